What follows belongs to an exercise in optimizing a design on an open flow for a short achievable clock period and few clock cycles; a production flow would make more cautious choices. At most, simulation tests tie the RTL to the original design; equivalence was not proved. Order is by start time. A run may have started before the one above it ended, and the first run may already hold edits. The series may have gaps, and a smaller design here may also do less where the tests do not look. Only the layout flow was run in runs 2 to 4; the RTL was not checked for function there. No activity file was given, so power comes from the tool's default toggle rates.

==> flow/run.sh <==
#!/bin/bash
# synth_recipe.tcl (not shown) runs the flow's synth.tcl, then flattens the netlist and writes it again
# the make line also repeats each setting of config.mk as NAME=value (left out here)
make -C /OpenROAD-flow-scripts/flow DESIGN_CONFIG=/design/flow/config.mk WORK_HOME=/design/flow/orfs CLKGATE_MAP_FILE= SYNTH_SCRIPT=/design/flow/synth_recipe.tcl finish
==> flow/design.v <==
package ifu_pkg;
  typedef enum logic [1:0] {
    IFU_IDLE   = 2'd0,
    IFU_LOOKUP = 2'd1,
    IFU_REFILL = 2'd2
  } ifu_state_e;
  localparam int unsigned SAT_MAX_W = 64;
  function automatic integer off_w(input integer line_words);
    off_w = $clog2(line_words);
  endfunction
  function automatic integer idx_w(input integer num_lines);
    idx_w = $clog2(num_lines);
  endfunction
  function automatic integer tag_w(input integer num_lines,
                                   input integer line_words);
    tag_w = 30 - off_w(line_words) - idx_w(num_lines);
  endfunction
  function automatic logic [SAT_MAX_W-1:0] sat_inc(input logic [SAT_MAX_W-1:0] val,
                                                   input integer width);
    logic [SAT_MAX_W-1:0] max_val;
    max_val = (width >= SAT_MAX_W) ? '1 : ((SAT_MAX_W'(1) << width) - SAT_MAX_W'(1));
    sat_inc = (val >= max_val) ? val : val + SAT_MAX_W'(1);
  endfunction
endpackage
module icache_dm
#(
  parameter int unsigned  NUM_LINES  = 16,
  parameter int unsigned  LINE_WORDS = 4,
  localparam int unsigned OFF_W      = ifu_pkg::off_w(LINE_WORDS),
  localparam int unsigned IDX_W      = ifu_pkg::idx_w(NUM_LINES),
  localparam int unsigned TAG_W      = ifu_pkg::tag_w(NUM_LINES, LINE_WORDS)
) (
  input  logic             clock,
  input  logic             reset,
  input  logic             i_rd_en,
  input  logic [IDX_W-1:0] i_rd_index,
  input  logic [OFF_W-1:0] i_rd_word,
  output logic             o_rd_valid,
  output logic [TAG_W-1:0] o_rd_tag,
  output logic [31:0]      o_rd_data,
  input  logic             i_wr_en,
  input  logic [IDX_W-1:0] i_wr_index,
  input  logic [OFF_W-1:0] i_wr_word,
  input  logic [31:0]      i_wr_data,
  input  logic             i_set_en,
  input  logic [IDX_W-1:0] i_set_index,
  input  logic [TAG_W-1:0] i_set_tag,
  input  logic             i_inv_en,
  input  logic [IDX_W-1:0] i_inv_index,
  input  logic             i_flush_all
);
  logic [NUM_LINES-1:0] r_valid;
  logic [TAG_W-1:0]     r_tag  [NUM_LINES];
  logic [31:0]          r_data [NUM_LINES*LINE_WORDS];
  logic                 r_rd_valid;
  logic [TAG_W-1:0]     r_rd_tag;
  logic [31:0]          r_rd_data;
  logic [IDX_W+OFF_W-1:0] w_rd_addr;
  logic [IDX_W+OFF_W-1:0] w_wr_addr;
  assign w_rd_addr = {i_rd_index, i_rd_word};
  assign w_wr_addr = {i_wr_index, i_wr_word};
  always_ff @(posedge clock or posedge reset) begin
    if (reset) begin
      r_valid <= '0;
    end else if (i_flush_all) begin
      r_valid <= '0;
    end else begin
      if (i_inv_en) r_valid[i_inv_index] <= 1'b0;
      if (i_set_en) r_valid[i_set_index] <= 1'b1;
    end
  end
  always_ff @(posedge clock or posedge reset) begin
    if (reset) begin
      r_rd_valid <= 1'b0;
    end else if (i_rd_en) begin
      r_rd_valid <= r_valid[i_rd_index] & ~i_flush_all;
    end
  end
  always_ff @(posedge clock) begin
    if (i_rd_en) begin
      r_rd_tag  <= r_tag[i_rd_index];
      r_rd_data <= r_data[w_rd_addr];
    end
    if (i_set_en) r_tag[i_set_index] <= i_set_tag;
    if (i_wr_en)  r_data[w_wr_addr]  <= i_wr_data;
  end
  assign o_rd_valid = r_rd_valid;
  assign o_rd_tag   = r_rd_tag;
  assign o_rd_data  = r_rd_data;
endmodule
module ifu_line_fetch
#(
  parameter int unsigned NUM_LINES  = 16,
  parameter int unsigned LINE_WORDS = 4,
  parameter int unsigned CNT_W      = 16   
) (
  input  logic             clock,
  input  logic             reset,
  input  logic [31:0]      pc,
  input  logic             reqValid,
  output logic             respValid,
  output logic [31:0]      inst,
  input  logic             flush,
  output logic             busy,
  output logic [31:0]      io_addr,
  output logic             io_reqValid,
  input  logic             io_respValid,
  input  logic [31:0]      io_rdata,
  output logic [CNT_W-1:0] hit_count,
  output logic [CNT_W-1:0] miss_count
);
  localparam int unsigned      OFF_W     = ifu_pkg::off_w(LINE_WORDS);
  localparam int unsigned      IDX_W     = ifu_pkg::idx_w(NUM_LINES);
  localparam int unsigned      TAG_W     = ifu_pkg::tag_w(NUM_LINES, LINE_WORDS);
  localparam logic [OFF_W-1:0] LAST_BEAT = OFF_W'(LINE_WORDS - 1);
  ifu_pkg::ifu_state_e       r_state, w_state_next;
  logic [29:0]      r_pc;           
  logic [OFF_W-1:0] r_beat, w_beat_next;
  logic [31:0]      r_word_buf;     
  logic             r_flush_pend;
  logic             r_resp_valid, w_resp_valid_next;
  logic [31:0]      r_inst, w_inst_next;
  logic [CNT_W-1:0] r_hit_count, r_miss_count;
  logic             w_accept, w_hit, w_miss, w_capture;
  logic             w_wr_en, w_set_en, w_inv_en, w_flush_all;
  logic             w_rd_valid;
  logic [TAG_W-1:0] w_rd_tag;
  logic [31:0]      w_rd_data;
  logic [OFF_W-1:0] w_word;
  logic [IDX_W-1:0] w_index;
  logic [TAG_W-1:0] w_tag;
  logic             w_unused;
  assign w_unused = ^pc[1:0];
  assign w_word  = r_pc[OFF_W-1:0];
  assign w_index = r_pc[OFF_W+IDX_W-1:OFF_W];
  assign w_tag   = r_pc[29:OFF_W+IDX_W];
  assign w_flush_all = (r_state == ifu_pkg::IFU_IDLE) && (flush || r_flush_pend);
  icache_dm #(
    .NUM_LINES  (NUM_LINES),
    .LINE_WORDS (LINE_WORDS)
  ) u_icache (
    .clock       (clock),
    .reset       (reset),
    .i_rd_en     (w_accept),
    .i_rd_index  (pc[OFF_W+IDX_W+1:OFF_W+2]),
    .i_rd_word   (pc[OFF_W+1:2]),
    .o_rd_valid  (w_rd_valid),
    .o_rd_tag    (w_rd_tag),
    .o_rd_data   (w_rd_data),
    .i_wr_en     (w_wr_en),
    .i_wr_index  (w_index),
    .i_wr_word   (r_beat),
    .i_wr_data   (io_rdata),
    .i_set_en    (w_set_en),
    .i_set_index (w_index),
    .i_set_tag   (w_tag),
    .i_inv_en    (w_inv_en),
    .i_inv_index (w_index),
    .i_flush_all (w_flush_all)
  );
  always_comb begin
    w_state_next      = r_state;
    w_beat_next       = r_beat;
    w_accept          = 1'b0;
    w_hit             = 1'b0;
    w_miss            = 1'b0;
    w_capture         = 1'b0;
    w_wr_en           = 1'b0;
    w_set_en          = 1'b0;
    w_inv_en          = 1'b0;
    w_resp_valid_next = 1'b0;
    w_inst_next       = '0;
    unique case (r_state)
      ifu_pkg::IFU_IDLE: begin
        if (reqValid && !r_resp_valid) begin
          w_accept     = 1'b1;
          w_state_next = ifu_pkg::IFU_LOOKUP;
        end
      end
      ifu_pkg::IFU_LOOKUP: begin
        if (w_rd_valid && (w_rd_tag == w_tag)) begin
          w_hit             = 1'b1;
          w_resp_valid_next = 1'b1;
          w_inst_next       = w_rd_data;
          w_state_next      = ifu_pkg::IFU_IDLE;
        end else begin
          w_miss       = 1'b1;
          w_inv_en     = 1'b1;
          w_beat_next  = '0;
          w_state_next = ifu_pkg::IFU_REFILL;
        end
      end
      ifu_pkg::IFU_REFILL: begin
        if (io_respValid) begin
          w_wr_en     = 1'b1;
          w_beat_next = r_beat + 1'b1;
          w_capture   = (r_beat == w_word);
          if (r_beat == LAST_BEAT) begin
            w_set_en          = 1'b1;
            w_resp_valid_next = 1'b1;
            w_inst_next       = (r_beat == w_word) ? io_rdata : r_word_buf;
            w_state_next      = ifu_pkg::IFU_IDLE;
          end
        end
      end
      default: w_state_next = ifu_pkg::IFU_IDLE;
    endcase
  end
  always_ff @(posedge clock or posedge reset) begin
    if (reset) begin
      r_state      <= ifu_pkg::IFU_IDLE;
      r_pc         <= '0;
      r_beat       <= '0;
      r_word_buf   <= '0;
      r_flush_pend <= 1'b0;
      r_resp_valid <= 1'b0;
      r_inst       <= '0;
      r_hit_count  <= '0;
      r_miss_count <= '0;
    end else begin
      r_state      <= w_state_next;
      r_beat       <= w_beat_next;
      r_resp_valid <= w_resp_valid_next;
      r_inst       <= w_inst_next;
      if (w_accept)  r_pc       <= pc[31:2];
      if (w_capture) r_word_buf <= io_rdata;
      if (r_state == ifu_pkg::IFU_IDLE) begin
        r_flush_pend <= 1'b0;
      end else if (flush) begin
        r_flush_pend <= 1'b1;
      end
      if (w_hit)  r_hit_count  <= CNT_W'(ifu_pkg::sat_inc(ifu_pkg::SAT_MAX_W'(r_hit_count), CNT_W));
      if (w_miss) r_miss_count <= CNT_W'(ifu_pkg::sat_inc(ifu_pkg::SAT_MAX_W'(r_miss_count), CNT_W));
    end
  end
  assign respValid   = r_resp_valid;
  assign inst        = r_inst;
  assign busy        = (r_state != ifu_pkg::IFU_IDLE);
  assign io_reqValid = (r_state == ifu_pkg::IFU_REFILL);
  assign io_addr     = (r_state == ifu_pkg::IFU_REFILL) ? {r_pc[29:OFF_W], r_beat, 2'b00} : '0;
  assign hit_count   = r_hit_count;
  assign miss_count  = r_miss_count;
endmodule
==> flow/constraint.sdc <==
create_clock -name core_clock -period 4.0 [get_ports {clock}]
set_input_delay 0.8000 -clock core_clock [delete_from_list [all_inputs] [get_ports {clock}]]
set_output_delay 0.8000 -clock core_clock [all_outputs]
set_load 0.01 [all_outputs]
==> flow/config.mk <==
export PLATFORM = sky130hd
export DESIGN_NAME = ifu_line_fetch
export DESIGN_NICKNAME = ifu_line_fetch
export VERILOG_FILES = /design/flow/design.v
export SDC_FILE = /design/flow/constraint.sdc
export NUM_CORES = 4
export LEC_CHECK = 0
export CAP_MARGIN = 20
export CORE_MARGIN = 2
export CORE_UTILIZATION = 40
export SLEW_MARGIN = 20
==> impl_metrics.ini, run 1 <==
[critical_path]
reg2reg_from = r_pc[18]$_DFFE_PP0P_
reg2reg_to = r_inst[19]$_DFF_PP0_
worstRegToRegCells = 9
cp.arrival_ns = 2.80
required_ns = 3.20
rrSetupSlack_ns = 0.92
cp_max_fo = 31
endpoint_kind = output pin
start_kind = flip-flop
worstSetupPathType = flip-flop to output pin

[timing]
setup_slack_ns = 0.397
fin_crit_ns = 3.60
fmax_ghz = 0.278
slew_violations = 0
tightest_slew_ns = 1.12
hold_ws_ns = 0.315
finalClockSkew_ns = 0.0867
setup_tns_ns = 0
finalHoldViolations = 0
relSlewSlack = 0.255
rsz0062_at_grt = no
min_period_over_period = 0.901
setup_viol = 0

[placement]
dp_hpwl_um = 157000
gp_congestion = 0.794
dpl_worst_slack_ns = 0.454
port_buffers = 163

[die]
rows = 185
coreArea_um2 = 253000
start_util = 0.401
dieArea_um2 = 258000
fp.dieH_um = 508
dieWidth_um = 508
io_pins = 168

[cts]
insertion_delay_ns = 0.92
ctsHoldBuffers = 0
htreeDepth = 5
clk_pin_slew_ns = 0.06
cts_made_buffers = 281
cts-root-buf = clkbuf_16
post_cts_resize_count = 0
cts_setup_buffers = 0
clock_path_buffers = 4
cts.sinks = 2637
cts_tree = done

[finish]
drive_gt1_frac = 0.295
multi_input_area_um2 = 22600
final_nets = 5193
final_core_util = 0.469
most-common-layout-cells = 2488 x edfxtp_1, 684 x mux4_2, 290 x clkbuf_16
seq_area_um2 = 78400
syn2layout_area_growth_pct = 17.0
nFillCells = 20700
layout_commonest_cell = edfxtp_1

[power]
pwr-share-seq = 0.509
finalPower_mw = 62.9
comb_power_share = 0.102
ir_drop_mv = 0.493
p_int_mw = 48.0
p_leak_nw = 38.0
switchingPower_mw = 15.0
p_clk_frac = 0.389
power_density_nw_per_um2 = 529
switching_share = 0.238

[drt]
dr.pass1.iters = 6
viasPerCell = 5.73
drt_iter0_drc = 6095
num_vias = 49800
post_drt_wl_per_cell_um = 31.0
drc = 0
antenna_left = 0
drt_wl_total_um = 269000

[synthesis]
synth_top_area_share = 0.735
synth_area_leaders = edfxtp_1 73%, mux4_2 15%, dfrtp_1 3.7%
syn_area_per_cell_um2 = 22.1
netlist_area_um2 = 102000
synth-async-reset-ratio = 0.0565
syn_inst = 4600
seq_area_frac_synth = 0.771
ys_ff_latch = 2637
yosysWarnings = 2
synth_cell_types = 58
synth-edff-count = 2488
synth_top_area_cell = edfxtp_1
synth_ff_type = edfxtp_1

[global_routing]
grt.total_usage = 0.207
antenna_found_initial = 17
grt_max_degree = 66
grt_pass1_vias = 50100
overflow = 0
grt_pass1_wl_um = 378000

[hold_path]
hp-class = primary input to flip-flop
worst_hold_path.endpoint = r_pc[1]$_DFFE_PP0P_
holdCritStartpoint = pc[3]
hold_depth = 3

[run]
max_cap_violations = 0

[status]
outcome = finished clean
## logic make-up after synthesis
group	Yosys count	synth area share
compound gates	261	0.0172
xor+xnor	57	0.00491
fa+ha+maj	10	0.00123
buf+inv	272	0.0132
flops	2637	0.771
mux	842	0.168
other cells	1	0.0000369
simple gates	520	0.0244
## worst max path at each step
| stage | start | to | slack [ns] | cells past startpoint |
|---|---|---|---|---|
| 2_1_floorplan | io_respValid | u_icache.r_data[56][0]$_DFFE_PP_ | 0.24 | 4 |
| 3_3_place_gp | pc[2] | u_icache.r_rd_data[9]$_DFFE_PP_ | 0.44 | 7 |
| 3_5_place_dp | pc[2] | u_icache.r_rd_data[3]$_DFFE_PP_ | 0.45 | 7 |
| 4_1_cts | r_state[0]$_DFFE_PP0P_ | io_addr[2] | 0.34 | 5 |
| 5_1_grt | r_state[0]$_DFFE_PP0P_ | io_addr[2] | 0.22 | 5 |
| 6_report | r_state[0]$_DFFE_PP0P_ | io_addr[2] | 0.40 | 5 |
## power groups by stage
| stage | Clock, mW | Combinational (mW) | Sequential [mW] |
|---|---|---|---|
| after global placement | 0 | 6.33 | 32.6 |
| after global routing | 26.0 | 6.84 | 32.1 |
| after detailed placement | 0 | 6.43 | 32.6 |
| after CTS | 24.9 | 6.45 | 32.0 |
| final | 24.5 | 6.41 | 32.0 |
| after floorplan | 0 | 3.36 | 32.6 |
## cells in the mapped netlist (all sizes together), types with 16 or more instances
master,n
dfrtp,149
nor2,134
o211ai,19
a22oi,87
o21ai,24
xor2,19
mux2i,100
nand3,56
buf,164
clkbuf,96
mux2,58
nand4,27
a211oi,16
xnor2,38
edfxtp,2488
nand2,157
nor2b,46
mux4,684
and2,43
a21oi,70
## stage by stage
step | cell area (µm²) | instances
floorplan | 102000 | 4601
detailed placement | 110000 | 8197
global placement | 110000 | 8197
finish | 119000 | 8686
global route | 119000 | 8677
CTS | 119000 | 8675
## state kept, by name (all words and copies together), names as in the netlist, 2 cells and up
signal              cells
r_beat                  2
r_hit_count            16
r_inst                 32
r_miss_count           16
r_pc                   30
r_state                 2
r_word_buf             32
u_icache.r_data      2048
u_icache.r_rd_data     32
u_icache.r_rd_tag      24
u_icache.r_tag        384
u_icache.r_valid       16
## routing by layer
layer  global-route usage  vias to the layer above  wire [µm]
met5                    0                        -         36
met2                0.338                     2033     132000
li1                     -                    20300          -
met4               0.0599                        6       7710
met1                0.286                    27100     110000
met3               0.0371                      390      20400
## worst max-delay path, stage by stage, from the launching register on
cell	delay, ns
dfrtp_1	0.38
inv_1	0.10
ha_1	0.38
buf_4	0.34
and2_1	0.20
clkdlybuf4s50_1	0.55
## layout make-up
cell class / count / share of cell area
diodes: 11 / 0.000231
clock buffers: 354 / 0.0630
clock inverters: 124 / 0.00820
inverters: 12 / 0.000431
multi-input cells: 1692 / 0.190
flip-flops and latches: 2637 / 0.659
well taps: 3366 / 0.0354
repair buffers: 490 / 0.0435
Testbench counts, summed over its fixed seeds: cycles 17,249.
==> run 2: changes to the inputs <==
==> flow/design.v (replaced) <==
package ifu_pkg;
  function automatic integer off_w(input integer line_words);
    off_w = $clog2(line_words);
  endfunction
  function automatic integer idx_w(input integer num_lines);
    idx_w = $clog2(num_lines);
  endfunction
  function automatic integer tag_w(input integer num_lines,
                                   input integer line_words);
    tag_w = 30 - off_w(line_words) - idx_w(num_lines);
  endfunction
endpackage
module icache_dm
#(
  parameter int unsigned  NUM_LINES  = 16,
  parameter int unsigned  LINE_WORDS = 4,
  localparam int unsigned OFF_W      = ifu_pkg::off_w(LINE_WORDS),
  localparam int unsigned IDX_W      = ifu_pkg::idx_w(NUM_LINES),
  localparam int unsigned TAG_W      = ifu_pkg::tag_w(NUM_LINES, LINE_WORDS)
) (
  input  logic             clock,
  input  logic             reset,
  input  logic [29:0]      i_lk_addr,     
  output logic             o_lk_hit,      
  output logic             o_lk_present,  
  output logic [31:0]      o_lk_data,
  input  logic             i_alloc_en,
  input  logic [IDX_W-1:0] i_alloc_index,
  input  logic [TAG_W-1:0] i_alloc_tag,
  input  logic             i_wr_en,
  input  logic [IDX_W-1:0] i_wr_index,
  input  logic [OFF_W-1:0] i_wr_word,
  input  logic [31:0]      i_wr_data,
  input  logic             i_flush_all
);
  localparam int unsigned NW = NUM_LINES * LINE_WORDS;
  logic [NUM_LINES-1:0] r_valid;
  logic [NW-1:0]        r_present;
  logic [TAG_W-1:0]     r_tag  [NUM_LINES];
  logic [31:0]          r_data [NW];
  logic [IDX_W-1:0]     w_lk_index;
  logic [TAG_W-1:0]     w_lk_tag;
  logic [NUM_LINES-1:0] w_tag_eq;
  assign w_lk_index = i_lk_addr[OFF_W+IDX_W-1:OFF_W];
  assign w_lk_tag   = i_lk_addr[29:OFF_W+IDX_W];
  always_comb begin
    for (int i = 0; i < NUM_LINES; i++)
      w_tag_eq[i] = r_valid[i] && (r_tag[i] == w_lk_tag);
  end
  assign o_lk_hit     = w_tag_eq[w_lk_index];
  assign o_lk_present = r_present[i_lk_addr[OFF_W+IDX_W-1:0]];
  assign o_lk_data    = r_data[i_lk_addr[OFF_W+IDX_W-1:0]];
  always_ff @(posedge clock or posedge reset) begin
    if (reset) begin
      r_valid <= '0;
    end else if (i_flush_all) begin
      r_valid <= '0;
    end else if (i_alloc_en) begin
      r_valid[i_alloc_index] <= 1'b1;
    end
  end
  always_ff @(posedge clock or posedge reset) begin
    if (reset) begin
      r_present <= '0;
    end else begin
      for (int i = 0; i < NW; i++) begin
        if (i_alloc_en && (i_alloc_index == IDX_W'(i / LINE_WORDS)))
          r_present[i] <= 1'b0;
        if (i_wr_en && ({i_wr_index, i_wr_word} == (IDX_W+OFF_W)'(i)))
          r_present[i] <= 1'b1;
      end
    end
  end
  always_ff @(posedge clock) begin
    if (i_alloc_en) r_tag[i_alloc_index]            <= i_alloc_tag;
    if (i_wr_en)    r_data[{i_wr_index, i_wr_word}] <= i_wr_data;
  end
endmodule
module ifu_line_fetch
#(
  parameter int unsigned NUM_LINES  = 16,
  parameter int unsigned LINE_WORDS = 4,
  parameter int unsigned CNT_W      = 16
) (
  input  logic             clock,
  input  logic             reset,
  input  logic [31:0]      pc,
  input  logic             reqValid,
  output logic             respValid,
  output logic [31:0]      inst,
  input  logic             flush,
  output logic             busy,
  output logic [31:0]      io_addr,
  output logic             io_reqValid,
  input  logic             io_respValid,
  input  logic [31:0]      io_rdata,
  output logic [CNT_W-1:0] hit_count,
  output logic [CNT_W-1:0] miss_count
);
  localparam int unsigned OFF_W  = ifu_pkg::off_w(LINE_WORDS);
  localparam int unsigned IDX_W  = ifu_pkg::idx_w(NUM_LINES);
  localparam int unsigned TAG_W  = ifu_pkg::tag_w(NUM_LINES, LINE_WORDS);
  localparam int unsigned LINE_W = 30 - OFF_W;
  logic             r_pend;        
  logic             r_miss_wait;   
  logic [29:0]      r_pc;          
  logic             r_resp_valid;
  logic [31:0]      r_inst;
  logic [CNT_W-1:0] r_hit_count, r_miss_count;
  logic              r_ref_active;  
  logic [LINE_W-1:0] r_ref_line;    
  logic [OFF_W-1:0]  r_ref_beat;    
  logic [OFF_W-1:0]  r_ref_cnt;     
  logic              r_alloc;       
  logic        w_new, w_hit, w_present, w_ready, w_fwd, w_rd_done, w_last;
  logic        w_pend_resp, w_new_resp, w_start_wait;
  logic [31:0] w_lk_data;
  logic [29:0] w_addr;
  logic        w_unused;
  assign w_unused = ^pc[1:0];
  assign w_addr   = pc[31:2];
  icache_dm #(
    .NUM_LINES  (NUM_LINES),
    .LINE_WORDS (LINE_WORDS)
  ) u_icache (
    .clock         (clock),
    .reset         (reset),
    .i_lk_addr     (w_addr),
    .o_lk_hit      (w_hit),
    .o_lk_present  (w_present),
    .o_lk_data     (w_lk_data),
    .i_alloc_en    (r_alloc),
    .i_alloc_index (r_ref_line[IDX_W-1:0]),
    .i_alloc_tag   (r_ref_line[LINE_W-1:IDX_W]),
    .i_wr_en       (w_rd_done),
    .i_wr_index    (r_ref_line[IDX_W-1:0]),
    .i_wr_word     (r_ref_beat),
    .i_wr_data     (io_rdata),
    .i_flush_all   (flush)
  );
  assign w_rd_done = r_ref_active && io_respValid;
  assign w_fwd     = w_rd_done && ({r_ref_line, r_ref_beat} == w_addr);
  assign w_last    = w_rd_done && (r_ref_cnt == OFF_W'(LINE_WORDS - 1));
  assign w_new        = reqValid && !r_pend;
  assign w_ready      = w_present || w_fwd;
  assign w_new_resp   = w_new && !flush && w_hit && w_ready;
  assign w_pend_resp  = r_pend && !r_miss_wait && w_fwd;
  assign w_start_wait = r_miss_wait && w_last;
  always_ff @(posedge clock or posedge reset) begin
    if (reset) begin
      r_pend       <= 1'b0;
      r_miss_wait  <= 1'b0;
      r_pc         <= '0;
      r_resp_valid <= 1'b0;
      r_inst       <= '0;
      r_hit_count  <= '0;
      r_miss_count <= '0;
      r_ref_active <= 1'b0;
      r_ref_line   <= '0;
      r_ref_beat   <= '0;
      r_ref_cnt    <= '0;
      r_alloc      <= 1'b0;
    end else begin
      r_resp_valid <= w_new_resp || w_pend_resp;
      r_inst       <= w_fwd ? io_rdata : w_lk_data;
      if (!r_pend) r_pc <= w_addr;
      if (w_new) r_pend <= !w_new_resp;
      else if (w_pend_resp) r_pend <= 1'b0;
      if (w_new && (flush || !w_hit)) begin
        if (r_miss_count != '1) r_miss_count <= r_miss_count + 1'b1;
      end
      if (w_new && !flush && w_hit) begin
        if (r_hit_count != '1) r_hit_count <= r_hit_count + 1'b1;
      end
      r_alloc <= 1'b0;
      if (!r_ref_active) begin
        r_ref_line <= w_addr[29:OFF_W];
        r_ref_beat <= w_addr[OFF_W-1:0];
        r_ref_cnt  <= '0;
        if ((w_new && (flush || !w_hit)) || r_miss_wait) begin
          r_ref_active <= 1'b1;
          r_alloc      <= 1'b1;
        end
      end else begin
        if (w_rd_done) begin
          r_ref_beat <= r_ref_beat + 1'b1;
          r_ref_cnt  <= r_ref_cnt + 1'b1;
        end
        if (w_start_wait) begin
          r_ref_line <= r_pc[29:OFF_W];
          r_ref_beat <= r_pc[OFF_W-1:0];
          r_alloc    <= 1'b1;
        end else if (w_last) begin
          r_ref_active <= 1'b0;
        end
      end
      if (w_new && (flush || !w_hit) && r_ref_active) r_miss_wait <= 1'b1;
      else if (w_start_wait || !r_ref_active) r_miss_wait <= 1'b0;
    end
  end
  assign respValid   = r_resp_valid;
  assign inst        = r_inst;
  assign busy        = r_pend || r_ref_active;
  assign io_reqValid = r_ref_active;
  assign io_addr     = {r_ref_line, r_ref_beat, 2'b00};
  assign hit_count   = r_hit_count;
  assign miss_count  = r_miss_count;
endmodule
==> run 2 against run 1 <==
Against the previous run:
- synthesized cell count rose by 5.8%
- utilization grew 0.44 points
- largest power group unchanged
- combinational power grew 13%
- hold slack gained 0.094 ns
- highest routed layer unchanged
==> impl_metrics.ini, run 2 <==
[cts]
cts_made_buffers = 284
clk_pin_slew_ns = 0.06
insertion_delay_ns = 0.93
htreeDepth = 5
ctsHoldBuffers = 0
cts-root-buf = clkbuf_16
cts_tree = done
post_cts_resize_count = 0
cts_setup_buffers = 0
clock_path_buffers = 4
cts.sinks = 2643

[die]
io_pins = 168
dieArea_um2 = 263000
coreArea_um2 = 257000
start_util = 0.402
fp.dieH_um = 513
dieWidth_um = 513
rows = 186

[global_routing]
overflow = 0
grt_pass1_wl_um = 400000
grt_pass1_vias = 52300
grt.total_usage = 0.214
antenna_found_initial = 18
grt_max_degree = 68

[timing]
finalClockSkew_ns = 0.0955
finalHoldViolations = 0
rsz0062_at_grt = no
fin_crit_ns = 3.57
slew_violations = 0
setup_slack_ns = 0.427
fmax_ghz = 0.280
relSlewSlack = 0.274
setup_viol = 0
tightest_slew_ns = 1.09
min_period_over_period = 0.893

[placement]
dpl_worst_slack_ns = -0.450
port_buffers = 163
dp_hpwl_um = 166000
gp_congestion = 0.830

[hold_path]
hp-class = primary input to flip-flop

[synthesis]
synth_top_area_share = 0.706
synth_cell_types = 61
synth_area_leaders = edfxtp_1 71%, mux4_2 15%, dfrtp_1 5.1%
synth_ff_type = edfxtp_1
synth_top_area_cell = edfxtp_1
syn_inst = 4865
ys_top_cells_by_count = 2432 x edfxtp_1, 692 x mux4_2, 244 x xnor2_1
ys_ff_latch = 2643
seq_area_frac_synth = 0.757
synth-async-reset-ratio = 0.0798
syn_area_per_cell_um2 = 21.3
netlist_area_um2 = 104000
yosysWarnings = 2
synth_most_common_cell = edfxtp_1
synth-edff-count = 2432

[drt]
dr.pass1.iters = 5
drc = 0
antenna_left = 0
drt_wl_total_um = 284000
post_drt_wl_per_cell_um = 31.4
viasPerCell = 5.77
num_vias = 52100
drt_iter0_drc = 6288

[critical_path]
rrSetupSlack_ns = 0.52
worstSetupPathType = primary input to flip-flop
crit_top_cell = buf_4
cp.arrival_ns = 4.33
start_kind = primary input
crit_path_cell_trace = clkdlybuf4s50_1, buf_12, buf_4, buf_4, xor2_1, nor4_1, nand3_1, o41ai_1, a221o_2, nand3_2, or4b_1, xnor2_1
endpoint_kind = flip-flop
critical_path_buf_inv_count = 4
cp_max_fo = 11
required_ns = 4.75
crit_family = simple AND/OR/NAND/NOR gates
cp_slowest_cell = or4b_1
slowest_delay_ns = 0.59

[finish]
top_regs = u_icache.r_data (2048), u_icache.r_tag (384), u_icache.r_present (64)
largest_register_ffs = 2048
largest_register = u_icache.r_data
layout_commonest_cell = edfxtp_1
most-common-layout-cells = 2432 x edfxtp_1, 692 x mux4_2, 301 x buf_4
nFillCells = 21000
final_nets = 5546
syn2layout_area_growth_pct = 17.7
drive_gt1_frac = 0.282

[run]
max_cap_violations = 0

[power]
ir_drop_mv = 0.501
power_density_nw_per_um2 = 523
p_leak_nw = 39.3
finalPower_mw = 63.7

[status]
outcome = finished clean
run 2: report_power, final:
part / total [mW] / internal (mW) / switching (mW)
sequential: 32.2 / 31.5 / 0.647
combinational: 7.22 / 2.47 / 4.75
clock: 24.4 / 14.1 / 10.2
run 2: cell families after synthesis:
logic type               synth area share
flip-flops                          0.757
multiplexers                        0.155
XOR/XNOR                           0.0380
other                           0.0000362
adder cells (fa/ha/maj)           0.00145
AO/OA/AOI/OAI                     0.00862
buffers and inverters              0.0117
AND/OR/NAND/NOR                    0.0291
run 2: final cells by class:
type / count / area [µm²] / area share
clock inverter: 104 / 795 / 0.00652
sequential: 2643 / 78300 / 0.643
antenna: 2 / 5.00 / 0.0000411
multi-input combinational: 1942 / 24500 / 0.201
clock buffer: 371 / 7630 / 0.0626
tap: 3384 / 4230 / 0.0348
timing repair buffer: 569 / 6260 / 0.0514
inverter: 25 / 106 / 0.000873
run 2: worst paths after layout:
| check | startpoint | endpoint | depth (start not counted) |
|---|---|---|---|
| min | io_rdata[23] | u_icache.r_data[14][23]$_DFFE_PP_ | 1 |
| max reg2reg | u_icache.r_tag[9][18]$_DFFE_PP_ | r_hit_count[15]$_DFFE_PP0P_ | 10 |
| min reg2reg | u_icache.r_present[33]$_DFFE_PP0P_ | u_icache.r_present[33]$_DFFE_PP0P_ | 2 |
| min in group asynchronous | reset | r_miss_count[3]$_DFFE_PP0P_ | 2 |
| max in group asynchronous | reset | r_inst[3]$_DFF_PP0_ | 3 |
| max | pc[21] | r_hit_count[15]$_DFFE_PP0P_ | 12 |
run 2: per-layer routing:
| metal | part of all wire | track usage |
|---|---|---|
| met3 | 0.070 | 0.0337 |
| met5 | 0.00012 | 0 |
| met1 | 0.41 | 0.298 |
| met4 | 0.026 | 0.0552 |
| met2 | 0.49 | 0.354 |
run 2: through the flow:
stage          cell area [µm²]  hold WS, ns   util  cells  TNS (ns)
5_1_grt                 122000        0.408  0.474   9038         0
3_3_place_gp            113000        0.456  0.441   8563    -11.85
2_1_floorplan           104000        0.445      -   4866         0
6_report                122000        0.409  0.474   9040         0
3_5_place_dp            113000        0.469  0.441   8563    -11.97
4_1_cts                 122000        0.418  0.473   9038         0
==> run 3: changes to the inputs <==
--- a/flow/config.mk
+++ b/flow/config.mk
@@ -7,2 +7,3 @@
 export LEC_CHECK = 0
+export ABC_CLOCK_PERIOD_IN_PS = 2500
 export CAP_MARGIN = 20
@@ -10,2 +11,3 @@
 export CORE_UTILIZATION = 40
+export SETUP_SLACK_MARGIN = 1.5
 export SLEW_MARGIN = 20
==> run 3 against run 2 <==
Against the previous run:
- global-route usage up 1.2 points
- clock skew down 0.013 ns
- largest power group unchanged
- setup slack better by 0.52 ns
- sequential share of layout area fell by 1.6 points
- still clean on timing, DRC and antenna
- total power up 2.3%
==> impl_metrics.ini, run 3 <==
[critical_path]
crit_path_end = r_hit_count[9]$_DFFE_PP0P_
rrSetupSlack_ns = 1.01
required_ns = 4.74
crit_start = pc[27]
worstRegToRegCells = 12
worstSetupPathType = primary input to flip-flop
start_kind = primary input
cp.arrival_ns = 3.79
reg2reg_from = u_icache.r_tag[5][19]$_DFFE_PP_
reg2reg_to = r_hit_count[9]$_DFFE_PP0P_
endpoint_kind = flip-flop
cp_max_fo = 8

[hold_path]
hp-class = primary input to async pin

[die]
coreArea_um2 = 257000
io_pins = 168
start_util = 0.402
rows = 186
dieWidth_um = 513
dieArea_um2 = 263000
fp.dieH_um = 513

[global_routing]
grt.total_usage = 0.226
grt_pass1_vias = 53400
antenna_found_initial = 33
grt_max_degree = 75
grt_pass1_wl_um = 418000
overflow = 0

[finish]
final_area_um2 = 125000
largest_register = u_icache.r_data
largest_register_ffs = 2048
top_regs = u_icache.r_data (2048), u_icache.r_tag (384), u_icache.r_present (64)
most-common-layout-cells = 2432 x edfxtp_1, 692 x mux4_2, 345 x buf_4
final_nets = 5689
nFillCells = 20800
drive_gt1_frac = 0.341
syn2layout_area_growth_pct = 20.7
layout_commonest_cell = edfxtp_1

[drt]
drt_iter0_drc = 6375
wl_met2_um = 146000
m1WireLength_um = 120000
antenna_left = 0
highest_layer = met5
dr.pass1.iters = 6
drc = 0
viasPerCell = 5.83
drt_wl_total_um = 300000
num_vias = 53600
met3_length_um = 23900
post_drt_wl_per_cell_um = 32.6

[power]
p_leak_nw = 41.0
ir_drop_mv = 0.440
power_density_nw_per_um2 = 522

[timing]
setup_tns_ns = 0
finalHoldViolations = 0
fmax_ghz = 0.328
finalClockSkew_ns = 0.0826
relSlewSlack = 0.250
fin_crit_ns = 3.05
tightest_slew_ns = 1.13
rsz0062_at_grt = yes
setup_viol = 0
slew_violations = 0
min_period_over_period = 0.762

[cts]
cts_made_buffers = 280
clk_pin_slew_ns = 0.06
ctsHoldBuffers = 0
cts-root-buf = clkbuf_16
htreeDepth = 5
insertion_delay_ns = 0.92
cts.sinks = 2643
clock_path_buffers = 4
cts_tree = done

[status]
outcome = finished clean

[synthesis]
syn_area_per_cell_um2 = 21.3
synth_top_area_share = 0.706
ys_top_cells_by_count = 2432 x edfxtp_1, 692 x mux4_2, 244 x xnor2_1
synth_cell_types = 61
synth_ff_type = edfxtp_1
ys_ff_latch = 2643
synth-async-reset-ratio = 0.0798
netlist_area_um2 = 104000
seq_area_frac_synth = 0.757
synth_most_common_cell = edfxtp_1
synth_top_area_cell = edfxtp_1
synth-edff-count = 2432
syn_inst = 4865
synth_area_leaders = edfxtp_1 71%, mux4_2 15%, dfrtp_1 5.1%
yosysWarnings = 2

[placement]
port_buffers = 163
gp_congestion = 0.827
placed_cell_area_um2 = 113000
dp_hpwl_um = 169000

[run]
max_cap_violations = 0
[run 3: cell count changes in the layout (fill, tap and decap cells not counted), sizes merged]
cell / delta
clkdlybuf4s50: -122
bufbuf: +7
clkinv: -15
dlymetal6s2s: +1
bufinv: +1
clkbuf: +14
diode: +8
buf: +175
clkdlybuf4s15: +17
nand3: +1
dlygate4sd2: +67
[run 3: what timing repair did]
action / CTS / global route
gates cloned: 21 / 0
hold endpoints to repair: 0 / 0
endpoints found under the setup margin: 2122 / 559
pin swaps: 94 / 64
resized for setup: 592 / 97
setup buffers: 116 / 13
[run 3: final cells by class]
| type | count | area [µm²] | area share |
|---|---|---|---|
| Sequential cell | 2643 | 78400 | 0.627 |
| Multi-Input combinational cell | 1943 | 25500 | 0.204 |
| Timing Repair Buffer | 715 | 8200 | 0.0656 |
| Clock buffer | 384 | 7720 | 0.0618 |
| Tap cell | 3384 | 4230 | 0.0339 |
| Clock inverter | 90 | 777 | 0.00622 |
| Inverter | 25 | 115 | 0.000921 |
| Antenna cell | 10 | 25.0 | 0.000200 |
[run 3: critical path: stages]
cell and delay, ns:
dlygate4sd2_1 0.26, buf_6 0.14, buf_12 0.14, xnor2_1 0.20, nand4_1 0.13, nor4_2 0.44
a221oi_4 0.11, buf_4 0.17, a22oi_2 0.17, a221o_2 0.22, buf_12 0.13, nand3_4 0.12
buf_6 0.16, or4_4 0.43, xnor2_2 0.15
[run 3: metal layers]
| metal | track usage | vias up |
|---|---|---|
| li1 | - | 21400 |
| met2 | 0.364 | 2289 |
| met1 | 0.309 | 29400 |
| met4 | 0.0754 | 8 |
| met5 | 0 | - |
| met3 | 0.0458 | 480 |
[run 3: how the worst min path moves through the flow]
stage | end | slack [ns] | cells after the start
2_1_floorplan | u_icache.r_present[10]$_DFFE_PP0P_ | 0.44 | 2
3_3_place_gp | u_icache.r_present[15]$_DFFE_PP0P_ | 0.46 | 2
3_5_place_dp | u_icache.r_present[39]$_DFFE_PP0P_ | 0.47 | 2
4_1_cts | u_icache.r_data[36][30]$_DFFE_PP_ | 0.45 | 1
5_1_grt | r_ref_line[23]$_DFFE_PP0P_ | 0.22 | 2
6_report | r_ref_line[23]$_DFFE_PP0P_ | 0.22 | 2
[run 3: power by group]
| part | internal (mW) | total, mW | switching, mW |
|---|---|---|---|
| combinational | 3.24 | 8.63 | 5.40 |
| clock | 14.3 | 24.6 | 10.3 |
| sequential | 31.5 | 32.0 | 0.410 |
| total | 49.1 | 65.2 | 16.1 |
[run 3: kinds of logic after synthesis]
group | after synthesis | synth area share
compound gates | 139 | 0.00862
fa+ha+maj | 12 | 0.00145
xor+xnor | 447 | 0.0380
other cells | 1 | 0.0000362
flops | 2643 | 0.757
buf+inv | 281 | 0.0117
simple gates | 613 | 0.0291
mux | 729 | 0.155
[run 3: stage by stage]
stage	utilization	hold WS, ns	power (mW)	setup slack, ns	instances
after global placement	0.440	0.456	39.7	-0.237	8559
after global routing	0.486	0.218	67.0	0.903	9190
final	0.486	0.223	65.2	0.951	9194
after CTS	0.483	0.453	65.3	1.06	9170
after floorplan	-	0.445	35.7	0.458	4866
after detailed placement	0.440	0.467	39.8	-0.228	8559
==> run 4: changes to the inputs <==
--- a/flow/config.mk
+++ b/flow/config.mk
@@ -7,3 +7,3 @@
 export LEC_CHECK = 0
-export ABC_CLOCK_PERIOD_IN_PS = 2500
+export ABC_CLOCK_PERIOD_IN_PS = 1800
 export CAP_MARGIN = 20
@@ -11,3 +11,3 @@
 export CORE_UTILIZATION = 40
-export SETUP_SLACK_MARGIN = 1.5
+export SETUP_SLACK_MARGIN = 2.2
 export SLEW_MARGIN = 20
==> run 4 against run 3 <==
Against the previous run:
- hold slack better by 0.15 ns
- synthesized cell count stayed put
- wire length up 27%
- final cell count rose by 8.2%
- first-iteration DRC count grew 42%
- synthesized area is the same
- utilization up 6.0 points
- clock skew is 0.014 ns higher
- cell area rose by 12%
- critical path type unchanged
==> impl_metrics.ini, run 4 <==
[power]
p_leak_nw = 47.5
switching_share = 0.264
switchingPower_mw = 18.4
comb_power_share = 0.183
p_clk_frac = 0.356
p_int_mw = 51.2
ir_drop_mv = 0.511
power_density_nw_per_um2 = 496
pwr-share-seq = 0.460

[timing]
fin_crit_ns = 3.14
relSlewSlack = 0.271
fmax_ghz = 0.319
slew_violations = 0
setup_tns_ns = 0
finalHoldViolations = 0
min_period_over_period = 0.784
finalClockSkew_ns = 0.0962
setup_slack_ns = 0.865
setup_viol = 0
rsz0062_at_grt = yes
tightest_slew_ns = 1.09

[drt]
viasPerCell = 6.10
dr.pass1.iters = 6
drt_iter0_drc = 9072
post_drt_wl_per_cell_um = 38.3
antenna_left = 0
num_vias = 60700
drc = 0
drt_wl_total_um = 381000

[cts]
htreeDepth = 5
cts-root-buf = clkbuf_16
cts_made_buffers = 284
ctsHoldBuffers = 0
insertion_delay_ns = 0.96
clock_path_buffers = 4
clk_pin_slew_ns = 0.07
cts.sinks = 2643
cts_tree = done

[synthesis]
yosysWarnings = 2
syn_area_per_cell_um2 = 21.3
syn_inst = 4865
synth_ff_type = edfxtp_1
synth_most_common_cell = edfxtp_1
yosys.area_share.simple = 0.0291
yosys.area_share.xor_xnor = 0.0380
synth_cell_types = 61
synth_top_area_share = 0.706
synth-edff-count = 2432
synth_comb_area_leader = multiplexers
synth_area_leaders = edfxtp_1 71%, mux4_2 15%, dfrtp_1 5.1%
ys_top_cells_by_count = 2432 x edfxtp_1, 692 x mux4_2, 244 x xnor2_1
ys_ff_latch = 2643
synth-compound-area-share = 0.00862
netlist_area_um2 = 104000
muxShareOfSynthArea = 0.155
synth_top_area_cell = edfxtp_1
synth-async-reset-ratio = 0.0798
seq_area_frac_synth = 0.757
synth_fa_ha_area_frac = 0.00145

[global_routing]
grt_max_degree = 83
grt.total_usage = 0.277
antenna_found_initial = 37
overflow = 0
grt_pass1_vias = 58200
grt_pass1_wl_um = 497000

[finish]
final_nets = 6440
finalNonFillerCells = 9948
final_area_um2 = 140000
drive_gt1_frac = 0.444
syn2layout_area_growth_pct = 35.6
final_core_util = 0.546
largest_register_ffs = 2048
top_regs = u_icache.r_data (2048), u_icache.r_tag (384), u_icache.r_present (64)
most-common-layout-cells = 2432 x edfxtp_1, 692 x mux4_2, 377 x buf_4
layout_commonest_cell = edfxtp_1
largest_register = u_icache.r_data

[die]
coreArea_um2 = 257000
fp.dieH_um = 513
start_util = 0.402
dieArea_um2 = 263000
io_pins = 168
dieWidth_um = 513
rows = 186

[status]
outcome = finished clean

[critical_path]
endpoint_kind = flip-flop
start_kind = primary input
required_ns = 4.75
cp_max_fo = 5
reg2reg_from = u_icache.r_tag[10][8]$_DFFE_PP_
crit_start = pc[21]
rrSetupSlack_ns = 0.90
worstSetupPathType = primary input to flip-flop
reg2reg_to = r_hit_count[3]$_DFFE_PP0P_
crit_path_end = r_hit_count[3]$_DFFE_PP0P_
cp.arrival_ns = 3.89
worstRegToRegCells = 11

[hold_path]
hp-class = primary input to flip-flop
hold_depth = 3

[placement]
gp_congestion = 0.822
placed_cell_area_um2 = 113000
dp_hpwl_um = 167000
port_buffers = 163
dpl_worst_slack_ns = -0.549
dpl.cell_count = 8545

[run]
max_cap_violations = 0
==> run 4: changes by cell type in the layout (fill, tap and decap cells not counted), moves of 18 or more <==
cell,previous run,this run
inv_1,21,3
buf_6,63,307
o21ai_2,0,27
buf_4,345,377
o21ai_0,67,8
buf_16,23,245
buf_12,145,350
nand2_1,155,126
clkbuf_16,288,327
buf_8,10,73
dlygate4sd2_1,67,11
nand2_2,38,59
o21ai_1,1,35
==> run 4: metal layers <==
layer  part of all wire  wire (µm)  up-vias  track usage
met5            0.00010         39        -            0
met4              0.083      31700        6        0.170
met3               0.10      38200     1115       0.0575
met2               0.48     183000     4328        0.451
met1               0.34     128000    32200        0.341
li1                   -          -    23000            -
==> run 4: what timing repair did <==
action | CTS | global route
cloned | 220 | 42
endpoints found under the setup margin | 2707 | 2706
pin swaps | 134 | 149
setup buffers | 519 | 131
resized for setup | 1591 | 373
==> run 4: power by group through the flow <==
stage | clock network (mW) | logic (mW) | registers (mW)
after floorplan | 0 | 2.97 | 32.7
after global placement | 0 | 7.28 | 32.5
after detailed placement | 0 | 7.37 | 32.6
after CTS | 24.9 | 11.1 | 32.0
after global routing | 26.1 | 12.9 | 32.1
final | 24.8 | 12.8 | 32.0
==> run 4: cell families after synthesis <==
family,count (synthesis)
flops,2643
mux,729
simple gates,613
xor+xnor,447
buf+inv,281
compound gates,139
fa+ha+maj,12
other cells,1
==> run 4: worst max-delay path: stages <==
cell,delay [ns]
clkdlybuf4s50_1,0.48
buf_6,0.15
buf_6,0.15
xnor2_1,0.12
nand4_1,0.14
or4_4,0.56
o22ai_2,0.14
o22ai_1,0.12
a21oi_2,0.14
buf_6,0.14
nand3_4,0.11
buf_12,0.15
or4b_4,0.52
xnor2_2,0.14
==> run 4: how the worst min path moves through the flow <==
stage | startpoint | end | slack [ns]
after floorplan | u_icache.r_present[10]$_DFFE_PP0P_ | u_icache.r_present[10]$_DFFE_PP0P_ | 0.44
after global placement | u_icache.r_present[54]$_DFFE_PP0P_ | u_icache.r_present[54]$_DFFE_PP0P_ | 0.46
after detailed placement | u_icache.r_present[28]$_DFFE_PP0P_ | u_icache.r_present[28]$_DFFE_PP0P_ | 0.47
after CTS | io_rdata[7] | r_inst[7]$_DFF_PP0_ | 0.33
after global routing | io_rdata[10] | r_inst[10]$_DFF_PP0_ | 0.39
final | io_rdata[28] | r_inst[28]$_DFF_PP0_ | 0.37
==> run 4: cell type report <==
cell class / instances / area, µm²
Clock inverter: 101 / 751
Sequential cell: 2643 / 78400
Tap cell: 3384 / 4230
Clock buffer: 373 / 7690
Timing Repair Buffer: 1462 / 22800
Multi-Input combinational cell: 1943 / 26200
Antenna cell: 17 / 42.5
Inverter: 25 / 265
Fill cell: 18700 / 117000
==> run 4: through the flow <==
| stage | power [mW] | hold WS (ns) |
|---|---|---|
| 2_1_floorplan | 35.7 | 0.445 |
| 3_3_place_gp | 39.8 | 0.456 |
| 3_5_place_dp | 40.0 | 0.469 |
| 4_1_cts | 68.0 | 0.330 |
| 5_1_grt | 71.0 | 0.386 |
| 6_report | 69.6 | 0.371 |
==> run 5: changes to the inputs <==
--- a/flow/design.v
+++ b/flow/design.v
@@ -18,3 +18,4 @@
   localparam int unsigned IDX_W      = ifu_pkg::idx_w(NUM_LINES),
-  localparam int unsigned TAG_W      = ifu_pkg::tag_w(NUM_LINES, LINE_WORDS)
+  localparam int unsigned TAG_W      = ifu_pkg::tag_w(NUM_LINES, LINE_WORDS),
+  localparam int unsigned NW         = NUM_LINES * LINE_WORDS
 ) (
@@ -29,9 +30,9 @@
   input  logic [TAG_W-1:0] i_alloc_tag,
-  input  logic             i_wr_en,
-  input  logic [IDX_W-1:0] i_wr_index,
-  input  logic [OFF_W-1:0] i_wr_word,
-  input  logic [31:0]      i_wr_data,
+  input  logic [NW-1:0]    i_dw_sel,
+  input  logic [31:0]      i_dw_data,
+  input  logic             i_pr_en,
+  input  logic [IDX_W-1:0] i_pr_index,
+  input  logic [OFF_W-1:0] i_pr_word,
   input  logic             i_flush_all
 );
-  localparam int unsigned NW = NUM_LINES * LINE_WORDS;
   logic [NUM_LINES-1:0] r_valid;
@@ -43,2 +44,3 @@
   logic [NUM_LINES-1:0] w_tag_eq;
+  logic [NUM_LINES-1:0] w_idx_oh;
   assign w_lk_index = i_lk_addr[OFF_W+IDX_W-1:OFF_W];
@@ -46,8 +48,15 @@
   always_comb begin
+    for (int i = 0; i < NUM_LINES; i++) begin
+      w_tag_eq[i] = r_valid[i] && (r_tag[i] == w_lk_tag);
+      w_idx_oh[i] = (w_lk_index == IDX_W'(i));
+    end
+  end
+  assign o_lk_hit     = |(w_tag_eq & w_idx_oh);
+  assign o_lk_present = r_present[i_lk_addr[OFF_W+IDX_W-1:0]];
+  always_comb begin
+    o_lk_data = '0;
     for (int i = 0; i < NUM_LINES; i++)
-      w_tag_eq[i] = r_valid[i] && (r_tag[i] == w_lk_tag);
-  end
-  assign o_lk_hit     = w_tag_eq[w_lk_index];
-  assign o_lk_present = r_present[i_lk_addr[OFF_W+IDX_W-1:0]];
-  assign o_lk_data    = r_data[i_lk_addr[OFF_W+IDX_W-1:0]];
+      o_lk_data = o_lk_data
+                | ({32{w_idx_oh[i]}} & r_data[i * LINE_WORDS + int'(i_lk_addr[OFF_W-1:0])]);
+  end
   always_ff @(posedge clock or posedge reset) begin
@@ -68,3 +77,3 @@
           r_present[i] <= 1'b0;
-        if (i_wr_en && ({i_wr_index, i_wr_word} == (IDX_W+OFF_W)'(i)))
+        if (i_pr_en && ({i_pr_index, i_pr_word} == (IDX_W+OFF_W)'(i)))
           r_present[i] <= 1'b1;
@@ -74,4 +83,5 @@
   always_ff @(posedge clock) begin
-    if (i_alloc_en) r_tag[i_alloc_index]            <= i_alloc_tag;
-    if (i_wr_en)    r_data[{i_wr_index, i_wr_word}] <= i_wr_data;
+    if (i_alloc_en) r_tag[i_alloc_index] <= i_alloc_tag;
+    for (int i = 0; i < NW; i++)
+      if (i_dw_sel[i]) r_data[i] <= i_dw_data;
   end
@@ -103,2 +113,4 @@
   localparam int unsigned LINE_W = 30 - OFF_W;
+  localparam int unsigned SLOT_W = IDX_W + OFF_W;
+  localparam int unsigned NW     = NUM_LINES * LINE_WORDS;
   logic             r_pend;        
@@ -109,3 +121,9 @@
   logic [CNT_W-1:0] r_hit_count, r_miss_count;
-  logic              r_ref_active;  
+  logic             r_missed;      
+  logic [CNT_W-1:0] r_hit_prev;    
+  logic             r_busy;
+  logic              r_ref_idle;    
+  logic              r_ref_active;
+  logic              r_io_req;      
+  logic [29:0]       r_io_addr;     
   logic [LINE_W-1:0] r_ref_line;    
@@ -114,9 +132,17 @@
   logic              r_alloc;       
-  logic        w_new, w_hit, w_present, w_ready, w_fwd, w_rd_done, w_last;
-  logic        w_pend_resp, w_new_resp, w_start_wait;
-  logic [31:0] w_lk_data;
-  logic [29:0] w_addr;
-  logic        w_unused;
+  logic [NW-1:0]     r_slot_oh;     
+  logic              w_new, w_hit, w_miss, w_present, w_ready, w_fwd;
+  logic              w_rd_done, w_last, w_pend_resp, w_new_resp, w_start_wait;
+  logic              w_pend_next, w_active_next;
+  logic [31:0]       w_lk_data;
+  logic [29:0]       w_addr;
+  logic [CNT_W-1:0]  w_hit_inc, w_miss_inc;
+  logic [LINE_W-1:0] w_line_next;
+  logic [OFF_W-1:0]  w_beat_next;
+  logic [NW-1:0]     w_dw_sel;
+  logic              w_unused;
+  assign r_ref_active = !r_ref_idle;
   assign w_unused = ^pc[1:0];
   assign w_addr   = pc[31:2];
+  assign w_dw_sel = r_ref_active ? r_slot_oh : '0;
   icache_dm #(
@@ -134,6 +160,7 @@
     .i_alloc_tag   (r_ref_line[LINE_W-1:IDX_W]),
-    .i_wr_en       (w_rd_done),
-    .i_wr_index    (r_ref_line[IDX_W-1:0]),
-    .i_wr_word     (r_ref_beat),
-    .i_wr_data     (io_rdata),
+    .i_dw_sel      (w_dw_sel),
+    .i_dw_data     (io_rdata),
+    .i_pr_en       (w_rd_done),
+    .i_pr_index    (r_ref_line[IDX_W-1:0]),
+    .i_pr_word     (r_ref_beat),
     .i_flush_all   (flush)
@@ -141,5 +168,6 @@
   assign w_rd_done = r_ref_active && io_respValid;
-  assign w_fwd     = w_rd_done && ({r_ref_line, r_ref_beat} == w_addr);
+  assign w_fwd     = w_rd_done && ({r_ref_line[IDX_W-1:0], r_ref_beat} == w_addr[SLOT_W-1:0]);
   assign w_last    = w_rd_done && (r_ref_cnt == OFF_W'(LINE_WORDS - 1));
   assign w_new        = reqValid && !r_pend;
+  assign w_miss       = w_new && (flush || !w_hit);
   assign w_ready      = w_present || w_fwd;
@@ -148,2 +176,21 @@
   assign w_start_wait = r_miss_wait && w_last;
+  assign w_pend_next  = w_new ? !w_new_resp : (r_pend && !w_pend_resp);
+  assign w_hit_inc  = (r_hit_count  == '1) ? r_hit_count  : r_hit_count  + 1'b1;
+  assign w_miss_inc = (r_miss_count == '1) ? r_miss_count : r_miss_count + 1'b1;
+  always_comb begin
+    w_line_next   = r_ref_line;
+    w_beat_next   = r_ref_beat;
+    w_active_next = r_ref_active;
+    if (!r_ref_active) begin
+      w_line_next   = w_addr[29:OFF_W];
+      w_beat_next   = w_addr[OFF_W-1:0];
+      w_active_next = w_miss || r_miss_wait;
+    end else if (w_start_wait) begin
+      w_line_next = r_pc[29:OFF_W];
+      w_beat_next = r_pc[OFF_W-1:0];
+    end else if (w_rd_done) begin
+      w_beat_next = r_ref_beat + 1'b1;
+      if (w_last) w_active_next = 1'b0;
+    end
+  end
   always_ff @(posedge clock or posedge reset) begin
@@ -154,6 +201,9 @@
       r_resp_valid <= 1'b0;
-      r_inst       <= '0;
       r_hit_count  <= '0;
       r_miss_count <= '0;
-      r_ref_active <= 1'b0;
+      r_missed     <= 1'b0;
+      r_hit_prev   <= '0;
+      r_busy       <= 1'b0;
+      r_ref_idle   <= 1'b1;
+      r_io_req     <= 1'b0;
       r_ref_line   <= '0;
@@ -162,39 +212,32 @@
       r_alloc      <= 1'b0;
+      r_slot_oh    <= '0;
     end else begin
       r_resp_valid <= w_new_resp || w_pend_resp;
-      r_inst       <= w_fwd ? io_rdata : w_lk_data;
       if (!r_pend) r_pc <= w_addr;
-      if (w_new) r_pend <= !w_new_resp;
-      else if (w_pend_resp) r_pend <= 1'b0;
-      if (w_new && (flush || !w_hit)) begin
-        if (r_miss_count != '1) r_miss_count <= r_miss_count + 1'b1;
+      r_pend       <= w_pend_next;
+      r_busy       <= w_pend_next || w_active_next;
+      r_missed <= w_miss;
+      if (r_missed) r_miss_count <= w_miss_inc;
+      if (w_new) begin
+        r_hit_count <= w_hit_inc;
+        r_hit_prev  <= r_hit_count;
+      end else if (r_missed) begin
+        r_hit_count <= r_hit_prev;
       end
-      if (w_new && !flush && w_hit) begin
-        if (r_hit_count != '1) r_hit_count <= r_hit_count + 1'b1;
-      end
-      r_alloc <= 1'b0;
-      if (!r_ref_active) begin
-        r_ref_line <= w_addr[29:OFF_W];
-        r_ref_beat <= w_addr[OFF_W-1:0];
-        r_ref_cnt  <= '0;
-        if ((w_new && (flush || !w_hit)) || r_miss_wait) begin
-          r_ref_active <= 1'b1;
-          r_alloc      <= 1'b1;
-        end
-      end else begin
-        if (w_rd_done) begin
-          r_ref_beat <= r_ref_beat + 1'b1;
-          r_ref_cnt  <= r_ref_cnt + 1'b1;
-        end
-        if (w_start_wait) begin
-          r_ref_line <= r_pc[29:OFF_W];
-          r_ref_beat <= r_pc[OFF_W-1:0];
-          r_alloc    <= 1'b1;
-        end else if (w_last) begin
-          r_ref_active <= 1'b0;
-        end
-      end
-      if (w_new && (flush || !w_hit) && r_ref_active) r_miss_wait <= 1'b1;
+      if (w_miss && r_ref_active) r_miss_wait <= 1'b1;
       else if (w_start_wait || !r_ref_active) r_miss_wait <= 1'b0;
-    end
+      r_ref_idle   <= !w_active_next;
+      r_io_req     <= w_active_next;
+      r_ref_line   <= w_line_next;
+      r_ref_beat   <= w_beat_next;
+      r_alloc      <= (!r_ref_active && w_active_next) || w_start_wait;
+      if (!r_ref_active || w_start_wait) r_ref_cnt <= '0;
+      else if (w_rd_done) r_ref_cnt <= r_ref_cnt + 1'b1;
+      for (int i = 0; i < NW; i++)
+        r_slot_oh[i] <= ({w_line_next[IDX_W-1:0], w_beat_next} == SLOT_W'(i));
+    end
+  end
+  always_ff @(posedge clock) begin
+    r_inst    <= w_fwd ? io_rdata : w_lk_data;
+    r_io_addr <= {w_line_next, w_beat_next};
   end
@@ -202,5 +245,5 @@
   assign inst        = r_inst;
-  assign busy        = r_pend || r_ref_active;
-  assign io_reqValid = r_ref_active;
-  assign io_addr     = {r_ref_line, r_ref_beat, 2'b00};
+  assign busy        = r_busy;
+  assign io_reqValid = r_io_req;
+  assign io_addr     = {r_io_addr, 2'b00};
   assign hit_count   = r_hit_count;
--- a/flow/config.mk
+++ b/flow/config.mk
@@ -7,3 +7,3 @@
 export LEC_CHECK = 0
-export ABC_CLOCK_PERIOD_IN_PS = 1800
+export ABC_CLOCK_PERIOD_IN_PS = 2500
 export CAP_MARGIN = 20
@@ -11,3 +11,3 @@
 export CORE_UTILIZATION = 40
-export SETUP_SLACK_MARGIN = 2.2
+export SETUP_SLACK_MARGIN = 2.0
 export SLEW_MARGIN = 20
==> run 5 against run 4 <==
Against the previous run:
- still clean on timing, DRC and antenna
- setup slack better by 0.64 ns
- utilization shrank 5.2 points
- clock power is 9.3% higher
- first-iteration DRC count is 7.1% lower
- fmax grew 26%
- final cell count fell by 1.1%
- synthesized cell count is 9.1% higher
- critical endpoint is now r_busy$_DFF_PP0_
- largest cell class unchanged
==> impl_metrics.ini, run 5 <==
[status]
outcome = finished clean

[die]
dieWidth_um = 517
start_util = 0.402
coreArea_um2 = 262000
fp.dieH_um = 517
io_pins = 168
rows = 188
dieArea_um2 = 267000

[critical_path]
rrSetupSlack_ns = 1.55
required_ns = 4.80
endpoint_kind = flip-flop
cp.arrival_ns = 3.29
start_kind = primary input
worstSetupPathType = primary input to flip-flop
cp_max_fo = 7
slowest_delay_ns = 0.48
cp_slowest_cell = clkdlybuf4s50_1
crit_path_cell_trace = clkdlybuf4s50_1, buf_6, buf_4, xnor2_1, nand4_1, or4_4, nor4_4, nor4_2, a41o_4, o21bai_4, o21ai_1

[synthesis]
synth_top_area_cell = edfxtp_1
seq_area_frac_synth = 0.767
syn_area_per_cell_um2 = 19.9
synth_top_area_share = 0.693
netlist_area_um2 = 105000
yosysWarnings = 3
synth_area_leaders = edfxtp_1 69%, mux4_2 11%, dfrtp_1 6.2%
syn_inst = 5306
synth_most_common_cell = edfxtp_1
ys_ff_latch = 2756
synth_ff_type = edfxtp_1
synth-edff-count = 2432
synth-async-reset-ratio = 0.0951
ys_top_cells_by_count = 2432 x edfxtp_1, 528 x mux4_2, 390 x xnor2_1
synth_cell_types = 58

[cts]
htreeDepth = 5
ctsHoldBuffers = 0
cts_tree = done
clk_pin_slew_ns = 0.06
cts.sinks = 2756
clock_path_buffers = 4
cts-root-buf = clkbuf_16
insertion_delay_ns = 0.96
cts_made_buffers = 301

[timing]
fmax_ghz = 0.401
rsz0062_at_grt = yes
setup_viol = 0
slew_violations = 0
fin_crit_ns = 2.49
relSlewSlack = 0.169
tightest_slew_ns = 1.25
finalClockSkew_ns = 0.101
min_period_over_period = 0.623
finalHoldViolations = 0

[finish]
most-common-layout-cells = 2432 x edfxtp_1, 528 x mux4_2, 375 x xnor2_1
syn2layout_area_growth_pct = 22.8
layout_commonest_cell = edfxtp_1
final_nets = 6180
largest_register_ffs = 2048
finalNonFillerCells = 9842
drive_gt1_frac = 0.342
largest_register = u_icache.r_data
top_regs = u_icache.r_data (2048), u_icache.r_tag (384)

[global_routing]
grt_max_degree = 69
gr-usage-met3 = 0.0497
grt_pass1_wl_um = 458000
overflow = 0
busiest_layer = met2
gr-usage-met1 = 0.342
antenna_found_initial = 17
grtUsageMet2 = 0.397
grt_pass1_vias = 57000
grt.total_usage = 0.248

[placement]
dp_hpwl_um = 173000
gp_congestion = 0.845
port_buffers = 163
dpl.cell_count = 8980

[drt]
viasPerCell = 5.98
drt_wl_total_um = 341000
num_vias = 58900
drt_iter0_drc = 8430
post_drt_wl_per_cell_um = 34.7
drc = 0
antenna_left = 0
dr.pass1.iters = 6

[hold_path]
hp-class = primary input to async pin

[power]
power_density_nw_per_um2 = 571
finalPower_mw = 73.9
ir_drop_mv = 0.484
p_leak_nw = 42.6

[run]
max_cap_violations = 0
==> run 5: changes by cell type after synthesis, moves of 25 or more <==
cell	previous run	this run
nand4_1	69	161
buf_2	37	103
nor2b_1	33	70
buf_1	54	23
nor2_1	97	191
dfrtp_1	211	261
xnor2_1	244	390
mux4_2	692	528
xor2_1	201	18
nor4_1	55	25
a22oi_1	2	286
a221o_1	25	0
dfxtp_1	0	62
a21oi_1	19	62
==> run 5: routing by layer <==
metal,routed length [µm],vias to the layer above
met5,48,-
li1,-,23000
met2,163000,3541
met1,132000,31800
met4,11600,8
met3,34000,587
==> run 5: per-stage QoR <==
stage | setup TNS (ns) | cell area [µm²] | utilization | hold WS [ns] | setup WS [ns]
2_1_floorplan | -66.48 | 106000 | - | 0.432 | -0.255
5_1_grt | 0 | 129000 | 0.494 | 0.384 | 1.42
3_3_place_gp | 0 | 113000 | 0.433 | 0.447 | 0.0562
4_1_cts | 0 | 127000 | 0.486 | 0.362 | 1.58
3_5_place_dp | 0 | 113000 | 0.433 | 0.456 | 0.0916
6_report | 0 | 129000 | 0.494 | 0.367 | 1.51
==> run 5: where the power goes <==
part           switching, mW  internal [mW]  total [mW]  leakage (nW)
combinational           6.55           4.12        10.7          12.4
sequential              1.91           34.2        36.1          25.6
clock                   11.1           16.0        27.1          4.63
total                   19.6           54.3        73.9          42.6
==> run 5: area by class of cell <==
type                       count  area, µm²
tap                         3515       4400
timing repair inverter         4       30.0
antenna                        7       17.5
timing repair buffer         759       8700
clock buffer                 389       8160
sequential                  2756      81000
inverter                      35        160
multi-input combinational   2242      25600
fill                       21100     133000
clock inverter               135       1350
==> run 5: logic make-up (layout without fill, tap and decap cells) <==
logic type	count (synthesis)	count (layout)	synth area share
multiplexers	566	566	0.117
AND/OR/NAND/NOR	789	791	0.0364
flip-flops	2756	2756	0.767
adder cells (fa/ha/maj)	12	12	0.00143
buffers and inverters	314	1322	0.0141
other	1	9	0.0000356
AO/OA/AOI/OAI	458	461	0.0296
XOR/XNOR	410	410	0.0342
==> run 5: path summary, 6_finish.rpt <==
| check | startpoint | end | cells after the start |
|---|---|---|---|
| hold / removal | reset | u_icache.r_valid[0]$_DFFE_PP0P_ | 2 |
| min in group core_clock | io_rdata[2] | u_icache.r_data[2][2]$_DFFE_PP_ | 1 |
| hold reg to reg | r_hit_prev[1]$_DFFE_PP0P_ | r_hit_prev[1]$_DFFE_PP0P_ | 2 |
| setup / recovery | pc[20] | r_busy$_DFF_PP0_ | 11 |
| max in group asynchronous | reset | r_ref_line[3]$_DFF_PP0_ | 3 |
| setup reg to reg | u_icache.r_tag[6][9]$_DFFE_PP_ | r_busy$_DFF_PP0_ | 9 |
==> run 5: timing repair <==
| item | in CTS | in global routing |
|---|---|---|
| setup buffers | 229 | 69 |
| gates cloned | 23 | 10 |
| gates resized for setup | 1019 | 249 |
| pin swaps | 98 | 69 |
| endpoints found under the setup margin | 2618 | 715 |
==> run 5: worst max-delay path: cells and delay by family <==
family,cells,cell delay (ns)
xor gates and xnor gates,1,0.12
buffers and inverters,3,0.77
and+or+nand+nor,4,0.98
AOI/OAI and AO/OA,3,0.60
Testbench counts for the RTL of run 5, summed over its fixed seeds: cycles 6,397.
==> run 6: changes to the inputs <==
--- a/flow/design.v
+++ b/flow/design.v
@@ -27,4 +27,3 @@
   output logic [31:0]      o_lk_data,
-  input  logic             i_alloc_en,
-  input  logic [IDX_W-1:0] i_alloc_index,
+  input  logic [NUM_LINES-1:0] i_alloc_line,
   input  logic [TAG_W-1:0] i_alloc_tag,
@@ -66,4 +65,4 @@
       r_valid <= '0;
-    end else if (i_alloc_en) begin
-      r_valid[i_alloc_index] <= 1'b1;
+    end else begin
+      r_valid <= r_valid | i_alloc_line;
     end
@@ -75,3 +74,3 @@
       for (int i = 0; i < NW; i++) begin
-        if (i_alloc_en && (i_alloc_index == IDX_W'(i / LINE_WORDS)))
+        if (i_alloc_line[i / LINE_WORDS])
           r_present[i] <= 1'b0;
@@ -83,3 +82,4 @@
   always_ff @(posedge clock) begin
-    if (i_alloc_en) r_tag[i_alloc_index] <= i_alloc_tag;
+    for (int i = 0; i < NUM_LINES; i++)
+      if (i_alloc_line[i]) r_tag[i] <= i_alloc_tag;
     for (int i = 0; i < NW; i++)
@@ -124,4 +124,3 @@
   logic             r_busy;
-  logic              r_ref_idle;    
-  logic              r_ref_active;
+  logic              r_ref_active;  
   logic              r_io_req;      
@@ -133,5 +132,7 @@
   logic [NW-1:0]     r_slot_oh;     
+  logic [NUM_LINES-1:0] r_line_oh;   
   logic              w_new, w_hit, w_miss, w_present, w_ready, w_fwd;
   logic              w_rd_done, w_last, w_pend_resp, w_new_resp, w_start_wait;
-  logic              w_pend_next, w_active_next;
+  logic              w_pend_next, w_active_next, w_io_req_next, w_busy_next, w_slot_hit;
+  logic [NW-1:0]     w_slot_next;
   logic [31:0]       w_lk_data;
@@ -143,3 +144,2 @@
   logic              w_unused;
-  assign r_ref_active = !r_ref_idle;
   assign w_unused = ^pc[1:0];
@@ -157,4 +157,3 @@
     .o_lk_data     (w_lk_data),
-    .i_alloc_en    (r_alloc),
-    .i_alloc_index (r_ref_line[IDX_W-1:0]),
+    .i_alloc_line  (r_alloc ? r_line_oh : '0),
     .i_alloc_tag   (r_ref_line[LINE_W-1:IDX_W]),
@@ -168,3 +167,4 @@
   assign w_rd_done = r_ref_active && io_respValid;
-  assign w_fwd     = w_rd_done && ({r_ref_line[IDX_W-1:0], r_ref_beat} == w_addr[SLOT_W-1:0]);
+  assign w_slot_hit = r_ref_active && ({r_ref_line[IDX_W-1:0], r_ref_beat} == w_addr[SLOT_W-1:0]);
+  assign w_fwd      = w_slot_hit && io_respValid;
   assign w_last    = w_rd_done && (r_ref_cnt == OFF_W'(LINE_WORDS - 1));
@@ -195,2 +195,16 @@
   end
+  assign w_io_req_next = r_io_req ? !(w_last && !r_miss_wait) : (w_miss || r_miss_wait);
+  assign w_busy_next   = r_busy ? !(w_last && !r_miss_wait) : (w_miss || r_miss_wait);
+  always_comb begin
+    for (int i = 0; i < NW; i++) begin
+      if (!r_ref_active)
+        w_slot_next[i] = (w_addr[SLOT_W-1:0] == SLOT_W'(i));
+      else if (w_start_wait)
+        w_slot_next[i] = (r_pc[SLOT_W-1:0] == SLOT_W'(i));
+      else if (w_rd_done)
+        w_slot_next[i] = r_slot_oh[(i & ~(LINE_WORDS - 1)) | ((i - 1) & (LINE_WORDS - 1))];
+      else
+        w_slot_next[i] = r_slot_oh[i];
+    end
+  end
   always_ff @(posedge clock or posedge reset) begin
@@ -206,3 +220,3 @@
       r_busy       <= 1'b0;
-      r_ref_idle   <= 1'b1;
+      r_ref_active <= 1'b0;
       r_io_req     <= 1'b0;
@@ -213,2 +227,3 @@
       r_slot_oh    <= '0;
+      r_line_oh    <= '0;
     end else begin
@@ -217,3 +232,3 @@
       r_pend       <= w_pend_next;
-      r_busy       <= w_pend_next || w_active_next;
+      r_busy       <= w_busy_next;
       r_missed <= w_miss;
@@ -228,4 +243,4 @@
       else if (w_start_wait || !r_ref_active) r_miss_wait <= 1'b0;
-      r_ref_idle   <= !w_active_next;
-      r_io_req     <= w_active_next;
+      r_ref_active <= w_active_next;
+      r_io_req     <= w_io_req_next;
       r_ref_line   <= w_line_next;
@@ -235,4 +250,9 @@
       else if (w_rd_done) r_ref_cnt <= r_ref_cnt + 1'b1;
-      for (int i = 0; i < NW; i++)
-        r_slot_oh[i] <= ({w_line_next[IDX_W-1:0], w_beat_next} == SLOT_W'(i));
+      r_slot_oh    <= w_slot_next;
+      for (int i = 0; i < NUM_LINES; i++) begin
+        if (!r_ref_active)
+          r_line_oh[i] <= (w_addr[SLOT_W-1:OFF_W] == IDX_W'(i));
+        else if (w_start_wait)
+          r_line_oh[i] <= (r_pc[SLOT_W-1:OFF_W] == IDX_W'(i));
+      end
     end
==> run 6 against run 5 <==
Against the previous run:
- first-iteration DRC count is 32% higher
- register-to-register slack better by 0.19 ns
- clock power is 6% lower
- clock skew is 0.031 ns lower
- total power is 25% higher
- wire length is 13% higher
- critical path depth is 2 lower
- utilization is 0.20 points lower
==> impl_metrics.ini, run 6 <==
[critical_path]
worstSetupPathType = primary input to flip-flop
start_kind = primary input
crit_family = simple AND/OR/NAND/NOR gates
cp_max_fo = 7
crit_path_cell_trace = clkdlybuf4s15_2, bufbuf_16, xnor2_1, nand4_1, nor4_1, a22oi_1, nand4_1, o21ai_2, o31ai_1
critical_path_buf_inv_count = 2
crit_top_cell = nand4_1
required_ns = 4.73
cp.arrival_ns = 3.05
cp_slowest_cell = nor4_1
endpoint_kind = flip-flop
slowest_delay_ns = 0.40

[synthesis]
synth_top_area_share = 0.673
synth-compound-area-share = 0.0410
syn_area_per_cell_um2 = 18.8
muxShareOfSynthArea = 0.114
netlist_area_um2 = 108000
ys_ff_latch = 2772
synth_ff_type = edfxtp_1
synth_comb_area_leader = multiplexers
yosys.area_share.simple = 0.0449
syn_inst = 5771
synth-async-reset-ratio = 0.100
ys_top_cells_by_count = 2432 x edfxtp_1, 528 x mux4_2, 396 x xnor2_1
yosysWarnings = 4
synth_fa_ha_area_frac = 0.000807
synth_top_area_cell = edfxtp_1
seq_area_frac_synth = 0.749
synth-edff-count = 2432
synth_most_common_cell = edfxtp_1
yosys.area_share.xor_xnor = 0.0329
synth_area_leaders = edfxtp_1 67%, mux4_2 11%, dfrtp_1 6.4%
synth_cell_types = 65

[cts]
ctsHoldBuffers = 0
clock_path_buffers = 4
cts-root-buf = clkbuf_16
cts.sinks = 2772
htreeDepth = 5
cts_made_buffers = 285
cts_tree = done
clk_pin_slew_ns = 0.06
insertion_delay_ns = 0.88

[global_routing]
grt_pass1_vias = 62200
gr-usage-met1 = 0.378
overflow = 0
grt_pass1_wl_um = 515000
gr-usage-met3 = 0.0635
antenna_found_initial = 29
grt_max_degree = 95
grtUsageMet2 = 0.403
busiest_layer = met2
grt.total_usage = 0.269

[timing]
fmax_ghz = 0.430
rsz0062_at_grt = yes
finalHoldViolations = 0
slew_violations = 0
fin_crit_ns = 2.32
setup_viol = 0
min_period_over_period = 0.581
finalClockSkew_ns = 0.0704
tightest_slew_ns = 1.24
relSlewSlack = 0.173

[placement]
gp_congestion = 0.869
dp_hpwl_um = 182000
port_buffers = 163

[finish]
largest_register = u_icache.r_data
top_regs = u_icache.r_data (2048), u_icache.r_tag (384)
final_core_util = 0.492
layout_commonest_cell = edfxtp_1
most-common-layout-cells = 2432 x edfxtp_1, 528 x mux4_2, 316 x buf_4
final_nets = 6579
largest_register_ffs = 2048
syn2layout_area_growth_pct = 22.5
drive_gt1_frac = 0.329

[status]
outcome = finished clean

[drt]
drc = 0
antenna_left = 0
viasPerCell = 6.35
dr.pass1.iters = 10
post_drt_wl_per_cell_um = 37.4
drt_wl_total_um = 385000
drt_iter0_drc = 11100
num_vias = 65500

[run]
max_cap_violations = 0

[die]
coreArea_um2 = 270000
rows = 191
start_util = 0.401
io_pins = 168
dieWidth_um = 525
dieArea_um2 = 275000
fp.dieH_um = 525

[hold_path]
hp-class = primary input to flip-flop

[power]
ir_drop_mv = 0.751
finalPower_mw = 92.4
power_density_nw_per_um2 = 696
p_leak_nw = 44.4
## run 6: tightest hold or removal path: cells and delay by family
family                 cells  cell delay (ns)
AOI/OAI and AO/OA          1             0.05
buffers and inverters      2             0.31
## run 6: area by class of cell
class / instances / area [µm²]
antenna: 11 / 27.5
inverter: 91 / 714
clock inverter: 109 / 728
sequential: 2772 / 81400
timing repair buffer: 742 / 9440
multi-input combinational: 2596 / 28000
fill: 21800 / 137000
tap: 3570 / 4470
clock buffer: 401 / 7970
timing repair inverter: 15 / 114
## run 6: timing repair
item	in CTS	in global routing
resized for setup	1028	310
setup endpoints to repair	2476	882
gates cloned	67	19
pin swaps	122	128
setup buffers	243	48
## run 6: routing by layer
layer / routed length, µm / up-vias
li1: - / 25000
met1: 144000 / 34800
met2: 171000 / 4750
met3: 49800 / 941
met4: 20500 / 18
met5: 102 / -
## run 6: kinds of logic (layout without fill, tap and decap cells)
group | after synthesis | after routing
mux | 569 | 569
compound gates | 634 | 637
other cells | 1 | 13
buf+inv | 426 | 1358
xor+xnor | 407 | 407
fa+ha+maj | 7 | 7
flops | 2772 | 2772
simple gates | 955 | 974
## run 6: report_power, final
group / switching, mW / internal, mW / total [mW]
Clock: 11.1 / 14.3 / 25.4
Combinational: 16.7 / 7.37 / 24.1
Sequential: 2.72 / 40.2 / 43.0
Total: 30.5 / 61.9 / 92.4
## run 6: stage by stage
stage / cells / setup WS (ns) / hold WS (ns) / TNS, ns / cell area (µm²)
floorplan: 5772 / -0.479 / 0.427 / -133.26 / 109000
global placement: 9408 / 0.121 / 0.443 / 0 / 116000
detailed placement: 9408 / 0.140 / 0.452 / 0 / 116000
CTS: 10200 / 1.71 / 0.361 / 0 / 130000
global route: 10300 / 1.66 / 0.336 / 0 / 133000
finish: 10300 / 1.68 / 0.350 / 0 / 133000
## run 6: worst paths after layout
path                                                 startpoint  slack (ns)                   endpoint  depth (start not counted)
min in group asynchronous                                 reset        0.40  r_hit_prev[3]$_DFFE_PP0P_                          2
worst max register to register  u_icache.r_tag[5][12]$_DFFE_PP_        1.74     r_resp_valid$_DFF_PP0_                          7
worst max-delay path                                     pc[21]        1.68     r_resp_valid$_DFF_PP0_                          9
worst min register to register        r_hit_prev[3]$_DFFE_PP0P_        0.47  r_hit_prev[3]$_DFFE_PP0P_                          2
max in group asynchronous                                 reset        2.71  r_slot_oh[42]$_DFFE_PP0P_                          3
worst min-delay path                               io_rdata[24]        0.35         r_inst[24]$_DFF_P_                          3
Testbench counts for the RTL of run 6, summed over its fixed seeds: cycles 6,397.
==> run 7: changes to the inputs <==
--- a/flow/config.mk
+++ b/flow/config.mk
@@ -9,2 +9,4 @@
 export CAP_MARGIN = 20
+export CELL_PAD_IN_SITES_DETAIL_PLACEMENT = 1
+export CELL_PAD_IN_SITES_GLOBAL_PLACEMENT = 1
 export CORE_MARGIN = 2
==> run 7 against run 6 <==
Against the previous run:
- register-to-register slack lost 0.10 ns
- sequential power is essentially flat
- clock power grew 9.1%
- setup slack lost 0.086 ns
- largest cell class unchanged
- still clean
==> impl_metrics.ini, run 7 <==
[critical_path]
reg2reg_from = u_icache.r_tag[0][20]$_DFFE_PP_
crit_start = pc[5]
cp.arrival_ns = 3.10
slowest_delay_ns = 0.35
endpoint_kind = flip-flop
rrSetupSlack_ns = 1.64
crit_path_cell_trace = buf_12, buf_12, nor4_4, buf_4, nand4_1, nor4_4, buf_4, a22oi_2, nand4_1, nor3_4, buf_6, o41a_1
cp_slowest_cell = nor4_4
required_ns = 4.69
worstSetupPathType = primary input to flip-flop
start_kind = primary input
reg2reg_to = r_ref_active$_DFF_PP0_
worstRegToRegCells = 9
cp_max_fo = 6

[finish]
syn2layout_area_growth_pct = 23.5
largest_register = u_icache.r_data
finalNonFillerCells = 10400
largest_register_ffs = 2048
top_regs = u_icache.r_data (2048), u_icache.r_tag (384)
layout_commonest_cell = edfxtp_1
most-common-layout-cells = 2432 x edfxtp_1, 528 x mux4_2, 382 x buf_4
drive_gt1_frac = 0.339
final_nets = 6645
nFillCells = 24600

[synthesis]
synth_top_area_cell = edfxtp_1
syn_inst = 5771
netlist_area_um2 = 108000
yosysWarnings = 4
synth_ff_type = edfxtp_1
synth_area_leaders = edfxtp_1 67%, mux4_2 11%, dfrtp_1 6.4%
seq_area_frac_synth = 0.749
synth-edff-count = 2432
ys_top_cells_by_count = 2432 x edfxtp_1, 528 x mux4_2, 396 x xnor2_1
synth_top_area_share = 0.673
synth_most_common_cell = edfxtp_1
ys_ff_latch = 2772
synth-async-reset-ratio = 0.100
syn_area_per_cell_um2 = 18.8
synth_cell_types = 65

[placement]
dpl.cell_count = 9438
dpl_worst_slack_ns = 0.0530
port_buffers = 163
gp_congestion = 0.834
dp_hpwl_um = 202000

[hold_path]
hp-class = primary input to flip-flop
worst_hold_path.endpoint = u_icache.r_data[58][3]$_DFFE_PP_
hold_depth = 1
holdCritStartpoint = io_rdata[3]

[timing]
relSlewSlack = 0.252
setup_slack_ns = 1.59
min_period_over_period = 0.602
tightest_slew_ns = 1.12
finalHoldViolations = 0
fmax_ghz = 0.415
finalClockSkew_ns = 0.102
fin_crit_ns = 2.41
rsz0062_at_grt = yes
setup_viol = 0
slew_violations = 0
setup_tns_ns = 0
hold_ws_ns = 0.320

[die]
dieWidth_um = 525
io_pins = 168
fp.dieH_um = 525
rows = 191
coreArea_um2 = 270000
dieArea_um2 = 275000
start_util = 0.401

[global_routing]
grt_pass1_vias = 64900
grt_pass1_wl_um = 549000
grt_max_degree = 68
grt.total_usage = 0.289
antenna_found_initial = 29
overflow = 0

[drt]
drt_wl_total_um = 409000
num_vias = 65100
post_drt_wl_per_cell_um = 39.4
drc = 0
drt_iter0_drc = 9215
antenna_left = 0
dr.pass1.iters = 7
viasPerCell = 6.27

[cts]
clock_path_buffers = 4
cts.sinks = 2772
cts-root-buf = clkbuf_16
htreeDepth = 5
cts_made_buffers = 305
insertion_delay_ns = 0.90
cts_tree = done
clk_pin_slew_ns = 0.06

[power]
finalPower_mw = 95.3
ir_drop_mv = 0.564
p_leak_nw = 45.1
power_density_nw_per_um2 = 711

[run]
max_cap_violations = 0

[status]
outcome = finished clean
run 7: through the flow:
stage | cell area (µm²) | utilization
after global routing | 134000 | 0.496
after detailed placement | 116000 | 0.430
after global placement | 116000 | 0.430
final | 134000 | 0.496
after floorplan | 109000 | -
after CTS | 131000 | 0.486
run 7: layer usage:
metal | track usage | wire length, µm | up-vias
li1 | - | - | 25100
met1 | 0.392 | 158000 | 35400
met2 | 0.455 | 189000 | 3701
met3 | 0.0542 | 38400 | 887
met4 | 0.128 | 23100 | 14
met5 | 0 | 90 | -
run 7: final cells by class:
class / instances / area, µm² / area share
inverter: 91 / 612 / 0.00457
sequential: 2772 / 81400 / 0.607
clock buffer: 435 / 8620 / 0.0643
timing repair buffer: 790 / 9720 / 0.0726
timing repair inverter: 16 / 120 / 0.000896
clock inverter: 116 / 1050 / 0.00784
antenna: 6 / 15.0 / 0.000112
multi-input combinational: 2593 / 28000 / 0.209
tap: 3570 / 4470 / 0.0333
run 7: what timing repair did:
action	CTS	global route
cloned	73	14
setup endpoints to repair	2466	861
pin swaps	138	91
hold buffers	0	0
resized for setup	1009	290
setup buffers	222	83
hold endpoints to repair	0	0
run 7: where the power goes:
part	internal (mW)	switching, mW
sequential	40.3	2.84
combinational	7.60	16.9
clock	16.0	11.7
total	63.8	31.5
run 7: worst max path at each step:
stage                                   to  slack [ns]  depth (start not counted)
floorplan                r_alloc$_DFF_PP0_       -0.48                          1
global placement          r_pend$_DFF_PP0_        0.04                         11
detailed placement        r_pend$_DFF_PP0_        0.05                         11
CTS                 r_ref_active$_DFF_PP0_        1.64                          9
global route              r_pend$_DFF_PP0_        1.58                          9
finish              r_ref_active$_DFF_PP0_        1.59                         12
run 7: kinds of logic (layout without fill, tap and decap cells):
kind of cell	after synthesis	count (layout)	share of synthesized area
compound gates	634	637	0.0410
xor+xnor	407	407	0.0329
fa+ha+maj	7	7	0.000807
buf+inv	426	1448	0.0180
flops	2772	2772	0.749
mux	569	569	0.114
other cells	1	8	0.0000346
simple gates	955	971	0.0449
run 7: critical path, delay by kind of cell:
family	cells	cell delay (ns)
AND/OR/NAND/NOR	5	1.15
buffers and inverters	5	0.76
AO/OA/AOI/OAI	2	0.37
==> run 8: changes to the inputs <==
--- a/flow/config.mk
+++ b/flow/config.mk
@@ -10,6 +10,5 @@
 export CELL_PAD_IN_SITES_DETAIL_PLACEMENT = 1
-export CELL_PAD_IN_SITES_GLOBAL_PLACEMENT = 1
 export CORE_MARGIN = 2
 export CORE_UTILIZATION = 40
-export SETUP_SLACK_MARGIN = 2.0
+export SETUP_SLACK_MARGIN = 1.8
 export SLEW_MARGIN = 20
==> run 8 against run 7 <==
Against the previous run:
- global-route usage fell by 0.25 points
- sequential share of layout area rose by 1.2 points
- clock skew fell by 0.032 ns
- still clean
- via count rose by 2.1%
- first-iteration DRC count rose by 22%
- cell area fell by 2.0%
- fmax fell by 5.4%
- register-to-register slack got worse by 0.10 ns
- synthesized cell count did not move
- die area did not move
- utilization fell by 0.98 points
- final cell count fell by 1.6%
==> impl_metrics.ini, run 8 <==
[critical_path]
reg2reg_from = u_icache.r_tag[2][12]$_DFFE_PP_
start_kind = primary input
reg2reg_to = r_ref_active$_DFF_PP0_
crit_path_cell_trace = dlygate4sd2_1, buf_12, buf_4, xnor2_1, nand4_1, nor4_2, a22oi_1, o211ai_1, nor3_2, buf_4, o41a_1
worstRegToRegCells = 8
rrSetupSlack_ns = 1.54
cp.arrival_ns = 3.28
worstSetupPathType = primary input to flip-flop
endpoint_kind = flip-flop
crit_family = buffers and inverters
slowest_delay_ns = 0.35
crit_start = pc[20]
critical_path_buf_inv_count = 4
crit_top_cell = buf_4
cp_max_fo = 6
cp_slowest_cell = xnor2_1
required_ns = 4.74

[synthesis]
synth_top_area_cell = edfxtp_1
syn_inst = 5771
synth_most_common_cell = edfxtp_1
synth-async-reset-ratio = 0.100
synth-edff-count = 2432
ys_top_cells_by_count = 2432 x edfxtp_1, 528 x mux4_2, 396 x xnor2_1
yosysWarnings = 4
netlist_area_um2 = 108000
synth_top_area_share = 0.673
synth_ff_type = edfxtp_1
syn_area_per_cell_um2 = 18.8
ys_ff_latch = 2772
synth_area_leaders = edfxtp_1 67%, mux4_2 11%, dfrtp_1 6.4%
seq_area_frac_synth = 0.749
synth_cell_types = 65

[timing]
fmax_ghz = 0.393
rsz0062_at_grt = yes
relSlewSlack = 0.129
finalHoldViolations = 0
setup_viol = 0
setup_tns_ns = 0
min_period_over_period = 0.636
finalClockSkew_ns = 0.0693
fin_crit_ns = 2.55
hold_ws_ns = 0.301
slew_violations = 0
tightest_slew_ns = 1.31

[finish]
syn2layout_area_growth_pct = 21.1
top_regs = u_icache.r_data (2048), u_icache.r_tag (384)
layout_commonest_cell = edfxtp_1
final_nets = 6503
largest_register = u_icache.r_data
largest_register_ffs = 2048
nFillCells = 24800
drive_gt1_frac = 0.317
most-common-layout-cells = 2432 x edfxtp_1, 528 x mux4_2, 299 x clkbuf_16, 299 x buf_4, 297 x xnor2_1

[drt]
antenna_left = 0
drt_iter0_drc = 11200
post_drt_wl_per_cell_um = 40.0
dr.pass1.iters = 11
num_vias = 66500
drt_wl_total_um = 409000
viasPerCell = 6.51
drc = 0

[power]
pwr-share-seq = 0.466
p_int_mw = 61.3
power_density_nw_per_um2 = 706
switching_share = 0.339
ir_drop_mv = 0.706
p_clk_frac = 0.286
p_leak_nw = 44.0
comb_power_share = 0.248
switchingPower_mw = 31.4

[cts]
clk_pin_slew_ns = 0.07
cts.sinks = 2772
insertion_delay_ns = 0.90
cts_made_buffers = 286
cts-root-buf = clkbuf_16
htreeDepth = 5
cts_tree = done
clock_path_buffers = 4
ctsHoldBuffers = 0

[hold_path]
hp-class = primary input to async pin

[status]
outcome = finished clean

[die]
start_util = 0.401
io_pins = 168
dieWidth_um = 525
rows = 191
coreArea_um2 = 270000
fp.dieH_um = 525
dieArea_um2 = 275000

[placement]
gp_congestion = 0.870
dp_hpwl_um = 189000
port_buffers = 163

[global_routing]
antenna_found_initial = 35
overflow = 0
grt.total_usage = 0.286
grt_pass1_vias = 65800
grt_max_degree = 66
grt_pass1_wl_um = 547000

[run]
max_cap_violations = 0
## run 8: cell counts after synthesis
Identical to the previous run, type by type.
## run 8: stage by stage
step,worst slack (ns),std cells,util,cell area (µm²),power (mW)
global placement,0.103,9376,0.428,116000,61.8
detailed placement,0.130,9376,0.428,116000,62.7
CTS,1.58,10100,0.477,129000,91.4
finish,1.45,10200,0.486,131000,92.8
floorplan,-0.479,5772,-,109000,50.7
global route,1.54,10200,0.486,131000,94.3
## run 8: worst reg2reg max path: stages (launching register included)
cell and delay, ns:
edfxtp_1 0.42, xnor2_1 0.36, nand4_1 0.24, nor4_2 0.31, a22oi_1 0.18, o211ai_1 0.23
nor3_2 0.10, buf_4 0.16, o41a_1 0.32
## run 8: cells by family (layout without fill, tap and decap cells)
| group | after synthesis | after routing | synth area share |
|---|---|---|---|
| compound gates | 634 | 636 | 0.0410 |
| xor+xnor | 407 | 407 | 0.0329 |
| fa+ha+maj | 7 | 7 | 0.000807 |
| buf+inv | 426 | 1265 | 0.0180 |
| flops | 2772 | 2772 | 0.749 |
| mux | 569 | 569 | 0.114 |
| other cells | 1 | 15 | 0.0000346 |
| simple gates | 955 | 986 | 0.0449 |
## run 8: how the worst max path moves through the flow
stage | to | slack (ns) | cells past startpoint
6_report | r_ref_active$_DFF_PP0_ | 1.45 | 11
5_1_grt | r_ref_active$_DFF_PP0_ | 1.54 | 9
4_1_cts | inst[3] | 1.58 | 1
3_5_place_dp | r_pend$_DFF_PP0_ | 0.13 | 11
3_3_place_gp | r_pend$_DFF_PP0_ | 0.10 | 11
2_1_floorplan | r_alloc$_DFF_PP0_ | -0.48 | 1
## run 8: layout make-up
type | instances | area [µm²] | share of cell area
flip-flops and latches | 2772 | 81300 | 0.619
multi-input cells | 2607 | 27900 | 0.212
repair buffers | 660 | 8030 | 0.0611
clock buffers | 358 | 7660 | 0.0583
well taps | 3570 | 4470 | 0.0340
clock inverters | 147 | 1350 | 0.0102
inverters | 91 | 566 | 0.00431
repair inverters | 9 | 62.6 | 0.000476
diodes | 13 | 32.5 | 0.000248
## run 8: what timing repair did
action | CTS | global route
endpoints found under the setup margin | 1982 | 516
setup buffers | 167 | 73
pin swaps | 91 | 92
cloned | 80 | 10
resized for setup | 840 | 294
## run 8: routing by layer
| metal | vias to the layer above | global-route usage | part of all wire |
|---|---|---|---|
| met3 | 1189 | 0.0801 | 0.13 |
| met5 | - | 0.00277 | 0.00052 |
| met1 | 35300 | 0.386 | 0.36 |
| met2 | 5212 | 0.427 | 0.44 |
| li1 | 24800 | - | - |
| met4 | 22 | 0.140 | 0.061 |
## run 8: power groups by stage
| stage | clock network (mW) | logic (mW) | registers [mW] |
|---|---|---|---|
| after floorplan | 0 | 8.26 | 42.4 |
| after global placement | 0 | 19.0 | 42.8 |
| after detailed placement | 0 | 19.4 | 43.4 |
| after CTS | 26.6 | 21.8 | 43.0 |
| after global routing | 27.7 | 23.0 | 43.6 |
| final | 26.5 | 23.0 | 43.2 |

static timing again, ports no longer ideal:
The results above use ideal ports. As a check the final layouts listed here were re-extracted and re-timed, cells and wires unchanged.
Step 1, drivers: a clkbuf_16 drives clock and a buf_2 each remaining input, both assumed.
Step 2 times the ports against the registers' clock, not the clock port: input delays grow and output delays shrink by t, the midpoint of the rising clock arrivals with the driver on.
Slacks: ideal ports / drivers / drivers and shift; pairs: ideal ports / drivers.
run	t (ns)	setup slack, ns	latest minus earliest clock arrival (ns)	worst register clock-pin slew, ns	worst slew at a driven data input, ns
run 1	0.978	0.397 / 0.301 / 0.353	0.088 / 0.087	0.07 / 0.07	0.17
run 2	0.983	0.427 / 0.495 / -0.488	0.102 / 0.103	0.07 / 0.07	0.16
run 3	0.990	0.951 / 1.008 / 0.036	0.102 / 0.101	0.07 / 0.07	0.31
run 4	1.006	0.865 / 0.900 / -0.078	0.096 / 0.096	0.07 / 0.07	0.26
run 5	1.000	1.507 / 1.550 / 0.558	0.102 / 0.101	0.07 / 0.07	0.24
run 6	0.936	1.677 / 1.597 / 0.660	0.088 / 0.089	0.07 / 0.07	0.35
run 7	0.960	1.592 / 1.594 / 0.682	0.105 / 0.106	0.07 / 0.07	0.33
run 8	0.964	1.454 / 1.515 / 0.551	0.073 / 0.072	0.07 / 0.07	0.36
With both steps, setup timing fails in run 2 and run 4, where it was met with ideal ports. For run 6, which loses most, drivers alone change the setup slack by -0.080 ns; drivers and shift together by -1.017 ns.
